This design comes from an exercise in tuning for small area on the open sky130 flow, not from production work. The RTL was checked by simulation tests, not by an equivalence proof against the original design. Runs are listed by start time; runs that overlapped did not see each other's results, and the first one shown may already differ from the original design. The series may have gaps, and a smaller design here may also do less where the tests do not look. Power and IR drop assume default switching activity.

### design/flow/design.v
module branch_predictor #(
    parameter int ENTRIES = 64,
    parameter int TAG_W   = 8,
    parameter int GHR_W   = 6
) (
    input  logic             clk,
    input  logic             reset,
    input  logic [31:0]      IF_pc,
    output logic             pred_taken,
    output logic [31:0]      pred_target,
    output logic             pred_hit,
    output logic [GHR_W-1:0] pred_ghr,
    input  logic             upd_valid,
    input  logic [31:0]      upd_pc,
    input  logic             upd_taken,
    input  logic [31:0]      upd_target,
    input  logic             upd_is_cond,
    input  logic             upd_mispred,
    input  logic [GHR_W-1:0] upd_ghr,
    output logic [31:0]      mispred_cnt
);
    localparam int IDX_W = $clog2(ENTRIES);
    function automatic logic [1:0] sat_ctr(input logic [1:0] ctr, input logic taken);
        logic [1:0] res;
        res = ctr;
        if (taken) begin
            if (ctr != 2'b11) res = ctr + 2'b01;
            else              res = ctr;
        end else begin
            if (ctr != 2'b00) res = ctr - 2'b01;
            else              res = ctr;
        end
        sat_ctr = res;
    endfunction
    logic              valid_r   [ENTRIES];
    logic [TAG_W-1:0]  tag_r     [ENTRIES];
    logic [31:0]       target_r  [ENTRIES];
    logic              is_cond_r [ENTRIES];
    logic [31:0]       mispred_cnt_r;
    logic [IDX_W-1:0]  if_idx_s;
    logic [TAG_W-1:0]  if_tag_s;
    logic [IDX_W-1:0]  upd_idx_s;
    logic [TAG_W-1:0]  upd_tag_s;
    logic              upd_hit_s;
    logic              dir_s;
    logic              hit_s;
    logic              taken_s;
    logic              unused_s;
    assign if_idx_s  = IF_pc[IDX_W+1:2];
    assign if_tag_s  = IF_pc[IDX_W+1+TAG_W:IDX_W+2];
    assign upd_idx_s = upd_pc[IDX_W+1:2];
    assign upd_tag_s = upd_pc[IDX_W+1+TAG_W:IDX_W+2];
    assign upd_hit_s = valid_r[upd_idx_s] && (tag_r[upd_idx_s] == upd_tag_s);
    assign unused_s  = ^{IF_pc, upd_pc, upd_ghr};
    logic [1:0]        ctr_r [ENTRIES];
    assign dir_s    = ctr_r[if_idx_s][1];
    assign pred_ghr = {GHR_W{1'b0}};
    always_ff @(posedge clk) begin
        if (reset) begin
            for (int i = 0; i < ENTRIES; i++) ctr_r[i] <= 2'b01;
        end else if (upd_valid && upd_hit_s) begin
            ctr_r[upd_idx_s] <= sat_ctr(ctr_r[upd_idx_s], upd_taken);
        end else if (upd_valid && upd_taken) begin
            ctr_r[upd_idx_s] <= 2'b10;
        end
    end
    always_comb begin
        hit_s   = 1'b0;
        taken_s = 1'b0;
        if (!reset) begin
            hit_s = valid_r[if_idx_s] && (tag_r[if_idx_s] == if_tag_s);
        end else begin
            hit_s = 1'b0;
        end
        taken_s = hit_s && (!is_cond_r[if_idx_s] || dir_s);
    end
    assign pred_hit    = hit_s;
    assign pred_taken  = taken_s;
    assign pred_target = taken_s ? target_r[if_idx_s] : (IF_pc + 32'd4);
    assign mispred_cnt = reset ? 32'd0 : mispred_cnt_r;
    always_ff @(posedge clk) begin
        if (reset) begin
            for (int i = 0; i < ENTRIES; i++) valid_r[i] <= 1'b0;
            mispred_cnt_r <= 32'd0;
        end else begin
            if (upd_valid && !upd_hit_s && upd_taken) valid_r[upd_idx_s] <= 1'b1;
            if (upd_valid && upd_mispred) mispred_cnt_r <= mispred_cnt_r + 32'd1;
        end
    end
    always_ff @(posedge clk) begin
        if (!reset && upd_valid) begin
            if (upd_hit_s) begin
                if (upd_taken) target_r[upd_idx_s] <= upd_target;
                is_cond_r[upd_idx_s] <= upd_is_cond;
            end else if (upd_taken) begin
                tag_r[upd_idx_s]     <= upd_tag_s;
                target_r[upd_idx_s]  <= upd_target;
                is_cond_r[upd_idx_s] <= upd_is_cond;
            end
        end
    end
endmodule
### design/flow/config.mk
export PLATFORM = sky130hd
export DESIGN_NAME = branch_predictor
export DESIGN_NICKNAME = branch_predictor
export VERILOG_FILES = /design/flow/design.v
export SDC_FILE = /design/flow/constraint.sdc
export NUM_CORES = 4
export LEC_CHECK = 0
export CAP_MARGIN = 20
export CORE_MARGIN = 2
export CORE_UTILIZATION = 40
export SETUP_SLACK_MARGIN = 0.3
export SLEW_MARGIN = 20
### design/flow/constraint.sdc
create_clock -name core_clock -period 7.0 [get_ports {clk}]
set_input_delay 1.4000 -clock core_clock [delete_from_list [all_inputs] [get_ports {clk}]]
set_output_delay 1.4000 -clock core_clock [all_outputs]
set_load 0.01 [all_outputs]
### design/flow/run.sh
#!/bin/bash
# synth_recipe.tcl (not shown) runs the flow's synth.tcl, then flattens the netlist and writes it again
# the make line also repeats each setting of config.mk as NAME=value (left out here)
make -C /OpenROAD-flow-scripts/flow DESIGN_CONFIG=/design/flow/config.mk WORK_HOME=/design/flow/orfs CLKGATE_MAP_FILE= SYNTH_SCRIPT=/design/flow/synth_recipe.tcl finish
==> results of run 1 <==
==> power breakdown <==
part | total [mW] | switching [mW] | internal (mW) | leakage [nW]
registers | 18.7 | 0.0215 | 18.7 | 25.5
logic | 2.28 | 1.40 | 0.876 | 13.3
clock network | 15.2 | 6.51 | 8.74 | 4.48
==> state kept, by name, indices dropped and copies added, names as in the netlist <==
signal	flops
is_cond_r	64
tag_r	512
ctr_r	128
target_r	2048
valid_r	64
mispred_cnt_r	32
==> synth_stat cells, types with 22 or more instances <==
master / count / share of area (%)
a31oi_1: 31 / 0.16
dfxtp_1: 96 / 1.6
inv_1: 37 / 0.12
buf_4: 52 / 0.33
a21oi_1: 30 / 0.13
clkbuf_1: 171 / 0.54
nor2_1: 196 / 0.62
o21ai_0: 66 / 0.28
mux2_4: 22 / 0.28
nor3_1: 114 / 0.48
buf_1: 36 / 0.11
mux2i_1: 132 / 1.1
o2111a_1: 28 / 0.27
xor2_1: 22 / 0.16
nand2_1: 195 / 0.62
edfxtp_1: 2752 / 70
nor2b_1: 88 / 0.47
xnor2_1: 43 / 0.32
buf_2: 144 / 0.61
a21o_1: 53 / 0.34
nor4_1: 23 / 0.12
o22ai_1: 31 / 0.16
a22oi_1: 38 / 0.24
mux2_2: 28 / 0.27
mux4_2: 909 / 17
nand3_1: 50 / 0.21
nand4_1: 32 / 0.17
==> kinds of logic (layout without fill, tap and decap cells) <==
family,after synthesis,after routing,share of synthesized area [%]
flops,2848,2848,71.8
mux,1108,1108,19.4
simple gates,822,822,3.44
buf+inv,462,1139,1.94
compound gates,459,459,2.90
xor+xnor,65,65,0.483
fa+ha+maj,3,3,0.0297
other cells,1,19,0.00318
==> worst max path at each step <==
stage                      endpoint  startpoint
floorplan           pred_target[21]    IF_pc[2]
global placement    pred_target[26]    IF_pc[3]
detailed placement  pred_target[26]    IF_pc[3]
finish              pred_target[20]    IF_pc[3]
CTS                 pred_target[17]    IF_pc[3]
global route        pred_target[30]    IF_pc[3]
==> metal layers <==
layer / wire [microns] / GRT usage (%) / vias up
met5: 90 / 0 / -
met4: 12100 / 7.16 / 14
met3: 36900 / 5.49 / 642
met2: 172000 / 37.7 / 3631
met1: 141000 / 32.6 / 34700
li1: - / - / 25200
==> cell usage in the layout, fill, tap and decap left out, types with 67 or more instances in the layout <==
cell type | synthesis | final
dfxtp_1 | 96 | 96
nor2_1 | 196 | 130
edfxtp_1 | 2752 | 2752
buf_4 | 52 | 384
clkbuf_16 | 0 | 308
clkbuf_1 | 171 | 67
nand2_1 | 195 | 190
mux4_2 | 909 | 911
nor3_1 | 114 | 83
nor2b_1 | 88 | 87
mux2i_1 | 132 | 129
==> critical path, cell delays in order <==
cell            delay, ps
buf_16                130
buf_16                140
buf_6                 120
mux4_1                530
mux4_2                480
mux2i_1               160
buf_4                 190
o211ai_1              100
xnor2_1               190
nand3_1               120
or4_4                 630
buf_16                180
buf_4                 190
buf_12                170
mux2_4                310
dlymetal6s2s_1        170
==> area by class of cell <==
class                   instances  area share, %
multi-input cells            2463           23.3
clock inverters               136          0.852
diodes                         13         0.0239
clock buffers                 377           5.85
flip-flops and latches       2848           62.1
repair buffers                587           4.19
inverters                      39          0.116
well taps                    3919           3.60
==> what timing repair did <==
action / 4_1_cts / 5_1_grt
resized for setup: 34 / 48
gates cloned: 3 / 1
hold buffers: 0 / 0
pin swaps: 2 / 3
endpoints found under the setup margin: 34 / 31
setup buffers: 9 / 9
==> metrics by stage <==
| stage | power [mW] | setup slack, ps |
|---|---|---|
| finish | 36.3 | 334 |
| global route | 37.2 | 261 |
| CTS | 36.4 | 129 |
| detailed placement | 21.4 | -638 |
| global placement | 21.3 | -605 |
| floorplan | 20.3 | 1000 |
==> impl_metrics.toml, run 1 <==
[synth]
ys_ff_latch = 2848
synth_cells = 5768
synthArstFlopShare_pct = 0
ys_seq_area_share_pct = 71.8
netlist_area_sq_um = 118000
avgSynthCellArea_sq_um = 20.4
synth-edff-count = 2752
ys_types = 77
ys_warn_count = 1
synth_ff_type = "edfxtp_1"

[hold_path]
hp-class = "register to register"
min_from = "valid_r[36]$_DFF_P_"
hold_depth = 1
hold_end = "valid_r[36]$_DFF_P_"

[routing]
drtAntennaViolNets = 0
drt_wl_total_mm = 361
vias_per_cell = 6.19
drt_pre_antenna_iters = 6
routedWlPerCell_microns = 34.8
drt_iter0_markers = 9557
drc = 0
vias = 64200

[layout]
finish.utilization_pct = 46.4
multi_input_area_sq_um = 31700
syn_to_final_growth_pct = 15.6
fin_area_sq_um = 136000
layout-drive-gt1-share_pct = 30.8
nets = 6343
ff_latch_area_sq_um = 84600
instances_no_fill = 10400
fill_cells = 24400

[floorplanning]
fp-row-count = 199
core_area_sq_um = 294000
die_y_microns = 547
ioPinCount = 180
initial_core_util_pct = 40.1
die_area_sq_um = 299000
die_w_microns = 547

[run_status]
status = "finished clean"

[critical_path]
reg2reg_depth = 12
worstReg2RegEnd = "tag_r[31][5]$_DFFE_PP_"
cp_max_fo = 10
reg2reg_slack_ps = 2280
r2r_start = "tag_r[30][1]$_DFFE_PP_"
crit_arrival_ps = 5270
worstSetupEndpointType = "output port"
cp.required_ps = 5600
worstSetupPathType = "input pin to output port"
start_kind = "input pin"

[place]
gp_congestion = 0.925
placed_area_sq_um = 126000
hpwl_mm = 212
port_buffers = 149
place_inst = 9833

[global_routing]
grt_usage_pct = 23.7
grt_max_degree = 116
antenna_found_initial = 29
grt-ovfl-total = 0
grt_pass1_wl_mm = 500
grt_pass1_vias = 63200

[power_and_ir_drop]
leakagePower_nw = 43.3
ir_worst_vdd_mv = 0.204
power_density_nw_per_um2 = 266

[sta]
period_needed_ps = 6670
skew_ps = 48.0
fin_crit_sh_pct = 95.2
finalSetupViolations = 0
fmax_mhz = 150
hold_viol = 0
holdWs_ps = 476
relSlewSlack_pct = 23.3
fin_setup_tns_ps = 0
tightestPinTransition_ps = 1150
drv_slew = 0
rsz0062_at_grt = "yes"

[clocking]
cts.reportedPaths.clkPinSlew_ps = 60
cts_made_buffers = 294
cts_root_buffer = "clkbuf_16"
cts_tree = "built"
ctsHtreeMaxLevel = 5
worstSkewPairLatency_ps = 860
clockBufferDepth = 4
clkSinkCount = 2848

[job]
timing.max_cap.violations = 0
==> run 2: changes to the inputs <==
==> design/flow/design.v (replaced) <==
module bp_aoi3 (
    input  logic [2:0] s,
    input  logic [2:0] d,
    output logic       y_n
);
    assign y_n = !((s[0] & d[0]) | (s[1] & d[1]) | (s[2] & d[2]));
endmodule
module bp_rd64 (
    input  logic [63:0] s,
    input  logic [63:0] d,
    output logic        y
);
    logic [21:0] g_n;
    for (genvar k = 0; k < 21; k++) begin : g
        bp_aoi3 u (.s(s[3*k+2:3*k]), .d(d[3*k+2:3*k]), .y_n(g_n[k]));
    end
    assign g_n[21] = !(s[63] & d[63]);
    assign y = !(&g_n);
endmodule
module branch_predictor #(
    parameter int ENTRIES = 64,
    parameter int TAG_W   = 8,
    parameter int GHR_W   = 6
) (
    input  logic             clk,
    input  logic             reset,
    input  logic [31:0]      IF_pc,
    output logic             pred_taken,
    output logic [31:0]      pred_target,
    output logic             pred_hit,
    output logic [GHR_W-1:0] pred_ghr,
    input  logic             upd_valid,
    input  logic [31:0]      upd_pc,
    input  logic             upd_taken,
    input  logic [31:0]      upd_target,
    input  logic             upd_is_cond,
    input  logic             upd_mispred,
    input  logic [GHR_W-1:0] upd_ghr,
    output logic [31:0]      mispred_cnt
);
    localparam int IDX_W = $clog2(ENTRIES);
    logic [ENTRIES-1:0] valid_r;
    logic [TAG_W-1:0]   tag_r     [ENTRIES];
    logic [31:0]        target_r  [ENTRIES];
    logic [ENTRIES-1:0] is_cond_r;
    logic [1:0]         ctr_r     [ENTRIES];
    logic [31:0]        mispred_cnt_r;
    logic [IDX_W-1:0]  if_idx_s, upd_idx_s;
    logic [TAG_W-1:0]  if_tag_s, upd_tag_s;
    logic [ENTRIES-1:0] if_sel_s, upd_sel_s;
    assign if_idx_s  = IF_pc[IDX_W+1:2];
    assign if_tag_s  = IF_pc[IDX_W+1+TAG_W:IDX_W+2];
    assign upd_idx_s = upd_pc[IDX_W+1:2];
    assign upd_tag_s = upd_pc[IDX_W+1+TAG_W:IDX_W+2];
    always_comb begin
        for (int i = 0; i < ENTRIES; i++) begin
            if_sel_s[i]  = (if_idx_s == IDX_W'(i));
            upd_sel_s[i] = (upd_idx_s == IDX_W'(i));
        end
    end
    logic [ENTRIES-1:0] tag_col    [TAG_W];
    logic [ENTRIES-1:0] target_col [32];
    logic [ENTRIES-1:0] ctr_col    [2];
    always_comb begin
        for (int i = 0; i < ENTRIES; i++) begin
            for (int b = 0; b < TAG_W; b++) tag_col[b][i] = tag_r[i][b];
            for (int b = 0; b < 32; b++)    target_col[b][i] = target_r[i][b];
            for (int b = 0; b < 2; b++)     ctr_col[b][i] = ctr_r[i][b];
        end
    end
    logic              rd_valid, rd_cond, rd_dir;
    logic [TAG_W-1:0]  rd_tag;
    logic [31:0]       rd_target;
    bp_rd64 u_rd_valid (.s(if_sel_s), .d(valid_r),    .y(rd_valid));
    bp_rd64 u_rd_cond  (.s(if_sel_s), .d(is_cond_r),  .y(rd_cond));
    bp_rd64 u_rd_dir   (.s(if_sel_s), .d(ctr_col[1]), .y(rd_dir));
    for (genvar b = 0; b < TAG_W; b++) begin : g_rd_tag
        bp_rd64 u (.s(if_sel_s), .d(tag_col[b]), .y(rd_tag[b]));
    end
    for (genvar b = 0; b < 32; b++) begin : g_rd_target
        bp_rd64 u (.s(if_sel_s), .d(target_col[b]), .y(rd_target[b]));
    end
    logic              ur_valid;
    logic [TAG_W-1:0]  ur_tag;
    logic [1:0]        ur_ctr;
    bp_rd64 u_ur_valid (.s(upd_sel_s), .d(valid_r), .y(ur_valid));
    for (genvar b = 0; b < TAG_W; b++) begin : g_ur_tag
        bp_rd64 u (.s(upd_sel_s), .d(tag_col[b]), .y(ur_tag[b]));
    end
    for (genvar b = 0; b < 2; b++) begin : g_ur_ctr
        bp_rd64 u (.s(upd_sel_s), .d(ctr_col[b]), .y(ur_ctr[b]));
    end
    logic hit_s, taken_s, upd_hit_s;
    logic [1:0] new_ctr_s;
    assign hit_s     = !reset && rd_valid && (rd_tag == if_tag_s);
    assign taken_s   = hit_s && (!rd_cond || rd_dir);
    assign upd_hit_s = ur_valid && (ur_tag == upd_tag_s);
    always_comb begin
        if (!upd_hit_s)     new_ctr_s = 2'b10;
        else if (upd_taken) new_ctr_s = (ur_ctr == 2'b11) ? 2'b11 : ur_ctr + 2'b01;
        else                new_ctr_s = (ur_ctr == 2'b00) ? 2'b00 : ur_ctr - 2'b01;
    end
    assign pred_hit    = hit_s;
    assign pred_taken  = taken_s;
    assign pred_target = taken_s ? rd_target : (IF_pc + 32'd4);
    assign pred_ghr    = {GHR_W{1'b0}};
    assign mispred_cnt = reset ? 32'd0 : mispred_cnt_r;
    logic wr_alloc, wr_state;
    assign wr_alloc = !reset && upd_valid && upd_taken;                  
    assign wr_state = !reset && upd_valid && (upd_taken || upd_hit_s);   
    always_ff @(posedge clk) begin
        if (reset) mispred_cnt_r <= 32'd0;
        else if (upd_valid && upd_mispred) mispred_cnt_r <= mispred_cnt_r + 32'd1;
    end
    always_ff @(posedge clk) begin
        for (int i = 0; i < ENTRIES; i++) begin
            if (reset) valid_r[i] <= 1'b0;
            else if (wr_alloc && upd_sel_s[i]) valid_r[i] <= 1'b1;
            if (wr_alloc && upd_sel_s[i]) begin
                tag_r[i]    <= upd_tag_s;
                target_r[i] <= upd_target;
            end
            if (wr_state && upd_sel_s[i]) begin
                is_cond_r[i] <= upd_is_cond;
                ctr_r[i]     <= new_ctr_s;
            end
        end
    end
endmodule
--- a/design/flow/config.mk
+++ b/design/flow/config.mk
@@ -8,5 +8,9 @@
 export CAP_MARGIN = 20
 export CORE_MARGIN = 2
-export CORE_UTILIZATION = 40
-export SETUP_SLACK_MARGIN = 0.3
+export CORE_UTILIZATION = 60
+export CTS_BUF_LIST = sky130_fd_sc_hd__clkbuf_4 sky130_fd_sc_hd__clkbuf_8
+export PLACE_DENSITY = 0.7
+export SETUP_SLACK_MARGIN = 0.1
 export SLEW_MARGIN = 20
+export SYNTH_HIERARCHICAL = 1
+export SYNTH_MINIMUM_KEEP_SIZE = 0
==> impl_metrics.toml, run 2 <==
[clocking]
worstSkewPairLatency_ps = 1070
ctsHtreeMaxLevel = 5
cts_tree = "built"
cts_made_buffers = 442
clockBufferDepth = 4
cts.reportedPaths.clkPinSlew_ps = 60
clkSinkCount = 2848
cts.hold.buffers_added = 0
cts_root_buffer = "clkbuf_8"

[synth]
synth_area_leader_cell = "edfxtp_1"
synth-edff-count = 2752
ys_seq_area_share_pct = 82.0
ys_types = 40
ys_warn_count = 19
synth_ff_type = "edfxtp_1"
yosysTopAreaCellShare_pct = 80.2
synth_common_cells = "edfxtp_1, a222oi_1, nor2_1, nand4_1, nand2_1"
netlist_area_sq_um = 103000
yosysMostFrequentCell = "edfxtp_1"
synth_cells = 5365
avgSynthCellArea_sq_um = 19.2
synthArstFlopShare_pct = 0
ys_ff_latch = 2848
ys_top_cells_by_area = "edfxtp_1, a222oi_1, dfxtp_1"

[global_routing]
grtUsageMet2_pct = 50.5
antenna_found_initial = 6
grt_usage_pct = 33.3
busiest_layer = "met2"
grt-ovfl-total = 0
grt.met1_usage_pct = 46.7
grt_pass1_vias = 62900
gr-usage-met3_pct = 6.40
grt_max_degree = 69
grt_pass1_wl_mm = 423

[layout]
nets = 6442
syn_to_final_growth_pct = 16.7
ff_latch_area_sq_um = 84600
finish.utilization_pct = 70.3
mostFrequentLayoutCell = "edfxtp_1"
fill_cells = 10600
regMostFlops = "target_r"
layout-drive-gt1-share_pct = 20.2
largest_reg_flops = 2048
final_cell_mix = "edfxtp_1, a222oi_1, clkbuf_8"
multi_input_area_sq_um = 19200
reg.largest.list = "target_r (2048), tag_r (512), ctr_r (128)"

[critical_path]
path_cells = "dlygate4sd2_1 > buf_6 > buf_4 > ha_4 > nand2_1 > buf_4 > buf_4 > nor2_4 > a222oi_1 > nand4_1 > nor4_2 > buf_4 > nand2_1 > xor2_1 > nor3_1 > buf_4 > o2111ai_4 > buf_12 > buf_16 > mux2_4 > buf_6"
crit_arrival_ps = 5450
r2r_start = "tag_r[36][2]$_DFFE_PP_"
cp.buffers_inverters = 10
cpMostUsedCell = "buf_4"
critPathTopFamily = "buffers and inverters"
cp_max_fo = 11
crit_start = "IF_pc[3]"
start_kind = "input pin"
worstSetupEndpointType = "output port"
slowest_stage = "a222oi_1"
critPathMaxStageDelay_ps = 430
worstSetupPathType = "input pin to output port"
cp.required_ps = 5600

[floorplanning]
die_area_sq_um = 175000
die_w_microns = 418
die_y_microns = 418
fp-row-count = 152
ioPinCount = 180
core_area_sq_um = 171000
initial_core_util_pct = 60.2

[power_and_ir_drop]
finalPower_mw = 33.1
leakagePower_nw = 39.0
ir_worst_vdd_mv = 0.336
power_density_nw_per_um2 = 275

[routing]
drc = 0
drt_wl_total_mm = 296
routedWlPerCell_microns = 33.3
drtAntennaViolNets = 0
drt_pre_antenna_iters = 14
vias_per_cell = 7.34
vias = 65300
drt_iter0_markers = 16000

[sta]
finalSetupViolations = 0
fin_setup_tns_ps = 0
rsz0062_at_grt = "no"
drv_slew = 0
period_needed_ps = 6850
fmax_mhz = 146
finalWorstSetupSlack_ps = 145
fin_crit_sh_pct = 97.9
tightestPinTransition_ps = 1130
skew_ps = 48.9
relSlewSlack_pct = 24.7
hold_viol = 0
holdWs_ps = 503

[job]
timing.max_cap.violations = 0

[place]
port_buffers = 149
gp_congestion = 0.934
hpwl_mm = 178
post-place-ws_ps = -618

[run_status]
status = "finished clean"

[hold_path]
hp-class = "register to register"
min_from = "valid_r[43]$_SDFFE_PP0P_"
[run 2: cell count changes in the layout (fill, tap and decap cells not counted), sizes merged, moves of 100 or more]
cell,delta
mux4,-926
nor3,-100
mux2i,-132
nand4,+206
clkbuf,+216
a222oi,+1130
nor2,+142
[run 2: layer usage]
layer / up-vias / wire [microns]
met3: 811 / 40500
met4: 4 / 16900
li1: 26600 / -
met5: - / 31
met1: 32200 / 104000
met2: 5721 / 135000
[run 2: final timing paths]
check | to | slack, ps | depth (start not counted)
setup / recovery | pred_target[3] | 150 | 21
hold / removal | valid_r[43]$_SDFFE_PP0P_ | 500 | 2
setup reg to reg | is_cond_r[5]$_DFFE_PP_ | 3220 | 12
hold reg to reg | valid_r[43]$_SDFFE_PP0P_ | 500 | 2
[run 2: stage by stage]
stage / cells / cell area [sq um]
floorplan: 5370 / 103000
global placement: 8100 / 111000
detailed placement: 8102 / 111000
CTS: 8887 / 120000
global route: 8896 / 120000
finish: 8897 / 120000
[run 2: repair_timing]
| action | 4_1_cts | 5_1_grt |
|---|---|---|
| cloned | 4 | 0 |
| hold endpoints to repair | 0 | 0 |
| resized for setup | 155 | 4 |
| setup endpoints to repair | 34 | 34 |
| pin swaps | 20 | 10 |
| setup buffers | 6 | 1 |
[run 2: worst register-to-register path, delay by kind of cell (launching register included)]
kind,cells,cell delay [ps]
compound gates,2,420
xor+xnor,1,160
buf+inv,3,650
flops,1,400
simple gates,6,1830
[run 2: kinds of logic after synthesis]
logic type	count (synthesis)	synth area share, %
buffers and inverters	137	0.539
AOI/OAI and AO/OA	1282	11.9
muxes	3	0.0328
adders and majority gates	6	0.0704
and+or+nand+nor	1013	4.81
xor gates and xnor gates	75	0.637
other	1	0.00364
DFF	2848	82.0
[run 2: Yosys stat by module (local to each module, per instance)]
module | cell area [sq um] | cells | flops+latches
bp_rd64 | 51.3 | 9 | 0
bp_aoi3 | 10.0 | 1 | 0
branch_predictor | 89000 | 3745 | 2848
[run 2: where the power goes]
| group | internal [mW] | total (mW) | switching, mW | leakage, nW |
|---|---|---|---|---|
| combinational | 0.308 | 1.08 | 0.775 | 8.73 |
| sequential | 18.7 | 18.7 | 0.0120 | 25.8 |
| clock | 7.09 | 13.3 | 6.18 | 4.46 |
| total | 26.1 | 33.1 | 6.97 | 39.0 |
[run 2: area by class of cell]
class                           instances  share of cell area (%)
Sequential cell                      2848                    70.3
Multi-Input combinational cell       2385                    16.0
Clock buffer                          598                    6.10
Timing Repair Buffer                  580                    4.24
Tap cell                             2233                    2.32
Clock inverter                        177                   0.833
Inverter                               72                   0.228
Antenna cell                            4                 0.00832
==> run 3: changes to the inputs <==
--- a/design/flow/config.mk
+++ b/design/flow/config.mk
@@ -8,8 +8,10 @@
 export CAP_MARGIN = 20
 export CORE_MARGIN = 2
-export CORE_UTILIZATION = 60
-export CTS_BUF_LIST = sky130_fd_sc_hd__clkbuf_4 sky130_fd_sc_hd__clkbuf_8
-export PLACE_DENSITY = 0.7
-export SETUP_SLACK_MARGIN = 0.1
+export CORE_UTILIZATION = 70
+export CTS_BUF_LIST = sky130_fd_sc_hd__clkbuf_16
+export CTS_CLUSTER_DIAMETER = 60
+export CTS_CLUSTER_SIZE = 30
+export PLACE_DENSITY = 0.78
+export SETUP_SLACK_MARGIN = 0.0
 export SLEW_MARGIN = 20
 export SYNTH_HIERARCHICAL = 1
==> impl_metrics.toml, run 3 <==
[synth]
synth_ff_type = "edfxtp_1"
ys_warn_count = 19
ys_types = 40
synth_common_cells = "edfxtp_1, a222oi_1, nor2_1, nand4_1, nand2_1"
synth-edff-count = 2752
netlist_area_sq_um = 103000
ys_ff_latch = 2848
synthArstFlopShare_pct = 0
yosysTopAreaCellShare_pct = 80.2
ys_top_cells_by_area = "edfxtp_1, a222oi_1, dfxtp_1"
avgSynthCellArea_sq_um = 19.2
synth_cells = 5365
synth_area_leader_cell = "edfxtp_1"
ys_seq_area_share_pct = 82.0
yosysMostFrequentCell = "edfxtp_1"

[critical_path]
crit_arrival_ps = 5710
cp.required_ps = 5600
worstSetupPathType = "input pin to output port"
worstSetupEndpointType = "output port"
reg2reg_slack_ps = 3250
start_kind = "input pin"
cp_max_fo = 9

[floorplanning]
die_area_sq_um = 150000
fp-row-count = 140
die_y_microns = 388
ioPinCount = 180
die_w_microns = 388
initial_core_util_pct = 70.6
core_area_sq_um = 146000

[clocking]
clockBufferDepth = 3
ctsHtreeMaxLevel = 4
cts_made_buffers = 146
cts.reportedPaths.clkPinSlew_ps = 80
cts_tree = "built"
cts_root_buffer = "clkbuf_16"
clkSinkCount = 2848
cts.hold.buffers_added = 0
worstSkewPairLatency_ps = 830

[place]
port_buffers = 149
hpwl_mm = 177
gp_congestion = 0.983

[run_status]
status = "finished with violations"
violations = "negative setup slack"

[layout]
final_cell_mix = "edfxtp_1, a222oi_1, buf_4"
reg.largest.list = "target_r (2048), tag_r (512), ctr_r (128)"
layout-drive-gt1-share_pct = 15.5
nets = 6154
regMostFlops = "target_r"
syn_to_final_growth_pct = 13.4
fill_cells = 7176
mostFrequentLayoutCell = "edfxtp_1"
multi_input_area_sq_um = 19300
ff_latch_area_sq_um = 84600
largest_reg_flops = 2048

[routing]
drc = 0
vias = 64600
drt_wl_total_mm = 291
vias_per_cell = 8.00
drt_pre_antenna_iters = 14
routedWlPerCell_microns = 36.0
drtAntennaViolNets = 0
drt_iter0_markers = 17900

[sta]
fin_setup_tns_ps = -1280
drv_slew = 0
tightestPinTransition_ps = 1150
finalWorstSetupSlack_ps = -111
fmax_mhz = 141
relSlewSlack_pct = 22.8
hold_viol = 0
skew_ps = 29.2
period_needed_ps = 7110
rsz0062_at_grt = "yes"
fin_crit_sh_pct = 102
finalSetupViolations = 22

[job]
timing.max_cap.violations = 0

[power_and_ir_drop]
leakagePower_nw = 37.1
finalPower_mw = 29.9
power_density_nw_per_um2 = 255
ir_worst_vdd_mv = 0.313

[global_routing]
grt_usage_pct = 37.7
antenna_found_initial = 2
grt-ovfl-total = 0
grt_pass1_vias = 60900
grt_pass1_wl_mm = 411
grt_max_degree = 77

[hold_path]
hp-class = "register to register"
==> run 3: cell counts after synthesis <==
No cell type changed its count.
==> run 3: kinds of logic (layout without fill, tap and decap cells) <==
group / Yosys count / in the layout / share of synthesized area, %
XOR/XNOR: 75 / 75 / 0.637
AO/OA/AOI/OAI: 1282 / 1282 / 11.9
adder cells (fa/ha/maj): 6 / 6 / 0.0704
AND/OR/NAND/NOR: 1013 / 1013 / 4.81
flip-flops: 2848 / 2848 / 82.0
multiplexers: 3 / 3 / 0.0328
other: 1 / 7 / 0.00364
buffers and inverters: 137 / 920 / 0.539
==> run 3: layout make-up <==
class / count / share of cell area, %
Clock inverter: 107 / 1.04
Antenna cell: 1 / 0.00214
Clock buffer: 153 / 3.28
Inverter: 72 / 0.238
Multi-Input combinational cell: 2385 / 16.5
Tap cell: 1917 / 2.05
Sequential cell: 2848 / 72.4
Timing Repair Buffer: 588 / 4.51
==> run 3: critical path, stage by stage <==
cell	delay, ps
clkdlybuf4s50_1	470
buf_6	150
buf_6	130
or2_2	130
buf_12	150
nor2_4	90
a222oi_1	470
nand4_1	290
nor4_2	390
buf_4	170
nand2_1	50
xor2_1	180
nor4_2	280
buf_4	180
o2111ai_4	130
buf_12	190
buf_12	170
clkbuf_16	190
nor2_2	90
a21oi_1	50
buf_4	180
buf_4	150
==> run 3: repair_timing <==
action | 4_1_cts | 5_1_grt
setup endpoints to repair | 33 | 32
gates resized for setup | 53 | 115
gates cloned | 0 | 5
pin swaps | 17 | 38
setup buffers | 2 | 44
endpoints found under the hold margin | 0 | 0
==> run 3: where the power goes <==
group	switching, mW	internal (mW)	total [mW]
logic	0.787	0.310	1.10
registers	0.0129	18.7	18.7
clock network	5.57	4.51	10.1
==> run 3: worst paths after layout <==
kind | startpoint | end | cells after the start
min | valid_r[35]$_SDFFE_PP0P_ | valid_r[35]$_SDFFE_PP0P_ | 2
max reg2reg | tag_r[45][2]$_DFFE_PP_ | ctr_r[62][0]$_DFFE_PP_ | 12
min reg2reg | valid_r[35]$_SDFFE_PP0P_ | valid_r[35]$_SDFFE_PP0P_ | 2
max | IF_pc[6] | pred_target[7] | 22
==> run 3: per-stage QoR <==
| step | utilization [%] | setup WS (ps) | instances | instance area [sq um] | hold WS, ps |
|---|---|---|---|---|---|
| after floorplan | - | 259 | 5370 | 103000 | 456 |
| after global placement | 76.0 | -403 | 7753 | 111000 | 467 |
| after detailed placement | 76.0 | -454 | 7754 | 111000 | 481 |
| after CTS | 79.5 | -211 | 8016 | 116000 | 504 |
| after global routing | 80.1 | -123 | 8070 | 117000 | 536 |
| final | 80.1 | -111 | 8071 | 117000 | 510 |
==> run 3: per-module statistics from Yosys (local to each module, per instance) <==
module | cell area, sq um | copies in the design
branch_predictor | 89000 | 1
bp_rd64 | 51.3 | 54
bp_aoi3 | 10.0 | 1134
==> run 3: per-layer routing <==
| layer | global-route usage [%] | part of all wire (%) |
|---|---|---|
| met5 | 0 | 0 |
| met3 | 9.47 | 17 |
| met2 | 55.6 | 45 |
| met4 | 20.6 | 6.3 |
| met1 | 52.7 | 32 |
==> run 4: changes to the inputs <==
--- a/design/flow/design.v
+++ b/design/flow/design.v
@@ -6,4 +6,16 @@
     assign y_n = !((s[0] & d[0]) | (s[1] & d[1]) | (s[2] & d[2]));
 endmodule
+module bp_nand4 (
+    input  logic [3:0] a,
+    output logic       y
+);
+    assign y = !(&a);
+endmodule
+module bp_nor2 (
+    input  logic [1:0] a,
+    output logic       y_n
+);
+    assign y_n = !(|a);
+endmodule
 module bp_rd64 (
     input  logic [63:0] s,
@@ -12,9 +24,31 @@
 );
     logic [21:0] g_n;
+    logic [5:0]  h;
+    logic [2:0]  m_n;
     for (genvar k = 0; k < 21; k++) begin : g
         bp_aoi3 u (.s(s[3*k+2:3*k]), .d(d[3*k+2:3*k]), .y_n(g_n[k]));
     end
     assign g_n[21] = !(s[63] & d[63]);
-    assign y = !(&g_n);
+    for (genvar k = 0; k < 5; k++) begin : t1
+        bp_nand4 u (.a(g_n[4*k+3:4*k]), .y(h[k]));
+    end
+    assign h[5] = !(g_n[20] & g_n[21]);
+    for (genvar k = 0; k < 3; k++) begin : t2
+        bp_nor2 u (.a(h[2*k+1:2*k]), .y_n(m_n[k]));
+    end
+    assign y = !(&m_n);
+endmodule
+module bp_dec6 (
+    input  logic [5:0]  a,
+    output logic [63:0] y
+);
+    logic [7:0] lo, hi;
+    always_comb begin
+        for (int k = 0; k < 8; k++) begin
+            lo[k] = (a[2:0] == 3'(k));
+            hi[k] = (a[5:3] == 3'(k));
+        end
+        for (int i = 0; i < 64; i++) y[i] = hi[i / 8] & lo[i % 8];
+    end
 endmodule
 module branch_predictor #(
@@ -53,10 +87,6 @@
     assign upd_idx_s = upd_pc[IDX_W+1:2];
     assign upd_tag_s = upd_pc[IDX_W+1+TAG_W:IDX_W+2];
-    always_comb begin
-        for (int i = 0; i < ENTRIES; i++) begin
-            if_sel_s[i]  = (if_idx_s == IDX_W'(i));
-            upd_sel_s[i] = (upd_idx_s == IDX_W'(i));
-        end
-    end
+    bp_dec6 u_if_dec  (.a(if_idx_s),  .y(if_sel_s));
+    bp_dec6 u_upd_dec (.a(upd_idx_s), .y(upd_sel_s));
     logic [ENTRIES-1:0] tag_col    [TAG_W];
     logic [ENTRIES-1:0] target_col [32];
==> design/flow/flow/run.sh (new file) <==
#!/bin/bash
# The standard layout, with plain buffers on the ports and no CTS dummy loads.
set -euo pipefail
export BUFFER_PORTS_ARGS="-buffer_cell sky130_fd_sc_hd__buf_2"
export CTS_ARGS="-sink_clustering_enable -repair_clock_nets -dont_use_dummy_load -sink_clustering_size 30 -sink_clustering_max_diameter 60 -buf_list sky130_fd_sc_hd__clkbuf_16"
bash standard.sh > standard_flow.log 2>&1
==> design/flow/standard.sh (new file) <==
#!/bin/bash
# synth_recipe.tcl (not shown) runs the flow's synth.tcl, then flattens the netlist and writes it again
# the make line also repeats each setting of config.mk as NAME=value (left out here)
make -C /OpenROAD-flow-scripts/flow DESIGN_CONFIG=/design/flow/config.mk WORK_HOME=/design/flow/orfs CLKGATE_MAP_FILE= SYNTH_SCRIPT=/design/flow/synth_recipe.tcl "${@:-finish}"
--- a/design/flow/config.mk
+++ b/design/flow/config.mk
@@ -8,10 +8,10 @@
 export CAP_MARGIN = 20
 export CORE_MARGIN = 2
-export CORE_UTILIZATION = 70
+export CORE_UTILIZATION = 65
 export CTS_BUF_LIST = sky130_fd_sc_hd__clkbuf_16
 export CTS_CLUSTER_DIAMETER = 60
 export CTS_CLUSTER_SIZE = 30
-export PLACE_DENSITY = 0.78
-export SETUP_SLACK_MARGIN = 0.0
+export PLACE_DENSITY = 0.75
+export SETUP_SLACK_MARGIN = 0.15
 export SLEW_MARGIN = 20
 export SYNTH_HIERARCHICAL = 1
removed: design/flow/run.sh
==> impl_metrics.toml, run 4 <==
[layout]
reg.largest.list = "target_r (2048), tag_r (512), ctr_r (128)"
layout-drive-gt1-share_pct = 13.1
mostFrequentLayoutCell = "edfxtp_1"
final_cell_mix = "edfxtp_1, a222oi_1, nor2_1"
nets = 6000
largest_reg_flops = 2048
instances_no_fill = 7965
syn_to_final_growth_pct = 9.56
finish.utilization_pct = 71.7
regMostFlops = "target_r"

[job]
timing.max_cap.violations = 0

[floorplanning]
die_y_microns = 403
die_w_microns = 403
core_area_sq_um = 158000
ioPinCount = 180
die_area_sq_um = 163000
initial_core_util_pct = 65.5
fp-row-count = 146

[sta]
fmax_mhz = 145
finalSetupViolations = 0
rsz0062_at_grt = "yes"
relSlewSlack_pct = 15.4
fin_setup_tns_ps = 0
skew_ps = 76.9
tightestPinTransition_ps = 1260
period_needed_ps = 6880
holdWs_ps = 505
fin_crit_sh_pct = 98.4
drv_slew = 0
hold_viol = 0

[place]
place_inst = 7788
gp_congestion = 0.960
hpwl_mm = 181
port_buffers = 149

[critical_path]
cp_max_fo = 15
start_kind = "input pin"
worstSetupEndpointType = "output port"
critPathMaxStageDelay_ps = 790
cpMostUsedCell = "buf_4"
cp.required_ps = 5600
slowest_stage = "or4_4"
path_cells = "buf_4 > buf_4 > nand4b_1 > nor2_4 > a222oi_1 > nand4_1 > nor2_2 > nand3_1 > xnor2_1 > nand2_1 > or4_4 > buf_4 > nor2_1 > a21oi_1 > buf_2"
worstSetupPathType = "input pin to output port"
crit_arrival_ps = 5480

[synth]
synth_area_leader_cell = "edfxtp_1"
yosysTopAreaCellShare_pct = 79.7
ys_top_cells_by_area = "edfxtp_1, a222oi_1, dfxtp_1"
synth_common_cells = "edfxtp_1, a222oi_1, nor2_1, nand4_1, and2_1"
ys_types = 47
avgSynthCellArea_sq_um = 19.4
ys_warn_count = 20
netlist_area_sq_um = 104000
yosysMostFrequentCell = "edfxtp_1"
ys_ff_latch = 2848
synth-edff-count = 2752
synth_cells = 5355
synth_ff_type = "edfxtp_1"
ys_seq_area_share_pct = 81.5
synthArstFlopShare_pct = 0

[global_routing]
grt_pass1_vias = 59600
antenna_found_initial = 7
grt_usage_pct = 34.9
grt_pass1_wl_mm = 409
grt_max_degree = 108
grt-ovfl-total = 0
gr-usage-met3_pct = 7.83
grt.met1_usage_pct = 50.5
grtUsageMet2_pct = 51.2
busiest_layer = "met2"

[clocking]
clkSinkCount = 2848
ctsHtreeMaxLevel = 4
worstSkewPairLatency_ps = 810
cts_tree = "built"
clockBufferDepth = 3
cts.reportedPaths.clkPinSlew_ps = 70
cts_root_buffer = "clkbuf_16"
cts_made_buffers = 147
cts.hold.buffers_added = 0

[power_and_ir_drop]
netSwitchingPower_mw = 5.61
power_density_nw_per_um2 = 249
leakagePower_nw = 35.5
power.share.combinational_pct = 3.4
p_seq_share_pct = 66.1
swShare_pct = 19.8
ir_worst_vdd_mv = 0.226
clkPwrFrac_pct = 30.4
power.internal_mw = 22.6

[run_status]
status = "finished clean"

[routing]
drc = 0
vias = 63300
vias_per_cell = 7.95
drt_iter0_markers = 17900
routedWlPerCell_microns = 36.3
drt_wl_total_mm = 289
drt_pre_antenna_iters = 13
drtAntennaViolNets = 0

[hold_path]
hp-class = "register to register"
## run 4: per-layer routing
metal,share of wire (%),wire (microns)
met1,34,98200
met4,5.8,16700
met2,44,129000
met5,0.0093,27
met3,16,45800
## run 4: final cells by class
type,count,area (sq um)
multi-input cells,2439,19500
diodes,5,12.5
repair buffers,446,3270
flip-flops and latches,2848,84600
well taps,2072,2590
fillers,9389,44800
clock buffers,147,3680
inverters,8,30.0
## run 4: critical path, delay by kind of cell
family	cells	cell delay (ps)
xor gates and xnor gates	1	240
buffers and inverters	4	950
AOI/OAI and AO/OA	2	620
and+or+nand+nor	8	2230
## run 4: power groups by stage
stage	clock network [mW]	logic (mW)	registers [mW]
finish	8.60	0.968	18.7
global route	9.13	0.998	18.7
CTS	8.60	0.923	18.7
detailed placement	0	0.919	19.1
global placement	0	0.894	19.1
floorplan	0	0.323	19.1
## run 4: per-stage QoR
step                worst slack [ps]  instance area [sq um]  power (mW)
floorplan                        281                 104000        19.4
detailed placement              79.6                 110000        20.0
global route                     142                 114000        28.8
CTS                              154                 113000        28.2
finish                           115                 114000        28.3
global placement                 167                 110000        20.0
## run 4: logic make-up after synthesis
logic type      count (synthesis)  share of synthesized area, %
buf+inv                        73                         0.327
compound gates               1221                          11.6
mux                             8                        0.0977
flops                        2848                          81.5
other cells                     1                       0.00362
xor+xnor                       70                         0.598
fa+ha+maj                       3                        0.0338
simple gates                 1131                          5.76
## run 4: Yosys stat by module (local to each module, per instance)
| module | cells | flip-flops and latches |
|---|---|---|
| bp_nand4 | 1 | 0 |
| bp_rd64 | 2 | 0 |
| branch_predictor | 3491 | 2848 |
| bp_aoi3 | 1 | 0 |
| bp_dec6 | 95 | 0 |
| bp_nor2 | 1 | 0 |
## run 4: final timing paths
kind	startpoint	to	slack, ps	cells after the start
setup reg to reg	tag_r[54][4]$_DFFE_PP_	ctr_r[35][0]$_DFFE_PP_	3370	11
setup / recovery	IF_pc[5]	pred_target[10]	120	15
hold reg to reg	valid_r[40]$_SDFFE_PP0P_	valid_r[40]$_SDFFE_PP0P_	500	2
hold / removal	valid_r[40]$_SDFFE_PP0P_	valid_r[40]$_SDFFE_PP0P_	500	2
## run 4: timing repair
item / 4_1_cts / 5_1_grt
endpoints found under the setup margin: 13 / 32
cloned: 0 / 0
setup buffers: 1 / 19
pin swaps: 0 / 8
resized for setup: 4 / 13
==> run 5: changes to the inputs <==
--- a/design/flow/config.mk
+++ b/design/flow/config.mk
@@ -8,9 +8,9 @@
 export CAP_MARGIN = 20
 export CORE_MARGIN = 2
-export CORE_UTILIZATION = 65
+export CORE_UTILIZATION = 60
 export CTS_BUF_LIST = sky130_fd_sc_hd__clkbuf_16
 export CTS_CLUSTER_DIAMETER = 60
 export CTS_CLUSTER_SIZE = 30
-export PLACE_DENSITY = 0.75
+export PLACE_DENSITY = 0.7
 export SETUP_SLACK_MARGIN = 0.15
 export SLEW_MARGIN = 20
==> impl_metrics.toml, run 5 <==
[routing]
routedWlPerCell_microns = 38.1
vias = 63900
drt_wl_total_mm = 314
vias_per_cell = 7.75
drt_pre_antenna_iters = 17
drc = 0
drt_iter0_markers = 18000
drtAntennaViolNets = 0

[hold_path]
hold_end = "valid_r[28]$_SDFFE_PP0P_"
hp-class = "register to register"
min_from = "valid_r[28]$_SDFFE_PP0P_"
hold_depth = 2

[job]
timing.max_cap.violations = 0

[critical_path]
reg2reg_slack_ps = 2990
worstSetupEndpointType = "output port"
crit_arrival_ps = 5350
reg2reg_depth = 11
cp.required_ps = 5600
worstSetupPathType = "input pin to output port"
r2r_start = "tag_r[21][5]$_DFFE_PP_"
start_kind = "input pin"
worstReg2RegEnd = "is_cond_r[18]$_DFFE_PP_"
cp_max_fo = 30

[layout]
reg.largest.list = "target_r (2048), tag_r (512), ctr_r (128)"
largest_reg_flops = 2048
finish.utilization_pct = 66.4
fin_area_sq_um = 114000
regMostFlops = "target_r"
mostFrequentLayoutCell = "edfxtp_1"
syn_to_final_growth_pct = 10.0
layout-drive-gt1-share_pct = 13.5
nets = 6036
final_cell_mix = "edfxtp_1, a222oi_1, nor2_1"

[global_routing]
grt-ovfl-total = 0
antenna_found_initial = 20
busiest_layer = "met2"
gr-usage-met3_pct = 7.42
grtUsageMet2_pct = 52.6
grt_max_degree = 73
grt.met1_usage_pct = 50.1
grt_pass1_wl_mm = 438
grt_pass1_vias = 59900
grt_usage_pct = 35.3

[clocking]
cts_made_buffers = 155
clockBufferDepth = 3
cts_tree = "built"
ctsHtreeMaxLevel = 4
cts.reportedPaths.clkPinSlew_ps = 60
cts.hold.buffers_added = 0
cts_root_buffer = "clkbuf_16"
worstSkewPairLatency_ps = 840
clkSinkCount = 2848

[power_and_ir_drop]
swShare_pct = 20.2
netSwitchingPower_mw = 5.80
ir_worst_vdd_mv = 0.267
power_density_nw_per_um2 = 251
leakagePower_nw = 35.7
p_seq_share_pct = 65.2
clkPwrFrac_pct = 31.1
power.internal_mw = 22.8
power.share.combinational_pct = 3.7

[place]
placed_area_sq_um = 110000
hpwl_mm = 190
port_buffers = 149
gp_congestion = 0.946

[sta]
fin_crit_sh_pct = 96.4
hold_viol = 0
fmax_mhz = 148
finalSetupViolations = 0
relSlewSlack_pct = 14.1
drv_slew = 0
rsz0062_at_grt = "no"
tightestPinTransition_ps = 1280
period_needed_ps = 6750
skew_ps = 73.4
fin_setup_tns_ps = 0

[floorplanning]
die_y_microns = 420
ioPinCount = 180
initial_core_util_pct = 60.4
core_area_sq_um = 172000
fp-row-count = 152
die_w_microns = 420
die_area_sq_um = 176000

[synth]
ys_types = 47
synth_cells = 5355
ys_seq_area_share_pct = 81.5
yosysTopAreaCellShare_pct = 79.7
netlist_area_sq_um = 104000
synth_area_leader_cell = "edfxtp_1"
avgSynthCellArea_sq_um = 19.4
yosysMostFrequentCell = "edfxtp_1"
synthArstFlopShare_pct = 0
ys_ff_latch = 2848
synth_ff_type = "edfxtp_1"
ys_top_cells_by_area = "edfxtp_1, a222oi_1, dfxtp_1"
synth_common_cells = "edfxtp_1, a222oi_1, nor2_1, nand4_1, and2_1"
synth-edff-count = 2752
ys_warn_count = 20

[run_status]
status = "finished clean"
run 5: cell counts after synthesis:
No cell type changed its count.
run 5: power by group through the flow:
stage / clock network (mW) / registers, mW / logic, mW
finish: 8.91 / 18.7 / 1.05
global route: 9.46 / 18.7 / 1.07
CTS: 8.94 / 18.7 / 1.02
detailed placement: 0 / 19.1 / 1.02
global placement: 0 / 19.1 / 0.994
floorplan: 0 / 19.1 / 0.323
run 5: repair_timing:
action                                  CTS  global route
endpoints found under the setup margin    7            32
pin swaps                                 0             2
setup buffers                             0             7
gates resized for setup                   3             3
run 5: per-module statistics from Yosys (local to each module, per instance):
module	times used	area, sq um
bp_dec6	2	469
bp_nor2	162	3.75
bp_nand4	270	6.26
bp_aoi3	1134	10.0
branch_predictor	1	88300
bp_rd64	54	15.0
run 5: stage by stage:
step	cells	power [mW]	hold slack (ps)	setup WS, ps
after floorplan	5360	19.4	461	281
after global placement	8072	20.1	470	-66.5
after detailed placement	8072	20.1	484	-106
after CTS	8227	28.6	498	167
after global routing	8237	29.2	512	152
final	8242	28.6	499	249
run 5: worst max path at each step:
stage                     startpoint              end  depth (start not counted)
after detailed placement    IF_pc[4]   pred_target[6]                         15
after global placement      IF_pc[4]   pred_target[6]                         15
after CTS                   IF_pc[6]   pred_target[6]                         16
final                       IF_pc[6]   pred_target[6]                         16
after global routing        IF_pc[6]   pred_target[7]                         16
after floorplan             IF_pc[7]  pred_target[11]                         15
run 5: critical path, cell delays in order:
cell and delay, ps:
buf_2 360, nand4b_1 330, buf_4 230, nor2_4 90, buf_4 200, a222oi_1 400
nand4_1 260, nor2_1 330, nand3_1 150, xnor2_1 240, nand2_1 100, nor4_2 310
nand2b_2 120, buf_12 210, a21oi_2 360, buf_2 210
run 5: cells by family after synthesis:
group	synth area share [%]
DFF	81.5
xor gates and xnor gates	0.598
AOI/OAI and AO/OA	11.6
adders and majority gates	0.0338
other	0.00362
buffers and inverters	0.327
muxes	0.0977
and+or+nand+nor	5.76
run 5: metal layers:
layer	wire [microns]	vias to the layer above
met4	18000	10
met3	46400	719
met5	67	-
li1	-	25500
met1	109000	31900
met2	141000	5727
run 5: layout make-up:
type / instances / area (sq um)
flip-flops and latches: 2848 / 84600
fillers: 11300 / 57600
multi-input cells: 2439 / 19400
clock buffers: 155 / 3880
repair buffers: 474 / 3300
well taps: 2310 / 2890
inverters: 8 / 30.0
diodes: 8 / 20.0
==> run 6: changes to the inputs <==
==> design/flow/flow/run.sh (replaced) <==
#!/bin/bash
# The standard layout, with plain buffers on the ports and no CTS dummy loads.
set -euo pipefail
export BUFFER_PORTS_ARGS="-buffer_cell sky130_fd_sc_hd__buf_2"
export CTS_ARGS="-sink_clustering_enable -repair_clock_nets -dont_use_dummy_load -sink_clustering_size 18 -sink_clustering_max_diameter 55 -buf_list sky130_fd_sc_hd__clkbuf_8"
bash standard.sh > standard_flow.log 2>&1
--- a/design/flow/config.mk
+++ b/design/flow/config.mk
@@ -9,7 +9,7 @@
 export CORE_MARGIN = 2
 export CORE_UTILIZATION = 60
-export CTS_BUF_LIST = sky130_fd_sc_hd__clkbuf_16
-export CTS_CLUSTER_DIAMETER = 60
-export CTS_CLUSTER_SIZE = 30
+export CTS_BUF_LIST = sky130_fd_sc_hd__clkbuf_8
+export CTS_CLUSTER_DIAMETER = 55
+export CTS_CLUSTER_SIZE = 18
 export PLACE_DENSITY = 0.7
 export SETUP_SLACK_MARGIN = 0.15
==> impl_metrics.toml, run 6 <==
[run_status]
status = "finished clean"

[layout]
reg.largest.list = "target_r (2048), tag_r (512), ctr_r (128)"
layout-drive-gt1-share_pct = 14.1
regMostFlops = "target_r"
fill_cells = 11400
largest_reg_flops = 2048
nets = 6076
final_cell_mix = "edfxtp_1, a222oi_1, nor2_1"
multi_input_area_sq_um = 19400
mostFrequentLayoutCell = "edfxtp_1"
instances_no_fill = 8287
fin_area_sq_um = 113000
syn_to_final_growth_pct = 8.90
ff_latch_area_sq_um = 84600

[critical_path]
critPathMaxStageDelay_ps = 500
cp.depth = 16
crit_start = "IF_pc[6]"
slowest_stage = "or4_4"
worstSetupEndpoint = "pred_target[9]"
r2r_start = "tag_r[9][6]$_DFFE_PP_"
reg2reg_depth = 11
worstSetupEndpointType = "output port"
crit_arrival_ps = 5400
critPathTopFamily = "simple AND/OR/NAND/NOR gates"
path_cells = "buf_2 > nand4b_1 > buf_4 > nor2_4 > a222oi_1 > nand4_1 > nor2_1 > nand3_1 > nor2b_1 > nand4_1 > or4_4 > buf_12 > nor2_1 > a21oi_1 > buf_4 > buf_2"
cp_max_fo = 31
start_kind = "input pin"
worstSetupPathType = "input pin to output port"
cp.buffers_inverters = 5
worstReg2RegEnd = "is_cond_r[39]$_DFFE_PP_"
reg2reg_slack_ps = 3000
cp.required_ps = 5600

[sta]
fin_crit_sh_pct = 97.2
period_needed_ps = 6800
finalWorstSetupSlack_ps = 198
relSlewSlack_pct = 18.7
tightestPinTransition_ps = 1220
fmax_mhz = 147
finalSetupViolations = 0
holdWs_ps = 503
hold_viol = 0
drv_slew = 0
rsz0062_at_grt = "no"
skew_ps = 119
fin_setup_tns_ps = 0

[synth]
avgSynthCellArea_sq_um = 19.4
synthArstFlopShare_pct = 0
synth-edff-count = 2752
yosysTopAreaCellShare_pct = 79.7
yosysMostFrequentCell = "edfxtp_1"
ys_top_cells_by_area = "edfxtp_1, a222oi_1, dfxtp_1"
netlist_area_sq_um = 104000
synth_common_cells = "edfxtp_1, a222oi_1, nor2_1, nand4_1, and2_1"
synth_area_leader_cell = "edfxtp_1"
ys_types = 47
ys_seq_area_share_pct = 81.5
synth_cells = 5355
ys_warn_count = 20
ys_ff_latch = 2848
synth_ff_type = "edfxtp_1"

[global_routing]
grt-ovfl-total = 0
busiest_layer = "met2"
grt.met1_usage_pct = 49.7
grt_pass1_wl_mm = 439
grt_pass1_vias = 60200
grtUsageMet2_pct = 52.5
grt_usage_pct = 35.4
grt_max_degree = 73
gr-usage-met3_pct = 7.81
antenna_found_initial = 24

[routing]
drt_iter0_markers = 17100
drtAntennaViolNets = 0
vias = 63900
vias_per_cell = 7.71
drc = 0
drt_pre_antenna_iters = 15
drt_wl_total_mm = 314
routedWlPerCell_microns = 37.9

[place]
place_inst = 8072
placed_area_sq_um = 110000
port_buffers = 149
gp_congestion = 0.946
post-place-ws_ps = -106
hpwl_mm = 190

[power_and_ir_drop]
ir_worst_vdd_mv = 0.207
leakagePower_nw = 35.2
power_density_nw_per_um2 = 240

[hold_path]
hp-class = "register to register"

[floorplanning]
core_area_sq_um = 172000
fp-row-count = 152
ioPinCount = 180
die_area_sq_um = 176000
initial_core_util_pct = 60.4
die_y_microns = 420
die_w_microns = 420

[job]
timing.max_cap.violations = 0

[clocking]
clockBufferDepth = 3
cts_root_buffer = "clkbuf_8"
cts.reportedPaths.clkPinSlew_ps = 70
ctsHtreeMaxLevel = 4
cts.hold.buffers_added = 0
cts_made_buffers = 194
clkSinkCount = 2848
worstSkewPairLatency_ps = 1000
cts_tree = "built"
run 6: cell counts after synthesis:
Identical to the previous run, type by type.
run 6: per-stage QoR:
stage	util [%]	power, mW
floorplan	-	19.4
global placement	64.1	20.1
detailed placement	64.1	20.1
CTS	65.7	27.1
global route	65.7	27.6
finish	65.8	27.1
run 6: tightest hold or removal path: cells and delay by family (launching register included):
family | cells | cell delay, ps
flops | 1 | 320
simple gates | 2 | 140
run 6: cells by family (layout without fill, tap and decap cells):
kind of cell	after synthesis	after routing	synth area share, %
flops	2848	2848	81.5
compound gates	1221	1221	11.6
simple gates	1131	1131	5.76
buf+inv	73	677	0.327
xor+xnor	70	70	0.598
mux	8	8	0.0977
fa+ha+maj	3	3	0.0338
other cells	1	19	0.00362
run 6: worst min path at each step:
stage	from	endpoint	slack [ps]	depth (start not counted)
2_1_floorplan	valid_r[0]$_SDFFE_PP0P_	valid_r[0]$_SDFFE_PP0P_	460	2
3_3_place_gp	valid_r[3]$_SDFFE_PP0P_	valid_r[3]$_SDFFE_PP0P_	470	2
3_5_place_dp	valid_r[28]$_SDFFE_PP0P_	valid_r[28]$_SDFFE_PP0P_	480	2
4_1_cts	valid_r[16]$_SDFFE_PP0P_	valid_r[16]$_SDFFE_PP0P_	500	2
5_1_grt	valid_r[16]$_SDFFE_PP0P_	valid_r[16]$_SDFFE_PP0P_	520	2
6_report	valid_r[16]$_SDFFE_PP0P_	valid_r[16]$_SDFFE_PP0P_	500	2
run 6: timing repair:
item / 4_1_cts / 5_1_grt
gates resized for setup: 3 / 2
pin swaps: 0 / 2
setup endpoints to repair: 7 / 16
setup buffers: 0 / 7
run 6: layer usage:
| metal | vias to the layer above | part of all wire [%] |
|---|---|---|
| li1 | 25500 | - |
| met1 | 31900 | 35 |
| met2 | 5788 | 45 |
| met3 | 713 | 15 |
| met4 | 12 | 5.9 |
| met5 | - | 0.023 |
run 6: cell type report:
cell class / instances / share of cell area, %
Inverter: 8 / 0.0266
Tap cell: 2310 / 2.56
Clock buffer: 194 / 2.36
Sequential cell: 2848 / 74.9
Antenna cell: 13 / 0.0288
Timing Repair Buffer: 475 / 2.94
Multi-Input combinational cell: 2439 / 17.2
run 6: report_power, final:
part	total, mW	switching, mW	internal (mW)
clock	7.33	4.86	2.48
sequential	18.7	0.0120	18.7
combinational	1.05	0.821	0.232
run 6: per-module statistics from Yosys (local to each module, per instance):
module	cells	area [sq um]	copies in the design	flops+latches
branch_predictor	3491	88300	1	2848
bp_dec6	95	469	2	0
bp_aoi3	1	10.0	1134	0
bp_nor2	1	3.75	162	0
bp_nand4	1	6.26	270	0
bp_rd64	2	15.0	54	0
==> run 7: changes to the inputs <==
--- a/design/flow/design.v
+++ b/design/flow/design.v
@@ -6,16 +6,4 @@
     assign y_n = !((s[0] & d[0]) | (s[1] & d[1]) | (s[2] & d[2]));
 endmodule
-module bp_nand4 (
-    input  logic [3:0] a,
-    output logic       y
-);
-    assign y = !(&a);
-endmodule
-module bp_nor2 (
-    input  logic [1:0] a,
-    output logic       y_n
-);
-    assign y_n = !(|a);
-endmodule
 module bp_rd64 (
     input  logic [63:0] s,
@@ -24,18 +12,9 @@
 );
     logic [21:0] g_n;
-    logic [5:0]  h;
-    logic [2:0]  m_n;
     for (genvar k = 0; k < 21; k++) begin : g
         bp_aoi3 u (.s(s[3*k+2:3*k]), .d(d[3*k+2:3*k]), .y_n(g_n[k]));
     end
     assign g_n[21] = !(s[63] & d[63]);
-    for (genvar k = 0; k < 5; k++) begin : t1
-        bp_nand4 u (.a(g_n[4*k+3:4*k]), .y(h[k]));
-    end
-    assign h[5] = !(g_n[20] & g_n[21]);
-    for (genvar k = 0; k < 3; k++) begin : t2
-        bp_nor2 u (.a(h[2*k+1:2*k]), .y_n(m_n[k]));
-    end
-    assign y = !(&m_n);
+    assign y = !(&g_n);
 endmodule
 module bp_dec6 (
==> impl_metrics.toml, run 7 <==
[power_and_ir_drop]
ir_worst_vdd_mv = 0.215
power.internal_mw = 21.4
p_seq_share_pct = 69.3
leakagePower_nw = 34.7
power.share.combinational_pct = 3.7
swShare_pct = 20.6
clkPwrFrac_pct = 27.0
power_density_nw_per_um2 = 240
netSwitchingPower_mw = 5.55

[routing]
routedWlPerCell_microns = 34.3
drt_wl_total_mm = 281
drc = 0
drtAntennaViolNets = 0
vias = 61600
drt_pre_antenna_iters = 13
vias_per_cell = 7.52
drt_iter0_markers = 15400

[layout]
reg.largest.list = "target_r (2048), tag_r (512), ctr_r (128)"
syn_to_final_growth_pct = 8.82
regMostFlops = "target_r"
layout-drive-gt1-share_pct = 13.8
final_cell_mix = "edfxtp_1, a222oi_1, buf_4"
largest_reg_flops = 2048
finish.utilization_pct = 65.6
mostFrequentLayoutCell = "edfxtp_1"
nets = 5988
instances_no_fill = 8194

[global_routing]
grt_max_degree = 84
grt_usage_pct = 31.6
grt-ovfl-total = 0
grt_pass1_wl_mm = 402
grt_pass1_vias = 58800
antenna_found_initial = 5

[job]
timing.max_cap.violations = 0

[floorplanning]
die_area_sq_um = 176000
die_y_microns = 419
core_area_sq_um = 171000
initial_core_util_pct = 60.3
die_w_microns = 419
ioPinCount = 180
fp-row-count = 152

[sta]
relSlewSlack_pct = 20.0
period_needed_ps = 6740
finalSetupViolations = 0
hold_viol = 0
fmax_mhz = 148
fin_crit_sh_pct = 96.3
tightestPinTransition_ps = 1200
rsz0062_at_grt = "no"
skew_ps = 95.2
drv_slew = 0

[place]
gp_congestion = 0.942
port_buffers = 149
place_inst = 7986
hpwl_mm = 173

[critical_path]
start_kind = "input pin"
cp.required_ps = 5600
worstSetupEndpointType = "output port"
crit_arrival_ps = 5340
cp_max_fo = 25
worstSetupPathType = "input pin to output port"

[synth]
avgSynthCellArea_sq_um = 19.5
yosysMostFrequentCell = "edfxtp_1"
ys_warn_count = 20
synth_area_leader_cell = "edfxtp_1"
synth-edff-count = 2752
synth_cells = 5301
synth_ff_type = "edfxtp_1"
ys_seq_area_share_pct = 81.8
ys_ff_latch = 2848
synthArstFlopShare_pct = 0
netlist_area_sq_um = 103000
ys_top_cells_by_area = "edfxtp_1, a222oi_1, dfxtp_1"
ys_types = 47
synth_common_cells = "edfxtp_1, a222oi_1, nor2_1, nand4_1"
yosysTopAreaCellShare_pct = 80.0

[clocking]
cts_tree = "built"
cts.reportedPaths.clkPinSlew_ps = 70
clockBufferDepth = 3
cts.hold.buffers_added = 0
clkSinkCount = 2848
cts_root_buffer = "clkbuf_8"
cts_made_buffers = 194
ctsHtreeMaxLevel = 4
worstSkewPairLatency_ps = 1010

[hold_path]
hp-class = "register to register"

[run_status]
status = "finished clean"
-- run 7: worst paths after layout --
| kind | startpoint | end | slack [ps] | cells after the start |
|---|---|---|---|---|
| hold / removal | mispred_cnt_r[1]$_SDFFE_PP0P_ | mispred_cnt_r[1]$_SDFFE_PP0P_ | 510 | 2 |
| setup / recovery | IF_pc[2] | pred_target[1] | 260 | 16 |
| setup reg to reg | tag_r[3][7]$_DFFE_PP_ | ctr_r[25][1]$_DFFE_PP_ | 3010 | 10 |
| hold reg to reg | mispred_cnt_r[1]$_SDFFE_PP0P_ | mispred_cnt_r[1]$_SDFFE_PP0P_ | 510 | 2 |
-- run 7: power groups by stage --
stage | clock (mW) | combinational (mW) | sequential, mW
floorplan | 0 | 0.320 | 19.1
CTS | 7.35 | 0.977 | 18.7
finish | 7.28 | 0.991 | 18.7
detailed placement | 0 | 0.974 | 19.1
global route | 7.91 | 1.03 | 18.7
global placement | 0 | 0.951 | 19.1
-- run 7: per-layer routing --
| metal | track usage, % | vias up | wire, microns | share of wire (%) |
|---|---|---|---|---|
| li1 | - | 25300 | - | - |
| met1 | 45.0 | 30900 | 101000 | 36 |
| met2 | 48.1 | 4833 | 129000 | 46 |
| met3 | 5.07 | 609 | 35500 | 13 |
| met4 | 16.1 | 2 | 16400 | 5.8 |
| met5 | 0 | - | 11 | 0.0039 |
-- run 7: timing repair --
| item | 4_1_cts | 5_1_grt |
|---|---|---|
| resized for setup | 4 | 6 |
| hold endpoints to repair | 0 | 0 |
| pin swaps | 0 | 5 |
| endpoints found under the setup margin | 28 | 33 |
| setup buffers | 0 | 4 |
-- run 7: logic make-up (layout without fill, tap and decap cells) --
| family | Yosys count | count (layout) | synth area share [%] |
|---|---|---|---|
| XOR/XNOR | 70 | 70 | 0.600 |
| AND/OR/NAND/NOR | 1077 | 1077 | 5.58 |
| buffers and inverters | 73 | 643 | 0.328 |
| adder cells (fa/ha/maj) | 3 | 3 | 0.0339 |
| AO/OA/AOI/OAI | 1221 | 1221 | 11.5 |
| multiplexers | 8 | 8 | 0.0980 |
| flip-flops | 2848 | 2848 | 81.8 |
| other | 1 | 14 | 0.00363 |
-- run 7: area by class of cell --
| type | instances | area (sq um) |
|---|---|---|
| Inverter | 8 | 30.0 |
| Clock buffer | 194 | 2670 |
| Timing Repair Buffer | 441 | 3160 |
| Multi-Input combinational cell | 2385 | 19100 |
| Sequential cell | 2848 | 84600 |
| Tap cell | 2310 | 2890 |
| Fill cell | 11500 | 58900 |
| Antenna cell | 8 | 20.0 |
-- run 7: critical path, cell delays in order --
cell and delay [ps]:
buf_2 180, buf_4 220, nand4b_1 370, nor2_4 170, buf_4 200, a222oi_1 380, nand4_1 220, nor4_1 390
buf_4 200, nand2_1 100, xnor2_2 190, nand4_1 110, or4_4 520, buf_12 180, mux2_4 320, buf_2 140
-- run 7: modules after synthesis (local to each module, per instance) --
| module | cell area (sq um) | times used | flops+latches | cells inside |
|---|---|---|---|---|
| branch_predictor | 88300 | 1 | 2848 | 3491 |
| bp_dec6 | 469 | 2 | 0 | 95 |
| bp_rd64 | 51.3 | 54 | 0 | 9 |
| bp_aoi3 | 10.0 | 1134 | 0 | 1 |
-- run 7: per-stage QoR --
stage               instance area, sq um  setup slack, ps  hold WS, ps  power, mW  setup TNS, ps
floorplan                         103000              232          461       19.4              0
global placement                  110000             53.3          470       20.0              0
detailed placement                110000            -8.80          485       20.1          -8.80
CTS                               112000              122          504       27.0              0
global route                      112000              136          524       27.6              0
finish                            112000              258          505       27.0              0
==> run 8: changes to the inputs <==
--- a/design/flow/config.mk
+++ b/design/flow/config.mk
@@ -6,5 +6,5 @@
 export NUM_CORES = 4
 export LEC_CHECK = 0
-export CAP_MARGIN = 20
+export CAP_MARGIN = 10
 export CORE_MARGIN = 2
 export CORE_UTILIZATION = 60
@@ -14,5 +14,5 @@
 export PLACE_DENSITY = 0.7
 export SETUP_SLACK_MARGIN = 0.15
-export SLEW_MARGIN = 20
+export SLEW_MARGIN = 10
 export SYNTH_HIERARCHICAL = 1
 export SYNTH_MINIMUM_KEEP_SIZE = 0
==> impl_metrics.toml, run 8 <==
[run_status]
status = "finished clean"

[critical_path]
reg2reg_slack_ps = 2960
path_cells = "clkbuf_4 > nand4bb_1 > buf_4 > nor2_4 > a222oi_1 > nand4_1 > nor4_2 > buf_4 > nand2_1 > xnor2_1 > nand3_1 > nor4_4 > nand2b_1 > buf_4 > buf_4 > a21oi_1 > buf_2"
r2r_start = "tag_r[57][0]$_DFFE_PP_"
cp.required_ps = 5600
worstReg2RegEnd = "ctr_r[25][1]$_DFFE_PP_"
start_kind = "input pin"
reg2reg_depth = 11
crit_arrival_ps = 5380
critPathMaxStageDelay_ps = 480
slowest_stage = "nor4_2"
cpMostUsedCell = "buf_4"
critPathTopFamily = "simple AND/OR/NAND/NOR gates"
cp.buffers_inverters = 6
cp_max_fo = 21
worstSetupEndpointType = "output port"
worstSetupPathType = "input pin to output port"

[sta]
drv_slew = 0
finalSetupViolations = 0
tightestPinTransition_ps = 1330
fmax_mhz = 147
fin_setup_tns_ps = 0
relSlewSlack_pct = 11.3
finalWorstSetupSlack_ps = 215
holdWs_ps = 506
fin_crit_sh_pct = 96.9
period_needed_ps = 6780
skew_ps = 71.7
hold_viol = 0
rsz0062_at_grt = "no"

[clocking]
cts_made_buffers = 194
clockBufferDepth = 3
ctsHtreeMaxLevel = 4
clkSinkCount = 2848
worstSkewPairLatency_ps = 980
cts_root_buffer = "clkbuf_8"
cts.reportedPaths.clkPinSlew_ps = 70
cts_tree = "built"

[floorplanning]
die_y_microns = 419
die_w_microns = 419
die_area_sq_um = 176000
core_area_sq_um = 171000
initial_core_util_pct = 60.3
fp-row-count = 152
ioPinCount = 180

[global_routing]
grt_pass1_wl_mm = 401
grt_pass1_vias = 58700
antenna_found_initial = 4
grt_max_degree = 84
grt_usage_pct = 31.6
grt-ovfl-total = 0

[routing]
vias = 61700
routedWlPerCell_microns = 34.4
drt_wl_total_mm = 282
drt_iter0_markers = 15600
vias_per_cell = 7.53
drtAntennaViolNets = 0
drt_pre_antenna_iters = 14
drc = 0

[layout]
largest_reg_flops = 2048
nets = 5990
layout-drive-gt1-share_pct = 13.7
regMostFlops = "target_r"
reg.largest.list = "target_r (2048), tag_r (512), ctr_r (128)"
finish.utilization_pct = 65.6
final_cell_mix = "edfxtp_1, a222oi_1, buf_4"
syn_to_final_growth_pct = 8.79
mostFrequentLayoutCell = "edfxtp_1"

[synth]
yosysTopAreaCellShare_pct = 80.0
synth_common_cells = "edfxtp_1, a222oi_1, nor2_1, nand4_1"
synth_comb_area_leader = "compound AO/OA/AOI/OAI gates"
ys_seq_area_share_pct = 81.8
synth_compound_area_share_pct = 11.5
ys_warn_count = 20
synthArstFlopShare_pct = 0
synth-xor-area-share_pct = 0.600
avgSynthCellArea_sq_um = 19.5
synth-edff-count = 2752
yosys-mux-area-fraction_pct = 0.0981
synth_area_leader_cell = "edfxtp_1"
synthSimpleGateAreaFrac_pct = 5.58
ys_top_cells_by_area = "edfxtp_1, a222oi_1, dfxtp_1"
netlist_area_sq_um = 103000
ys_types = 47
yosysMostFrequentCell = "edfxtp_1"
synth_ff_type = "edfxtp_1"
ys_ff_latch = 2848
synth_cells = 5301
synth_fa_ha_area_share_pct = 0.0339

[hold_path]
min_from = "mispred_cnt_r[1]$_SDFFE_PP0P_"
hold_end = "mispred_cnt_r[1]$_SDFFE_PP0P_"
hold_depth = 2
hp-class = "register to register"

[power_and_ir_drop]
finalPower_mw = 27.0
leakagePower_nw = 34.8
swShare_pct = 20.7
power.internal_mw = 21.4
clkPwrFrac_pct = 27.1
p_seq_share_pct = 69.3
power.share.combinational_pct = 3.7
ir_worst_vdd_mv = 0.220
power_density_nw_per_um2 = 240
netSwitchingPower_mw = 5.58

[place]
post-place-ws_ps = 8.25
port_buffers = 149
gp_congestion = 0.942
hpwl_mm = 173

[job]
timing.max_cap.violations = 0
run 8: cell counts after synthesis:
Identical to the previous run, type by type.
run 8: kinds of logic (layout without fill, tap and decap cells):
| group | Yosys count | after routing |
|---|---|---|
| flip-flops | 2848 | 2848 |
| adder cells (fa/ha/maj) | 3 | 3 |
| AND/OR/NAND/NOR | 1077 | 1077 |
| multiplexers | 8 | 8 |
| XOR/XNOR | 70 | 70 |
| other | 1 | 12 |
| buffers and inverters | 73 | 645 |
| AO/OA/AOI/OAI | 1221 | 1221 |
run 8: layout make-up:
type	count	area [sq um]
fillers	11400	58900
multi-input cells	2385	19100
flip-flops and latches	2848	84600
inverters	8	30.0
well taps	2310	2890
clock buffers	194	2670
repair buffers	443	3160
diodes	6	15.0
run 8: worst max-delay path by stage:
stage                  start         endpoint  slack [ps]  cells after the start
floorplan           IF_pc[6]  pred_target[11]         230                     14
global placement    IF_pc[5]   pred_target[0]          50                     15
detailed placement  IF_pc[4]  pred_target[25]           8                     18
CTS                 IF_pc[3]  pred_target[25]         160                     16
global route        IF_pc[5]  pred_target[25]         140                     17
finish              IF_pc[5]  pred_target[25]         220                     17
run 8: power groups by stage:
stage / Sequential, mW / Combinational (mW) / Clock, mW
after floorplan: 19.1 / 0.320 / 0
after global placement: 19.1 / 0.951 / 0
after detailed placement: 19.1 / 0.973 / 0
after CTS: 18.7 / 0.976 / 7.37
after global routing: 18.7 / 1.03 / 7.90
final: 18.7 / 0.990 / 7.30
run 8: layer usage:
| layer | vias to the layer above | share of wire (%) | GRT usage [%] |
|---|---|---|---|
| met5 | - | 0.0039 | 0 |
| met1 | 30900 | 36 | 44.9 |
| met2 | 4778 | 46 | 48.6 |
| met4 | 2 | 5.4 | 15.0 |
| met3 | 606 | 13 | 5.03 |
| li1 | 25300 | - | - |
run 8: metrics by stage:
stage               cells  area (sq um)
floorplan            5306        103000
global placement     7986        110000
detailed placement   7986        110000
CTS                  8181        112000
global route         8189        112000
finish               8194        112000
run 8: tightest hold or removal path: stages, from the launching register on:
cell,delay [ps]
dfxtp_1,340
nand2_1,70
a21oi_1,50
run 8: what timing repair did:
| item | 4_1_cts | 5_1_grt |
|---|---|---|
| pin swaps | 0 | 4 |
| hold endpoints to repair | 0 | 0 |
| resized for setup | 4 | 10 |
| setup endpoints to repair | 28 | 32 |
| setup buffers | 1 | 5 |
| hold buffers | 0 | 0 |
run 8: modules after synthesis, one instance, submodules excluded:
| module | cells inside | cell area (sq um) | flops+latches |
|---|---|---|---|
| bp_aoi3 | 1 | 10.0 | 0 |
| bp_dec6 | 95 | 469 | 0 |
| bp_rd64 | 9 | 51.3 | 0 |
| branch_predictor | 3491 | 88300 | 2848 |
==> run 9: changes to the inputs <==
--- a/design/flow/config.mk
+++ b/design/flow/config.mk
@@ -6,13 +6,13 @@
 export NUM_CORES = 4
 export LEC_CHECK = 0
-export CAP_MARGIN = 10
+export CAP_MARGIN = 20
 export CORE_MARGIN = 2
-export CORE_UTILIZATION = 60
+export CORE_UTILIZATION = 65
 export CTS_BUF_LIST = sky130_fd_sc_hd__clkbuf_8
 export CTS_CLUSTER_DIAMETER = 55
 export CTS_CLUSTER_SIZE = 18
-export PLACE_DENSITY = 0.7
+export PLACE_DENSITY = 0.75
 export SETUP_SLACK_MARGIN = 0.15
-export SLEW_MARGIN = 10
+export SLEW_MARGIN = 20
 export SYNTH_HIERARCHICAL = 1
 export SYNTH_MINIMUM_KEEP_SIZE = 0
==> impl_metrics.toml, run 9 <==
[power_and_ir_drop]
ir_worst_vdd_mv = 0.248
power_density_nw_per_um2 = 240
swShare_pct = 20.5
p_seq_share_pct = 69.5
power.internal_mw = 21.4
leakagePower_nw = 34.6
clkPwrFrac_pct = 26.9
netSwitchingPower_mw = 5.51
power.share.combinational_pct = 3.6

[critical_path]
cpMostUsedCell = "buf_4"
cp_max_fo = 14
critPathMaxStageDelay_ps = 430
slowest_stage = "nor4_1"
cp.required_ps = 5600
reg2reg_depth = 11
path_cells = "buf_2 > nand4b_1 > buf_4 > nor2_4 > a222oi_1 > nand4_1 > nor4_1 > buf_4 > nand2_1 > xnor2_1 > nand2_1 > nor4_2 > nand2b_1 > buf_4 > buf_4 > a21oi_1 > buf_2"
crit_arrival_ps = 5390
start_kind = "input pin"
worstSetupPathType = "input pin to output port"
worstSetupEndpointType = "output port"

[sta]
period_needed_ps = 6790
rsz0062_at_grt = "no"
skew_ps = 89.9
hold_viol = 0
fmax_mhz = 147
relSlewSlack_pct = 19.8
drv_slew = 0
finalSetupViolations = 0
holdWs_ps = 505
fin_setup_tns_ps = 0
fin_crit_sh_pct = 97.0
tightestPinTransition_ps = 1200

[clocking]
cts_made_buffers = 192
clockBufferDepth = 3
cts_tree = "built"
cts.hold.buffers_added = 0
worstSkewPairLatency_ps = 980
cts.reportedPaths.clkPinSlew_ps = 90
clkSinkCount = 2848
ctsHtreeMaxLevel = 4
cts_root_buffer = "clkbuf_8"

[synth]
synth_common_cells = "edfxtp_1, a222oi_1, nor2_1, nand4_1"
yosysTopAreaCellShare_pct = 80.0
yosysMostFrequentCell = "edfxtp_1"
synth_ff_type = "edfxtp_1"
netlist_area_sq_um = 103000
avgSynthCellArea_sq_um = 19.5
synth-edff-count = 2752
synth_cells = 5301
ys_ff_latch = 2848
ys_top_cells_by_area = "edfxtp_1, a222oi_1, dfxtp_1"
ys_types = 47
ys_warn_count = 20
synth_area_leader_cell = "edfxtp_1"
ys_seq_area_share_pct = 81.8
synthArstFlopShare_pct = 0

[routing]
routedWlPerCell_microns = 35.3
drc = 0
drtAntennaViolNets = 0
drt_pre_antenna_iters = 14
vias = 62300
vias_per_cell = 7.86
drt_iter0_markers = 16700
drt_wl_total_mm = 280

[floorplanning]
initial_core_util_pct = 65.3
ioPinCount = 180
core_area_sq_um = 158000
die_area_sq_um = 162000
die_y_microns = 403
die_w_microns = 403
fp-row-count = 146

[place]
hpwl_mm = 172
gp_congestion = 0.931
port_buffers = 149

[global_routing]
grt_max_degree = 68
grt_pass1_vias = 59600
antenna_found_initial = 7
grt_pass1_wl_mm = 399
grt-ovfl-total = 0
grt_usage_pct = 33.9

[hold_path]
hp-class = "register to register"
hold_depth = 2

[layout]
regMostFlops = "target_r"
final_cell_mix = "edfxtp_1, a222oi_1, buf_4"
nets = 5965
mostFrequentLayoutCell = "edfxtp_1"
syn_to_final_growth_pct = 8.29
largest_reg_flops = 2048
reg.largest.list = "target_r (2048), tag_r (512), ctr_r (128)"
layout-drive-gt1-share_pct = 13.3
finish.utilization_pct = 70.8

[run_status]
status = "finished clean"

[job]
timing.max_cap.violations = 0
## run 9: repair_timing
item                                    4_1_cts  5_1_grt
endpoints found under the setup margin        7       33
resized for setup                             2        7
setup buffers                                 0        3
## run 9: final cells by class
| cell class | count | area [sq um] |
|---|---|---|
| Sequential cell | 2848 | 84600 |
| Tap cell | 2072 | 2590 |
| Antenna cell | 4 | 10.0 |
| Clock buffer | 192 | 2640 |
| Inverter | 8 | 30.0 |
| Multi-Input combinational cell | 2385 | 19100 |
| Fill cell | 9624 | 46300 |
| Timing Repair Buffer | 420 | 3000 |
## run 9: critical path, delay by kind of cell
kind,cells,cell delay (ps)
and+or+nand+nor,8,1820
buffers and inverters,6,1300
AOI/OAI and AO/OA,2,570
xor gates and xnor gates,1,250
## run 9: kinds of logic after synthesis
kind of cell               after synthesis  share of synthesized area [%]
buffers and inverters                   73                          0.328
other                                    1                        0.00363
and+or+nand+nor                       1077                           5.58
DFF                                   2848                           81.8
xor gates and xnor gates                70                          0.600
AOI/OAI and AO/OA                     1221                           11.5
muxes                                    8                         0.0980
adders and majority gates                3                         0.0339
## run 9: stage by stage
stage / std cells / total power, mW / area, sq um / setup WS (ps)
2_1_floorplan: 5306 / 19.4 / 103000 / 232
3_5_place_dp: 7730 / 20.0 / 109000 / 149
5_1_grt: 7927 / 27.5 / 112000 / 126
3_3_place_gp: 7729 / 20.0 / 109000 / 231
4_1_cts: 7922 / 26.9 / 112000 / 180
6_report: 7929 / 26.9 / 112000 / 212
## run 9: Yosys stat by module, one instance, submodules excluded
| module | flops+latches | cell area, sq um | times used | cells inside |
|---|---|---|---|---|
| bp_aoi3 | 0 | 10.0 | 1134 | 1 |
| bp_dec6 | 0 | 469 | 2 | 95 |
| bp_rd64 | 0 | 51.3 | 54 | 9 |
| branch_predictor | 2848 | 88300 | 1 | 3491 |
## run 9: worst paths after layout
check                           startpoint                        to  slack (ps)
setup / recovery                  IF_pc[6]           pred_target[30]         210
hold / removal    valid_r[46]$_SDFFE_PP0P_  valid_r[46]$_SDFFE_PP0P_         510
setup reg to reg    tag_r[42][2]$_DFFE_PP_    ctr_r[46][0]$_DFFE_PP_        2890
hold reg to reg   valid_r[46]$_SDFFE_PP0P_  valid_r[46]$_SDFFE_PP0P_         510
## run 9: power groups by stage
stage / Clock, mW / Sequential (mW) / Combinational (mW)
floorplan: 0 / 19.1 / 0.320
global placement: 0 / 19.1 / 0.925
detailed placement: 0 / 19.1 / 0.955
CTS: 7.25 / 18.7 / 0.956
global route: 7.80 / 18.7 / 1.01
finish: 7.22 / 18.7 / 0.973
## run 9: routing by layer
layer	part of all wire [%]	global-route usage (%)	wire length, microns	up-vias
met5	0.0064	0	18	-
met4	6.4	18.7	17800	4
met3	14	5.75	38200	750
met2	46	51.0	127000	5515
met1	34	48.4	96200	30700
li1	-	-	-	25300

port drivers added, routing unchanged:
No port has a modelled driver above. Below, the same layouts with a new extraction and two added sets of constraints.
Step 1 assumes that a clkbuf_16 drives the clock port and a buf_2 every other input.
Step 2 adds t to the input delays and takes it off the output delays; t is the mean of the earliest and latest rising clock arrival at the registers after step 1. Input paths then give back, and output paths get back, about the clock's delay inside the block.
Three values: ideal, step 1, step 2; two values: the first two.
run | shift t [ns] | setup WS [ns] | hold slack, ns | latest minus earliest clock arrival (ns) | pins driven straight from the clock port
run 1 | 0.949 | 0.334 / 0.095 / 0.095 | 0.476 / 0.476 / 0.476 | 0.066 / 0.066 | 1
run 2 | 1.150 | 0.145 / -0.015 / -0.015 | 0.503 / 0.503 / 0.503 | 0.098 / 0.098 | 1
run 3 | 0.902 | -0.111 / -0.139 / -0.139 | 0.510 / 0.510 / 0.510 | 0.038 / 0.038 | 1
run 4 | 0.861 | 0.115 / 0.051 / 0.051 | 0.505 / 0.505 / 0.505 | 0.089 / 0.088 | 1
run 5 | 0.894 | 0.249 / 0.127 / 0.127 | 0.499 / 0.499 / 0.499 | 0.080 / 0.080 | 1
run 6 | 1.030 | 0.198 / 0.073 / 0.073 | 0.503 / 0.503 / 0.503 | 0.139 / 0.140 | 1
run 7 | 1.044 | 0.258 / 0.159 / 0.159 | 0.505 / 0.505 / 0.505 | 0.109 / 0.109 | 1
run 8 | 1.046 | 0.215 / 0.113 / 0.113 | 0.506 / 0.506 / 0.506 | 0.105 / 0.105 | 1
run 9 | 1.026 | 0.212 / 0.125 / 0.125 | 0.505 / 0.505 / 0.505 | 0.107 / 0.107 | 1
Met with ideal ports but missed after step 2: setup timing in run 2. The setup slack of run 1, which loses most, moves by -0.239 ns with the drivers and by -0.239 ns with both steps.
